From an optimization exercise on the open Yosys and OpenROAD flow, aimed at small area and few clock cycles; shortcuts taken in it are not production practice. At most, simulation tests tie the RTL to the original design; equivalence was not proved. Order is by start time. A run may have started before the one above it ended, and the first run may already hold edits. Not every run is shown, and edits may drop behaviour that the tests do not exercise. Only the layout flow was run in runs 4 and 5; the RTL was not checked for function there.

File: design/flow/design.v
package imuf_pkg;
    localparam logic [7:0] HDR_BYTE   = 8'h55;
    localparam logic [7:0] TYPE_ACC   = 8'h51;
    localparam logic [7:0] TYPE_RATE  = 8'h52;
    localparam logic [7:0] TYPE_ANGLE = 8'h53;
    typedef logic [1:0] t_status;
    localparam t_status ST_ANGLE  = 2'd0;
    localparam t_status ST_RATE   = 2'd1;
    localparam t_status ST_OTHER  = 2'd2;
    localparam t_status ST_BADSUM = 2'd3;
    localparam int POS_BITS  = 4;
    localparam int PAY_BYTES = 6;
    localparam int N_AXES    = 3;
    localparam int CD_SCALE = 18000;
    localparam int CD_SHIFT = 15;
    localparam int PROD_W   = 31;
    localparam int QDEPTH    = 4;
    localparam int QPTR_BITS = $clog2(QDEPTH);
    localparam int QCNT_BITS = $clog2(QDEPTH + 1);
    typedef struct packed {
        logic                     done;
        t_status                  status;
        logic [N_AXES-1:0][15:0]  raw;
    } t_evt;
    localparam int EVT_W = 1 + 2 + N_AXES * 16;
endpackage
module imuf_queue (
    input  logic           i_clk,
    input  logic           i_rst_n,
    input  logic           i_wr,
    input  imuf_pkg::t_evt i_data,
    output logic           o_full,
    input  logic           i_rd,
    output logic           o_empty,
    output imuf_pkg::t_evt o_data
);
    localparam int QCNT_BITS = imuf_pkg::QCNT_BITS;
    localparam int QPTR_BITS = imuf_pkg::QPTR_BITS;
    localparam int EVT_W = imuf_pkg::EVT_W;
    logic [EVT_W-1:0]     r_mem [imuf_pkg::QDEPTH];
    logic [imuf_pkg::QPTR_BITS-1:0] r_wp;
    logic [imuf_pkg::QPTR_BITS-1:0] r_rp;
    logic [imuf_pkg::QCNT_BITS-1:0] r_cnt;
    assign o_full  = (r_cnt == QCNT_BITS'(imuf_pkg::QDEPTH));
    assign o_empty = (r_cnt == '0);
    assign o_data  = r_mem[r_rp];
    always_ff @(posedge i_clk) begin
        if (i_wr) begin
            r_mem[r_wp] <= i_data;
        end
    end
    always_ff @(posedge i_clk) begin
        if (!i_rst_n) begin
            r_wp  <= '0;
            r_rp  <= '0;
            r_cnt <= '0;
        end else begin
            if (i_wr) begin
                r_wp <= r_wp + QPTR_BITS'(1);
            end
            if (i_rd) begin
                r_rp <= r_rp + QPTR_BITS'(1);
            end
            if (i_wr && !i_rd) begin
                r_cnt <= r_cnt + QCNT_BITS'(1);
            end else if (!i_wr && i_rd) begin
                r_cnt <= r_cnt - QCNT_BITS'(1);
            end
        end
    end
endmodule
module imuf_front #(
    parameter int FRAME_BYTES = 11
) (
    input  logic          i_clk,
    input  logic          i_rst_n,
    input  logic          i_push,
    input  logic [7:0]    i_rx_byte,
    input  logic          i_full,
    output logic          o_wr,
    output imuf_pkg::t_evt o_evt
);
    localparam int POS_BITS = imuf_pkg::POS_BITS;
    localparam logic [imuf_pkg::POS_BITS-1:0] LAST_POS = POS_BITS'(FRAME_BYTES - 1);
    logic [imuf_pkg::POS_BITS-1:0] r_pos, n_pos;
    logic [7:0]          r_sum, n_sum;
    logic [7:0]          r_kind, n_kind;
    logic [7:0]          r_pay [imuf_pkg::PAY_BYTES];
    logic                accept;
    logic                good_type;
    assign accept    = i_push && !i_full;
    assign o_wr      = accept;
    assign good_type = (i_rx_byte == imuf_pkg::TYPE_ACC) || (i_rx_byte == imuf_pkg::TYPE_RATE) ||
                       (i_rx_byte == imuf_pkg::TYPE_ANGLE);
    always_comb begin
        for (int a = 0; a < imuf_pkg::N_AXES; a++) begin
            o_evt.raw[a] = {r_pay[2*a+1], r_pay[2*a]};
        end
        n_pos        = r_pos;
        n_sum        = r_sum;
        n_kind       = r_kind;
        o_evt.done   = 1'b0;
        o_evt.status = imuf_pkg::ST_ANGLE;
        if (r_pos == '0) begin
            if (i_rx_byte == imuf_pkg::HDR_BYTE) begin
                n_sum = imuf_pkg::HDR_BYTE;
                n_pos = POS_BITS'(1);
            end
        end else if (r_pos == POS_BITS'(1)) begin
            if (good_type) begin
                n_kind = i_rx_byte;
                n_sum  = r_sum + i_rx_byte;
                n_pos  = POS_BITS'(2);
            end else if (i_rx_byte == imuf_pkg::HDR_BYTE) begin
                n_sum = imuf_pkg::HDR_BYTE;
                n_pos = POS_BITS'(1);
            end else begin
                n_pos = '0;
            end
        end else if (r_pos >= LAST_POS) begin
            o_evt.done = 1'b1;
            n_pos      = '0;
            if (r_sum != i_rx_byte) begin
                o_evt.status = imuf_pkg::ST_BADSUM;
            end else if (r_kind == imuf_pkg::TYPE_RATE) begin
                o_evt.status = imuf_pkg::ST_RATE;
            end else if (r_kind == imuf_pkg::TYPE_ANGLE) begin
                o_evt.status = imuf_pkg::ST_ANGLE;
            end else begin
                o_evt.status = imuf_pkg::ST_OTHER;
            end
        end else begin
            n_sum = r_sum + i_rx_byte;
            n_pos = r_pos + POS_BITS'(1);
        end
    end
    always_ff @(posedge i_clk) begin
        if (!i_rst_n) begin
            r_pos  <= '0;
            r_sum  <= '0;
            r_kind <= '0;
        end else if (accept) begin
            r_pos  <= n_pos;
            r_sum  <= n_sum;
            r_kind <= n_kind;
        end
    end
    always_ff @(posedge i_clk) begin
        for (int k = 0; k < imuf_pkg::PAY_BYTES; k++) begin
            if (accept && (r_pos == POS_BITS'(k + 2)) && (r_pos < LAST_POS)) begin
                r_pay[k] <= i_rx_byte;
            end
        end
    end
endmodule
module imuf_back #(
    parameter int COUNT_BITS = 32
) (
    input  logic                  i_clk,
    input  logic                  i_rst_n,
    input  logic                  i_empty,
    input  imuf_pkg::t_evt        i_evt,
    output logic                  o_rd,
    input  logic                  i_pop,
    output logic                  o_valid,
    output logic                  o_done,
    output imuf_pkg::t_status     o_status,
    output logic [imuf_pkg::N_AXES-1:0][15:0] o_raw,
    output logic [imuf_pkg::N_AXES-1:0][15:0] o_cd,
    output logic [COUNT_BITS-1:0] o_total,
    output logic [COUNT_BITS-1:0] o_fail,
    output logic [COUNT_BITS-1:0] o_rate,
    output logic [COUNT_BITS-1:0] o_angle
);
    localparam int PROD_W   = imuf_pkg::PROD_W;
    localparam int CD_SCALE = imuf_pkg::CD_SCALE;
    localparam int CD_SHIFT = imuf_pkg::CD_SHIFT;
    logic                        r_valid;
    logic                        r_done;
    imuf_pkg::t_status                     r_status;
    logic [imuf_pkg::N_AXES-1:0][15:0]     r_raw;
    logic [imuf_pkg::N_AXES-1:0][15:0]     r_cd;
    logic [COUNT_BITS-1:0]       r_total;
    logic [COUNT_BITS-1:0]       r_fail;
    logic [COUNT_BITS-1:0]       r_rate;
    logic [COUNT_BITS-1:0]       r_angle;
    logic [imuf_pkg::N_AXES-1:0][15:0]     n_cd;
    logic                        latch;
    function automatic logic [15:0] f_centideg(input logic [15:0] raw);
        logic signed [PROD_W-1:0] prod;
        logic signed [PROD_W-1:0] adj;
        prod = PROD_W'($signed(raw)) * PROD_W'(CD_SCALE);
        adj  = prod;
        if (prod[PROD_W-1]) begin
            adj = prod + PROD_W'((1 << CD_SHIFT) - 1);
        end
        f_centideg = adj[CD_SHIFT +: 16];
    endfunction
    assign o_rd  = !i_empty && (!r_valid || i_pop);
    assign latch = i_evt.done && (i_evt.status == imuf_pkg::ST_ANGLE);
    always_comb begin
        for (int a = 0; a < imuf_pkg::N_AXES; a++) begin
            n_cd[a] = f_centideg(i_evt.raw[a]);
        end
    end
    always_ff @(posedge i_clk) begin
        if (!i_rst_n) begin
            r_valid  <= 1'b0;
            r_done   <= 1'b0;
            r_status <= imuf_pkg::ST_ANGLE;
            r_raw    <= '0;
            r_cd     <= '0;
            r_total  <= '0;
            r_fail   <= '0;
            r_rate   <= '0;
            r_angle  <= '0;
        end else if (o_rd) begin
            r_valid  <= 1'b1;
            r_done   <= i_evt.done;
            r_status <= i_evt.status;
            r_total  <= r_total + COUNT_BITS'(1);
            if (i_evt.done && (i_evt.status == imuf_pkg::ST_BADSUM)) begin
                r_fail <= r_fail + COUNT_BITS'(1);
            end
            if (i_evt.done && (i_evt.status == imuf_pkg::ST_RATE)) begin
                r_rate <= r_rate + COUNT_BITS'(1);
            end
            if (latch) begin
                r_angle <= r_angle + COUNT_BITS'(1);
                r_raw   <= i_evt.raw;
                r_cd    <= n_cd;
            end
        end else if (i_pop) begin
            r_valid <= 1'b0;
        end
    end
    assign o_valid  = r_valid;
    assign o_done   = r_done;
    assign o_status = r_status;
    assign o_raw    = r_raw;
    assign o_cd     = r_cd;
    assign o_total  = r_total;
    assign o_fail   = r_fail;
    assign o_rate   = r_rate;
    assign o_angle  = r_angle;
endmodule
module imu_uart_frame_parser #(
    parameter int FRAME_BYTES = 11,
    parameter int COUNT_BITS  = 32
) (
    input  logic        i_clk,
    input  logic        i_rst_n,
    input  logic        push,
    output logic        full,
    input  logic [7:0]  i_rx_byte,
    output logic        empty,
    input  logic        pop,
    output logic        o_frame_done,
    output logic [1:0]  o_frame_status,
    output logic signed [15:0] o_roll_sample,
    output logic signed [15:0] o_pitch_sample,
    output logic signed [15:0] o_yaw_sample,
    output logic signed [15:0] o_roll_centideg,
    output logic signed [15:0] o_pitch_centideg,
    output logic signed [15:0] o_yaw_centideg,
    output logic [31:0] o_total_bytes,
    output logic [31:0] o_checksum_failures,
    output logic [31:0] o_rate_frames,
    output logic [31:0] o_angle_frames
);
    logic                    q_wr;
    logic                    q_rd;
    logic                    q_full;
    logic                    q_empty;
    imuf_pkg::t_evt                    q_in;
    imuf_pkg::t_evt                    q_out;
    logic                    res_valid;
    logic                    res_done;
    imuf_pkg::t_status                 res_status;
    logic [imuf_pkg::N_AXES-1:0][15:0] res_raw;
    logic [imuf_pkg::N_AXES-1:0][15:0] res_cd;
    logic [COUNT_BITS-1:0]   cnt_total;
    logic [COUNT_BITS-1:0]   cnt_fail;
    logic [COUNT_BITS-1:0]   cnt_rate;
    logic [COUNT_BITS-1:0]   cnt_angle;
    imuf_front #(
        .FRAME_BYTES (FRAME_BYTES)
    ) u_front (
        .i_clk     (i_clk),
        .i_rst_n   (i_rst_n),
        .i_push    (push),
        .i_rx_byte (i_rx_byte),
        .i_full    (q_full),
        .o_wr      (q_wr),
        .o_evt     (q_in)
    );
    imuf_queue u_queue (
        .i_clk   (i_clk),
        .i_rst_n (i_rst_n),
        .i_wr    (q_wr),
        .i_data  (q_in),
        .o_full  (q_full),
        .i_rd    (q_rd),
        .o_empty (q_empty),
        .o_data  (q_out)
    );
    imuf_back #(
        .COUNT_BITS (COUNT_BITS)
    ) u_back (
        .i_clk    (i_clk),
        .i_rst_n  (i_rst_n),
        .i_empty  (q_empty),
        .i_evt    (q_out),
        .o_rd     (q_rd),
        .i_pop    (pop),
        .o_valid  (res_valid),
        .o_done   (res_done),
        .o_status (res_status),
        .o_raw    (res_raw),
        .o_cd     (res_cd),
        .o_total  (cnt_total),
        .o_fail   (cnt_fail),
        .o_rate   (cnt_rate),
        .o_angle  (cnt_angle)
    );
    assign full                = q_full;
    assign empty               = !res_valid;
    assign o_frame_done        = res_done;
    assign o_frame_status      = res_status;
    assign o_roll_sample       = res_raw[0];
    assign o_pitch_sample      = res_raw[1];
    assign o_yaw_sample        = res_raw[2];
    assign o_roll_centideg     = res_cd[0];
    assign o_pitch_centideg    = res_cd[1];
    assign o_yaw_centideg      = res_cd[2];
    assign o_total_bytes       = 32'(cnt_total);
    assign o_checksum_failures = 32'(cnt_fail);
    assign o_rate_frames       = 32'(cnt_rate);
    assign o_angle_frames      = 32'(cnt_angle);
endmodule
File: design/flow/run.sh
#!/bin/bash
# synth_recipe.tcl (not shown) runs the flow's synth.tcl, then flattens the netlist and writes it again
# the make line also repeats each setting of config.mk as NAME=value (left out here)
make -C /OpenROAD-flow-scripts/flow DESIGN_CONFIG=/design/flow/config.mk WORK_HOME=/design/flow/orfs CLKGATE_MAP_FILE= SYNTH_SCRIPT=/design/flow/synth_recipe.tcl finish
File: design/flow/config.mk
export PLATFORM = sky130hd
export DESIGN_NAME = imu_uart_frame_parser
export DESIGN_NICKNAME = imu_uart_frame_parser
export VERILOG_FILES = /design/flow/design.v
export SDC_FILE = /design/flow/constraint.sdc
export NUM_CORES = 4
export LEC_CHECK = 0
export CAP_MARGIN = 20
export CORE_MARGIN = 2
export CORE_UTILIZATION = 40
export SLEW_MARGIN = 20
File: design/flow/constraint.sdc
create_clock -name core_clock -period 10.0 [get_ports {i_clk}]
set_input_delay 2.0000 -clock core_clock [delete_from_list [all_inputs] [get_ports {i_clk}]]
set_output_delay 2.0000 -clock core_clock [all_outputs]
set_load 0.01 [all_outputs]
==> flow_summary.toml, run 1 <==
[sta]
skew_ns = 0.05540
slew_violations = 0
slew_headroom = 0.2450
fmax_mhz = 143.0
final.setup.worst_slack_ns = 3.009
period_needed_ns = 6.991
setup_viol = 0
finalCritPeriodShare = 0.6991
tightest_slew_ns = 1.123
tns_ns = 0
rsz0062_at_grt = "false"
finalHoldViolations = 0

[global_route]
antenna_found_initial = 1
grt-ovfl-total = 0
grt_pass1_vias = 21700
grt_pass1_wl_um = 119400
grtUsageTotal = 0.1922
grt_start_max_net_pins = 77

[floorplanning]
start_util = 0.4041
core-area_um2 = 74570
die_w_um = 278.5
io-pin-count = 241
die_area_um2 = 77550
die-height_um = 278.5
rows = 100

[setup_path]
ff2ff_path_depth = 20
cp_cell_sequence = "buf_4 -> mux4_2 -> ha_1 -> inv_1 -> fa_1 -> inv_1 -> fa_1 -> inv_1 -> fa_1 -> inv_1 -> ha_1 -> a21oi_1 -> o21ai_0 -> or3_1 -> o21ai_0 -> xnor2_1 -> nand4bb_1 -> nor4b_1 -> xnor2_1 -> a21oi_1"
cp.arrival_ns = 7.45
crit_fanout = 41
rrSetupSlack_ns = 3.01
crit_type = "flip-flop to flip-flop"
crit_required_ns = 10.45
end_kind = "flip-flop"
slowest_delay_ns = 0.61
worstSetupStartpointType = "flip-flop"
slowest_stage = "buf_4"
timing.rr.end = "u_back.r_cd[23]$_SDFFE_PN0P_"
worst_path_most_repeated_cell = "inv_1"

[clock_tree]
cts_resized = 0
cts_sinks = 509
clk_latency_ns = 0.65
postCtsHoldBufs = 0
cts_tree = "done"
cts_made_buffers = 56
path_clk_slew_ns = 0.06
cts_setup_buffers = 0
cts-root-buf = "clkbuf_16"
max-clock-path-buffers = 3
h-tree-depth = 2

[synthesis]
postSynthAreaPerCell_um2 = 10.58
syn_nets = 3243
synth_area_um2 = 30130
yosysWarnings = 4
synth_edf_count = 252
synth-seq-area-share = 0.4219
ys_ff_latch = 509
ys_async_sr_fraction = 0
synth_cell_types = 88
ys.flop_type = "dfxtp_1"
syn_inst = 2849

[cells_and_area]
final_nets = 3458
layout_common_cells = "272 x ha_1, 262 x inv_1, 255 x dfxtp_1"
layout-drive-gt1-share = 0.06812
synthToLayoutAreaGrowth_pct = 18.01
num-fill-cells = 6839
mostFrequentLayoutCell = "ha_1"

[detailed_routing]
drt_iter0_drc = 1358
first_pass_iters = 7
avgViaCountPerCell = 5.256
ant_nets = 0
via_count = 21460
wl_per_cell_um = 18.41
wl_um = 75150
drc_errors = 0

[place]
hpwlAfterDp_um = 54560
place.port_buffers = 240
gp_congestion = 0.8659
post-place-ws_ns = 2.983

[hold_path]
hold_start = "u_front.r_kind[6]$_SDFFE_PN0P_"
whs_path_depth = 2
hold_end = "u_front.r_kind[6]$_SDFFE_PN0P_"
hold_class = "flip-flop to flip-flop"

[status]
status = "no timing/DRC/antenna violations"

[job]
max_cap_violations = 0
per-stage QoR:
| step | utilization | instance area (um2) | hold slack (ns) | instances |
|---|---|---|---|---|
| 2_1_floorplan | - | 30130 | 0.4249 | 2849 |
| 6_report | 0.4769 | 35560 | 0.4488 | 4082 |
| 4_1_cts | 0.4768 | 35550 | 0.4497 | 4081 |
| 3_5_place_dp | 0.4489 | 33470 | 0.4391 | 3975 |
| 5_1_grt | 0.4768 | 35560 | 0.4757 | 4081 |
| 3_3_place_gp | 0.4489 | 33470 | 0.4336 | 3975 |
cells in the mapped netlist (30+ instances only):
master | instances | area share
ha_1 | 272 | 0.11
inv_1 | 262 | 0.033
dfxtp_1 | 257 | 0.17
edfxtp_1 | 252 | 0.25
nand2_1 | 239 | 0.030
nor2_1 | 220 | 0.027
a21oi_1 | 168 | 0.028
xor2_1 | 117 | 0.034
xnor2_1 | 115 | 0.033
fa_1 | 110 | 0.073
o21ai_0 | 90 | 0.015
clkbuf_1 | 79 | 0.0098
nand3_1 | 79 | 0.013
and3_1 | 49 | 0.010
mux4_2 | 48 | 0.036
nor3_1 | 40 | 0.0066
nand4_1 | 37 | 0.0077
a211oi_1 | 30 | 0.0075
flip-flops by register name, summed over array words and instances (netlist names), named ones only:
signal           flops
u_back.r_angle      32
u_back.r_cd         48
u_back.r_done        1
u_back.r_fail       32
u_back.r_rate       32
u_back.r_raw        48
u_back.r_status      2
u_back.r_total      32
u_back.r_valid       1
u_front.r_kind       8
u_front.r_pay       48
u_front.r_pos        4
u_front.r_sum        8
u_queue.r_cnt        3
u_queue.r_mem      204
u_queue.r_rp         2
u_queue.r_wp         2
metal layers:
metal  wire length (um)  track usage  vias to the layer above
met4               1564      0.04563                        0
li1                   -            -                    10480
met1              35010       0.2601                    10500
met2              35250       0.3222                      390
met5                  0            0                        -
met3               3326      0.03148                       92
worst max-delay path: cells and delay by family (launching register included):
family	cells	cell delay, ns
flip-flops	1	0.56
multiplexers	1	0.52
adder cells (fa/ha/maj)	5	2.31
AND/OR/NAND/NOR	3	1.28
AO/OA/AOI/OAI	4	0.86
buffers and inverters	5	0.82
XOR/XNOR	2	0.41
worst max path at each step:
stage                     startpoint                           end  slack (ns)  cells past startpoint
after floorplan            flip-flop   u_back.r_cd[7]$_SDFFE_PN0P_        3.12                     24
after global placement     flip-flop  u_back.r_cd[31]$_SDFFE_PN0P_        3.00                     18
after detailed placement   flip-flop  u_back.r_cd[23]$_SDFFE_PN0P_        2.98                     20
after CTS                  flip-flop  u_back.r_cd[31]$_SDFFE_PN0P_        2.95                     18
after global routing       flip-flop  u_back.r_cd[46]$_SDFFE_PN0P_        2.45                     20
final                      flip-flop  u_back.r_cd[23]$_SDFFE_PN0P_        3.01                     20
area by class of cell:
| cell class | instances | area, um2 | share of cell area |
|---|---|---|---|
| multi-input cells | 1983 | 16080 | 0.4522 |
| flip-flops and latches | 509 | 12720 | 0.3576 |
| repair buffers | 250 | 2472 | 0.06952 |
| clock buffers | 73 | 1555 | 0.04373 |
| well taps | 969 | 1212 | 0.03409 |
| inverters | 264 | 996.0 | 0.02801 |
| clock inverters | 33 | 525.5 | 0.01478 |
| diodes | 1 | 2.502 | 0.00007037 |
kinds of logic after synthesis:
family / count (synthesis) / synth area share
compound gates: 450 / 0.09417
xor+xnor: 232 / 0.06743
fa+ha+maj: 382 / 0.1860
buf+inv: 357 / 0.04530
flops: 509 / 0.4219
mux: 97 / 0.05319
simple gates: 822 / 0.1320
Testbench counts, summed over its fixed seeds: cycles 54,882.
Power of run 1 is left out: the tool's default activity adds up to more than one toggle a clock period on the data nets, which glitch-free logic cannot reach.
==> run 2, diff against run 1 <==
==> design/flow/design.v (replaced) <==
package imuf_pkg;
    localparam logic [7:0] HDR_BYTE   = 8'h55;
    localparam logic [7:0] TYPE_ACC   = 8'h51;
    localparam logic [7:0] TYPE_RATE  = 8'h52;
    localparam logic [7:0] TYPE_ANGLE = 8'h53;
    localparam logic [1:0] ST_ANGLE  = 2'd0;
    localparam logic [1:0] ST_RATE   = 2'd1;
    localparam logic [1:0] ST_OTHER  = 2'd2;
    localparam logic [1:0] ST_BADSUM = 2'd3;
endpackage
module imuf_back (
    input  logic [15:0] i_raw,
    output logic [15:0] o_cd
);
    logic signed [26:0] p125;
    logic signed [26:0] p1125;
    always_comb begin
        p125  = (27'($signed(i_raw)) <<< 7) - (27'($signed(i_raw)) <<< 2) + 27'($signed(i_raw));
        p1125 = p125 + (p125 <<< 3);
        o_cd  = p1125[26:11] + 16'(i_raw[15] && (i_raw[10:0] != '0));
    end
endmodule
module imu_uart_frame_parser #(
    parameter int FRAME_BYTES = 11,
    parameter int COUNT_BITS  = 32
) (
    input  logic        i_clk,
    input  logic        i_rst_n,
    input  logic        push,
    output logic        full,
    input  logic [7:0]  i_rx_byte,
    output logic        empty,
    input  logic        pop,
    output logic        o_frame_done,
    output logic [1:0]  o_frame_status,
    output logic signed [15:0] o_roll_sample,
    output logic signed [15:0] o_pitch_sample,
    output logic signed [15:0] o_yaw_sample,
    output logic signed [15:0] o_roll_centideg,
    output logic signed [15:0] o_pitch_centideg,
    output logic signed [15:0] o_yaw_centideg,
    output logic [31:0] o_total_bytes,
    output logic [31:0] o_checksum_failures,
    output logic [31:0] o_rate_frames,
    output logic [31:0] o_angle_frames
);
    localparam logic [3:0] LAST_POS = 4'(FRAME_BYTES - 1);
    logic        r_valid;
    logic        r_done;
    logic [1:0]  r_status;
    logic [3:0]  r_pos;
    logic [7:0]  r_sum;
    logic [1:0]  r_kind;           
    logic [7:0]  r_pay [6];        
    logic [15:0] r_raw [3];        
    logic [COUNT_BITS-1:0] r_total;
    logic [COUNT_BITS-1:0] r_fail;
    logic [COUNT_BITS-1:0] r_rate;
    logic [COUNT_BITS-1:0] r_angle;
    logic        accept;
    logic        hdr;
    logic        good_type;
    logic        close;
    logic [1:0]  status;
    assign full      = r_valid && !pop;
    assign accept    = push && !full;
    assign hdr       = (i_rx_byte == imuf_pkg::HDR_BYTE);
    assign good_type = (i_rx_byte == imuf_pkg::TYPE_ACC) || (i_rx_byte == imuf_pkg::TYPE_RATE) ||
                       (i_rx_byte == imuf_pkg::TYPE_ANGLE);
    assign close     = (r_pos == LAST_POS);
    assign status    = (r_sum != i_rx_byte) ? imuf_pkg::ST_BADSUM : r_kind;
    always_ff @(posedge i_clk) begin
        if (!i_rst_n) begin
            r_valid <= 1'b0;
        end else if (accept) begin
            r_valid <= 1'b1;
        end else if (pop) begin
            r_valid <= 1'b0;
        end
    end
    always_ff @(posedge i_clk) begin
        if (!i_rst_n) begin
            r_pos <= '0;
        end else if (accept) begin
            if (r_pos == 4'd0) begin
                r_pos <= hdr ? 4'd1 : 4'd0;
            end else if (r_pos == 4'd1) begin
                r_pos <= good_type ? 4'd2 : (hdr ? 4'd1 : 4'd0);
            end else if (close) begin
                r_pos <= 4'd0;
            end else begin
                r_pos <= r_pos + 4'd1;
            end
        end
    end
    always_ff @(posedge i_clk) begin
        if (accept) begin
            r_done   <= close;
            r_status <= close ? status : imuf_pkg::ST_ANGLE;
            if (r_pos == 4'd0 || (r_pos == 4'd1 && !good_type)) begin
                r_sum <= imuf_pkg::HDR_BYTE;
            end else begin
                r_sum <= r_sum + i_rx_byte;
            end
            if (r_pos == 4'd1) begin
                r_kind <= ~i_rx_byte[1:0];
            end
            for (int k = 0; k < 6; k++) begin
                if (r_pos == 4'(k + 2)) begin
                    r_pay[k] <= i_rx_byte;
                end
            end
        end
    end
    always_ff @(posedge i_clk) begin
        if (!i_rst_n) begin
            r_total <= '0;
            r_fail  <= '0;
            r_rate  <= '0;
            r_angle <= '0;
            for (int a = 0; a < 3; a++) begin
                r_raw[a] <= '0;
            end
        end else if (accept) begin
            r_total <= r_total + COUNT_BITS'(1);
            if (close && status == imuf_pkg::ST_BADSUM) begin
                r_fail <= r_fail + COUNT_BITS'(1);
            end
            if (close && status == imuf_pkg::ST_RATE) begin
                r_rate <= r_rate + COUNT_BITS'(1);
            end
            if (close && status == imuf_pkg::ST_ANGLE) begin
                r_angle <= r_angle + COUNT_BITS'(1);
                for (int a = 0; a < 3; a++) begin
                    r_raw[a] <= {r_pay[2*a+1], r_pay[2*a]};
                end
            end
        end
    end
    imuf_back u_cd_roll  (.i_raw(r_raw[0]), .o_cd(o_roll_centideg));
    imuf_back u_cd_pitch (.i_raw(r_raw[1]), .o_cd(o_pitch_centideg));
    imuf_back u_cd_yaw   (.i_raw(r_raw[2]), .o_cd(o_yaw_centideg));
    assign empty               = !r_valid;
    assign o_frame_done        = r_done;
    assign o_frame_status      = r_status;
    assign o_roll_sample       = r_raw[0];
    assign o_pitch_sample      = r_raw[1];
    assign o_yaw_sample        = r_raw[2];
    assign o_total_bytes       = 32'(r_total);
    assign o_checksum_failures = 32'(r_fail);
    assign o_rate_frames       = 32'(r_rate);
    assign o_angle_frames      = 32'(r_angle);
endmodule
==> run 2 against run 1 <==
Hold slack better by 0.031 ns. Die area down 37%. Synthesized cell count down 23%. Final cell count down 26%. Area after synthesis down 37%. Critical path type is now flip-flop to output pin. Still clean. Register-to-register slack better by 3.0 ns. First-iteration DRC count down 47%. Via count down 25%. Final area down 36%. Global-route usage down 0.31 points. Non-clock buffer count down 5. Maximum frequency down 25%.
==> flow_summary.toml, run 2 <==
[status]
status = "no timing/DRC/antenna violations"

[synthesis]
yosysWarnings = 6
ys_ff_latch = 242
ys.flop_type = "dfxtp_1"
synth_edf_count = 61
syn_inst = 2198
ys_top_cells_by_area = "dfxtp_1 19%, ha_1 12%, edfxtp_1 9.7%"
ys_async_sr_fraction = 0
syn_nets = 2417
ys_top_cells_by_count = "225 x nand2_1, 181 x dfxtp_1, 181 x xnor2_1"
synth_area_um2 = 18960
postSynthAreaPerCell_um2 = 8.625
synth_cell_types = 95
yosysTopAreaCellShare = 0.1911
post-synth-top-count-cell = "nand2_1"
synth-seq-area-share = 0.2878
synth_top_area_cell = "dfxtp_1"

[clock_tree]
max-clock-path-buffers = 3
cts_sinks = 242
cts_made_buffers = 27
clk_latency_ns = 0.53
h-tree-depth = 1
cts_tree = "done"
path_clk_slew_ns = 0.06
cts_resized = 0
cts_setup_buffers = 0
cts-root-buf = "clkbuf_16"
postCtsHoldBufs = 0

[sta]
period_needed_ns = 9.358
tns_ns = 0
slew_headroom = 0.3277
rsz0062_at_grt = "false"
slew_violations = 0
final.setup.worst_slack_ns = 0.6420
fmax_mhz = 106.9
setup_viol = 0
hold_ws_ns = 0.4800
finalCritPeriodShare = 0.9358
finalHoldViolations = 0
tightest_slew_ns = 1.001
skew_ns = 0.01404

[cells_and_area]
mostFrequentLayoutCell = "clkdlybuf4s50_1"
synthToLayoutAreaGrowth_pct = 20.03
final_nets = 2629
layout_common_cells = "239 x clkdlybuf4s50_1, 225 x nand2_1, 181 x xnor2_1, 181 x dfxtp_1, 176 x ha_1"
largestRegisters = "r_pay: 48 flops, r_raw: 48 flops"
layout-drive-gt1-share = 0.04280
stdcell_area_um2 = 22750

[setup_path]
worstSetupStartpointType = "flip-flop"
end_kind = "output pin"
crit_required_ns = 8.00
timing.rr.end = "r_rate[30]$_SDFFE_PN0P_"
cp.arrival_ns = 7.36
rrSetupSlack_ns = 6.05
crit_fanout = 8
slowest_delay_ns = 0.56
reg2reg_from = "r_sum[1]$_SDFFCE_PP0P_"
ff2ff_path_depth = 11
crit_type = "flip-flop to output pin"
slowest_stage = "clkdlybuf4s50_1"

[detailed_routing]
wl_met3_um = 3669
via_count = 16020
ant_nets = 0
avgViaCountPerCell = 5.272
wl_met1_um = 21990
drt_iter0_drc = 717
highest_layer = "met5"
dr_wl_met2_um = 21520
drc_errors = 0
wl_um = 47610
first_pass_iters = 16
wl_per_cell_um = 15.67

[global_route]
grt-ovfl-total = 0
grt_pass1_vias = 15770
grt_pass1_wl_um = 79160
antenna_found_initial = 4
grt_start_max_net_pins = 100
grtUsageTotal = 0.1891

[hold_path]
hold_class = "flip-flop to flip-flop"
hold_start = "r_raw[2][15]$_SDFFE_PN0P_"
hold_end = "r_raw[2][15]$_SDFFE_PN0P_"
whs_path_depth = 2

[floorplanning]
io-pin-count = 241
rows = 79
core-area_um2 = 46650
die-height_um = 221.7
start_util = 0.4063
die_w_um = 221.7
die_area_um2 = 49150

[place]
place_area_um2 = 21910
hpwlAfterDp_um = 36500
gp_congestion = 0.8521
post-place-ws_ns = 1.061
place.port_buffers = 240

[job]
max_cap_violations = 0
==> run 2: cell count changes after synthesis, moves of 78 or more <==
cell | before | now
a21oi_1 | 168 | 90
nor2_1 | 220 | 107
edfxtp_1 | 252 | 61
fa_1 | 110 | 31
inv_1 | 262 | 166
and2_1 | 28 | 118
ha_1 | 272 | 176
==> run 2: per-layer routing <==
| metal | GRT usage | up-vias |
|---|---|---|
| met5 | 0 | - |
| met4 | 0.02768 | 2 |
| met3 | 0.05208 | 35 |
| met2 | 0.3140 | 284 |
| met1 | 0.2500 | 7578 |
| li1 | - | 8122 |
==> run 2: critical path: cells and delay by family, from the launching register on <==
family	cells	cell delay [ns]
AOI/OAI and AO/OA	13	2.61
xor gates and xnor gates	2	0.34
adders and majority gates	3	1.00
buffers and inverters	3	0.81
DFF	1	0.48
muxes	1	0.39
and+or+nand+nor	5	1.17
==> run 2: metrics by stage <==
| stage | utilization | instances |
|---|---|---|
| 6_report | 0.4877 | 3039 |
| 5_1_grt | 0.4877 | 3038 |
| 4_1_cts | 0.4871 | 3037 |
| 3_5_place_dp | 0.4696 | 2988 |
| 3_3_place_gp | 0.4695 | 2988 |
| 2_1_floorplan | - | 2198 |
==> run 2: worst max path at each step <==
stage,from,to,slack (ns),depth (start not counted)
3_3_place_gp,r_raw[0][1]$_SDFFE_PN0P_,o_roll_centideg[15],1.21,27
5_1_grt,r_raw[0][1]$_SDFFE_PN0P_,o_roll_centideg[15],0.005,27
6_report,r_raw[0][1]$_SDFFE_PN0P_,o_roll_centideg[15],0.64,27
3_5_place_dp,r_raw[0][1]$_SDFFE_PN0P_,o_roll_centideg[15],1.06,27
2_1_floorplan,r_raw[0][1]$_SDFFE_PN0P_,o_roll_centideg[15],2.20,26
4_1_cts,r_raw[0][1]$_SDFFE_PN0P_,o_roll_centideg[15],0.48,27
==> run 2: area by class of cell <==
cell class,instances,area [um2]
diodes,2,5.005
repair buffers,245,2437
flip-flops and latches,242,5455
multi-input cells,1727,12650
well taps,607,759.5
clock buffers,35,715.7
inverters,167,626.9
clock inverters,14,100.1
fillers,4525,23900
==> run 2: cell families after synthesis <==
kind of cell	after synthesis	synth area share
AOI/OAI and AO/OA	433	0.1590
xor gates and xnor gates	262	0.1235
adders and majority gates	212	0.1515
buffers and inverters	229	0.04680
DFF	242	0.2878
muxes	7	0.003828
and+or+nand+nor	813	0.2276
Testbench counts for the RTL of run 2, summed over its fixed seeds: cycles 55,008.
Power of run 2 is not shown: the default activity estimate is doubtful for this run.
==> run 3, diff against run 2 <==
--- a/design/flow/design.v
+++ b/design/flow/design.v
@@ -12,12 +12,38 @@
     input  logic [15:0] i_raw,
     output logic [15:0] o_cd
 );
-    logic signed [26:0] p125;
-    logic signed [26:0] p1125;
+    logic [26:0] xs;       
+    logic [26:0] p129;     
+    logic [26:0] p125;     
+    logic [26:0] p1125;    
+    logic [27:0] c1, c2, c3;
+    logic [16:0] c4;
+    logic        sh7, nsh2, sh3;
     always_comb begin
-        p125  = (27'($signed(i_raw)) <<< 7) - (27'($signed(i_raw)) <<< 2) + 27'($signed(i_raw));
-        p1125 = p125 + (p125 <<< 3);
-        o_cd  = p1125[26:11] + 16'(i_raw[15] && (i_raw[10:0] != '0));
+        xs = 27'($signed(i_raw));
+        c1[0] = 1'b0;
+        c2[0] = 1'b1;
+        c3[0] = 1'b0;
+        for (int i = 0; i < 27; i++) begin
+            sh7      = (i >= 7) ? xs[i-7] : 1'b0;
+            p129[i]  = xs[i] ^ sh7 ^ c1[i];
+            c1[i+1]  = (xs[i] & sh7) | (c1[i] & (xs[i] ^ sh7));
+        end
+        for (int i = 0; i < 27; i++) begin
+            nsh2     = ~((i >= 2) ? xs[i-2] : 1'b0);
+            p125[i]  = p129[i] ^ nsh2 ^ c2[i];
+            c2[i+1]  = (p129[i] & nsh2) | (c2[i] & (p129[i] ^ nsh2));
+        end
+        for (int i = 0; i < 27; i++) begin
+            sh3      = (i >= 3) ? p125[i-3] : 1'b0;
+            p1125[i] = p125[i] ^ sh3 ^ c3[i];
+            c3[i+1]  = (p125[i] & sh3) | (c3[i] & (p125[i] ^ sh3));
+        end
+        c4[0] = i_raw[15] && (i_raw[10:0] != '0);
+        for (int i = 0; i < 16; i++) begin
+            o_cd[i]  = p1125[i+11] ^ c4[i];
+            c4[i+1]  = p1125[i+11] & c4[i];
+        end
     end
 endmodule
 module imu_uart_frame_parser #(
@@ -58,6 +84,10 @@
     logic [COUNT_BITS-1:0] r_rate;
     logic [COUNT_BITS-1:0] r_angle;
     logic        accept;
+    logic        inc_fail;
+    logic        inc_rate;
+    logic        inc_angle;
+    logic [7:0]  sum_next;
     logic        hdr;
     logic        good_type;
     logic        close;
@@ -69,6 +99,27 @@
                        (i_rx_byte == imuf_pkg::TYPE_ANGLE);
     assign close     = (r_pos == LAST_POS);
     assign status    = (r_sum != i_rx_byte) ? imuf_pkg::ST_BADSUM : r_kind;
+    function automatic logic [COUNT_BITS-1:0] f_inc(input logic [COUNT_BITS-1:0] x,
+                                                    input logic en);
+        logic c;
+        c = en;
+        for (int i = 0; i < COUNT_BITS; i++) begin
+            f_inc[i] = x[i] ^ c;
+            c        = x[i] & c;
+        end
+    endfunction
+    function automatic logic [7:0] f_add8(input logic [7:0] a, input logic [7:0] b);
+        logic c;
+        c = 1'b0;
+        for (int i = 0; i < 8; i++) begin
+            f_add8[i] = a[i] ^ b[i] ^ c;
+            c         = (a[i] & b[i]) | (c & (a[i] ^ b[i]));
+        end
+    endfunction
+    assign sum_next  = f_add8(r_sum, i_rx_byte);
+    assign inc_fail  = accept && close && (status == imuf_pkg::ST_BADSUM);
+    assign inc_rate  = accept && close && (status == imuf_pkg::ST_RATE);
+    assign inc_angle = accept && close && (status == imuf_pkg::ST_ANGLE);
     always_ff @(posedge i_clk) begin
         if (!i_rst_n) begin
             r_valid <= 1'b0;
@@ -100,7 +151,7 @@
             if (r_pos == 4'd0 || (r_pos == 4'd1 && !good_type)) begin
                 r_sum <= imuf_pkg::HDR_BYTE;
             end else begin
-                r_sum <= r_sum + i_rx_byte;
+                r_sum <= sum_next;
             end
             if (r_pos == 4'd1) begin
                 r_kind <= ~i_rx_byte[1:0];
@@ -121,16 +172,12 @@
             for (int a = 0; a < 3; a++) begin
                 r_raw[a] <= '0;
             end
-        end else if (accept) begin
-            r_total <= r_total + COUNT_BITS'(1);
-            if (close && status == imuf_pkg::ST_BADSUM) begin
-                r_fail <= r_fail + COUNT_BITS'(1);
-            end
-            if (close && status == imuf_pkg::ST_RATE) begin
-                r_rate <= r_rate + COUNT_BITS'(1);
-            end
-            if (close && status == imuf_pkg::ST_ANGLE) begin
-                r_angle <= r_angle + COUNT_BITS'(1);
+        end else begin
+            r_total <= f_inc(r_total, accept);
+            r_fail  <= f_inc(r_fail, inc_fail);
+            r_rate  <= f_inc(r_rate, inc_rate);
+            r_angle <= f_inc(r_angle, inc_angle);
+            if (inc_angle) begin
                 for (int a = 0; a < 3; a++) begin
                     r_raw[a] <= {r_pay[2*a+1], r_pay[2*a]};
                 end
==> run 3 against run 2 <==
The layout now fails its checks (setup timing). Clock skew shrank 0.0055 ns. Final area shrank 15%. Maximum frequency is 20% lower. Critical path depth rose by 10. Via count shrank 40%. Global-route usage fell by 1.3 points. Critical path type unchanged. Highest routed layer unchanged.
==> flow_summary.toml, run 3 <==
[clock_tree]
cts-root-buf = "clkbuf_16"
postCtsHoldBufs = 0
cts_tree = "done"
path_clk_slew_ns = 0.06
max-clock-path-buffers = 3
h-tree-depth = 1
cts_made_buffers = 26
cts_sinks = 242
clk_latency_ns = 0.52

[setup_path]
worst_path_most_repeated_cell = "fa_2"
rrSetupSlack_ns = 2.32
slowest_delay_ns = 0.47
setup.worst_path.start = "r_raw[2][2]$_SDFFE_PN0P_"
worstSetupStartpointType = "flip-flop"
timing.rr.end = "r_fail[31]$_SDFF_PN0_"
slowest_stage = "fa_1"
crit_fanout = 2
ff2ff_path_depth = 38
crit_required_ns = 8.00
cp.arrival_ns = 9.75
crit_end = "o_yaw_centideg[15]"
reg2reg_from = "r_sum[6]$_SDFFCE_PP1P_"
crit_type = "flip-flop to output pin"
end_kind = "output pin"

[hold_path]
hold_class = "flip-flop to flip-flop"

[synthesis]
synthXorXnorAreaFrac = 0.005521
ys_top_cells_by_area = "dfxtp_1 25%, fa_1 21%, ha_1 18%"
synth_top_area_cell = "dfxtp_1"
syn_nets = 1544
post-synth-top-count-cell = "ha_1"
synth_cell_types = 44
synth_mux_area_frac = 0
synth_compound_area_frac = 0.06108
synth-simple-area-share = 0.1007
synth_edf_count = 61
ys.flop_type = "dfxtp_1"
synthAdderAreaFrac = 0.3924
yosysWarnings = 6
synth_area_um2 = 14280
synth-seq-area-share = 0.3821
ys_top_cells_by_count = "203 x ha_1, 181 x dfxtp_1, 153 x fa_1"
ys_ff_latch = 242
postSynthAreaPerCell_um2 = 12.14
synth_comb_area_leader = "adder cells"
yosysTopAreaCellShare = 0.2538
ys_async_sr_fraction = 0
syn_inst = 1176

[sta]
setup_viol = 21
rsz0062_at_grt = "true"
slew_headroom = 0.3375
finalCritPeriodShare = 1.175
period_needed_ns = 11.75
skew_ns = 0.008497
finalHoldViolations = 0
final.setup.worst_slack_ns = -1.750
fmax_mhz = 85.10
slew_violations = 0
tightest_slew_ns = 0.9938

[cells_and_area]
num-fill-cells = 3084
final_nets = 1888
post-route-util = 0.5480
mostFrequentLayoutCell = "clkdlybuf4s50_1"
layout-drive-gt1-share = 0.2279
largestRegisters = "r_pay: 48 flops, r_raw: 48 flops"
layout_common_cells = "212 x clkdlybuf4s50_1, 180 x ha_1, 174 x dfxtp_1"
final_cells = 2002
synthToLayoutAreaGrowth_pct = 35.87

[place]
dp.cells = 1950
place.port_buffers = 240
hpwlAfterDp_um = 24630
gp_congestion = 0.8202

[status]
status = "finished with violations"
so_faults = "setup timing"

[detailed_routing]
drt_iter0_drc = 531
wl_um = 32100
ant_nets = 0
avgViaCountPerCell = 4.825
via_count = 9660
wl_per_cell_um = 16.03
drc_errors = 0
first_pass_iters = 4

[global_route]
grt_pass1_vias = 10100
grt_pass1_wl_um = 51870
grtUsageTotal = 0.1757
antenna_found_initial = 6
grt_start_max_net_pins = 130
grt-ovfl-total = 0

[floorplanning]
die-height_um = 192.9
rows = 69
die_area_um2 = 37220
start_util = 0.4034
die_w_um = 192.9
io-pin-count = 241
core-area_um2 = 35400

[job]
max_cap_violations = 0
## run 3: worst max-delay path, delay by kind of cell (launching register included)
| kind | cells | cell delay (ns) |
|---|---|---|
| flops | 1 | 0.35 |
| fa+ha+maj | 26 | 8.05 |
| xor+xnor | 1 | 0.13 |
| compound gates | 2 | 0.24 |
| buf+inv | 7 | 0.42 |
| simple gates | 1 | 0.05 |
## run 3: how the worst min path moves through the flow
stage          slack [ns]  depth (start not counted)                      from                       end
2_1_floorplan        0.49                          2  r_raw[2][1]$_SDFFE_PN0P_  r_raw[2][1]$_SDFFE_PN0P_
3_3_place_gp         0.49                          2    r_total[31]$_SDFF_PN0_    r_total[31]$_SDFF_PN0_
3_5_place_dp         0.51                          2     r_fail[31]$_SDFF_PN0_     r_fail[31]$_SDFF_PN0_
4_1_cts              0.52                          2     r_fail[31]$_SDFF_PN0_     r_fail[31]$_SDFF_PN0_
5_1_grt              0.54                          2    r_total[31]$_SDFF_PN0_    r_total[31]$_SDFF_PN0_
6_report             0.51                          2    r_angle[31]$_SDFF_PN0_    r_angle[31]$_SDFF_PN0_
## run 3: cells by family after synthesis
kind of cell | after synthesis
adders and majority gates | 356
DFF | 242
and+or+nand+nor | 235
AOI/OAI and AO/OA | 132
buffers and inverters | 202
xor gates and xnor gates | 9
## run 3: per-stage QoR
step | setup TNS, ns | setup slack (ns) | instance area, um2 | hold WS (ns)
3_3_place_gp | -19.52 | -1.548 | 18340 | 0.4907
4_1_cts | -24.97 | -1.804 | 19350 | 0.5213
5_1_grt | -29.38 | -1.996 | 19400 | 0.5385
2_1_floorplan | -8.869 | -0.9256 | 14670 | 0.4947
3_5_place_dp | -22.03 | -1.641 | 18340 | 0.5056
6_report | -23.73 | -1.750 | 19400 | 0.5089
## run 3: cell type report
type	instances	area, um2	share of cell area
Multi-Input combinational cell	732	8511	0.4387
Sequential cell	242	5474	0.2822
Timing Repair Buffer	374	3406	0.1756
Clock buffer	35	735.7	0.03793
Tap cell	461	576.8	0.02973
Inverter	144	548.0	0.02825
Clock inverter	13	145.1	0.007482
Antenna cell	1	2.502	0.0001290
## run 3: repair_timing
action                     4_1_cts  5_1_grt
pin swaps                       12        5
setup endpoints to repair       27       25
resized for setup              147        7
setup buffers                    2        1
## run 3: layer usage
layer | vias up | share of wire | global-route usage
met5 | - | 0.0014 | 0
met2 | 229 | 0.47 | 0.2943
li1 | 4693 | - | -
met4 | 8 | 0.013 | 0.03089
met1 | 4692 | 0.41 | 0.2134
met3 | 38 | 0.10 | 0.07529
Testbench counts for the RTL of run 3, summed over its fixed seeds: cycles 55,008.
Power of run 3 is not shown: the default activity estimate is doubtful for this run.
==> run 4, diff against run 3 <==
--- a/design/flow/design.v
+++ b/design/flow/design.v
@@ -8,36 +8,72 @@
     localparam logic [1:0] ST_OTHER  = 2'd2;
     localparam logic [1:0] ST_BADSUM = 2'd3;
 endpackage
-module imuf_back (
+module imuf_cd_lo (
     input  logic [15:0] i_raw,
-    output logic [15:0] o_cd
+    output logic [5:0]  o_lo      
 );
-    logic [26:0] xs;       
-    logic [26:0] p129;     
-    logic [26:0] p125;     
-    logic [26:0] p1125;    
-    logic [27:0] c1, c2, c3;
-    logic [16:0] c4;
-    logic        sh7, nsh2, sh3;
+    logic [10:0] xs, p129, p125;
+    logic [11:0] c1, c2, c3;
+    logic        t, s;
     always_comb begin
-        xs = 27'($signed(i_raw));
+        xs = i_raw[10:0];
         c1[0] = 1'b0;
         c2[0] = 1'b1;
         c3[0] = 1'b0;
-        for (int i = 0; i < 27; i++) begin
-            sh7      = (i >= 7) ? xs[i-7] : 1'b0;
-            p129[i]  = xs[i] ^ sh7 ^ c1[i];
-            c1[i+1]  = (xs[i] & sh7) | (c1[i] & (xs[i] ^ sh7));
-        end
-        for (int i = 0; i < 27; i++) begin
-            nsh2     = ~((i >= 2) ? xs[i-2] : 1'b0);
-            p125[i]  = p129[i] ^ nsh2 ^ c2[i];
-            c2[i+1]  = (p129[i] & nsh2) | (c2[i] & (p129[i] ^ nsh2));
-        end
-        for (int i = 0; i < 27; i++) begin
-            sh3      = (i >= 3) ? p125[i-3] : 1'b0;
-            p1125[i] = p125[i] ^ sh3 ^ c3[i];
-            c3[i+1]  = (p125[i] & sh3) | (c3[i] & (p125[i] ^ sh3));
+        for (int i = 0; i < 11; i++) begin
+            t        = (i >= 7) ? xs[i-7] : 1'b0;
+            p129[i]  = xs[i] ^ t ^ c1[i];
+            c1[i+1]  = (xs[i] & t) | (c1[i] & (xs[i] ^ t));
+        end
+        for (int i = 0; i < 11; i++) begin
+            t        = ~((i >= 2) ? xs[i-2] : 1'b0);
+            p125[i]  = p129[i] ^ t ^ c2[i];
+            c2[i+1]  = (p129[i] & t) | (c2[i] & (p129[i] ^ t));
+        end
+        for (int i = 0; i < 11; i++) begin
+            t        = (i >= 3) ? p125[i-3] : 1'b0;
+            s        = p125[i] ^ t ^ c3[i];
+            c3[i+1]  = (p125[i] & t) | (c3[i] & (p125[i] ^ t));
+        end
+        o_lo = {p125[10:8], c3[11], c2[11], c1[11]};
+    end
+endmodule
+module imuf_cd_hi (
+    input  logic [15:0] i_raw,
+    input  logic [5:0]  i_lo,
+    output logic [15:0] o_cd
+);
+    logic [26:0] xs;
+    logic [26:0] p129, p125, p1125;
+    logic [27:0] c1, c2, c3;
+    logic [16:0] c4;
+    logic        t;
+    always_comb begin
+        xs = 27'($signed(i_raw));
+        p129  = '0;
+        p125  = '0;
+        p1125 = '0;
+        c1 = '0;
+        c2 = '0;
+        c3 = '0;
+        p125[10:8] = i_lo[5:3];
+        c1[11] = i_lo[0];
+        c2[11] = i_lo[1];
+        c3[11] = i_lo[2];
+        for (int i = 11; i < 27; i++) begin
+            t        = xs[i-7];
+            p129[i]  = xs[i] ^ t ^ c1[i];
+            c1[i+1]  = (xs[i] & t) | (c1[i] & (xs[i] ^ t));
+        end
+        for (int i = 11; i < 27; i++) begin
+            t        = ~xs[i-2];
+            p125[i]  = p129[i] ^ t ^ c2[i];
+            c2[i+1]  = (p129[i] & t) | (c2[i] & (p129[i] ^ t));
+        end
+        for (int i = 11; i < 27; i++) begin
+            t        = p125[i-3];
+            p1125[i] = p125[i] ^ t ^ c3[i];
+            c3[i+1]  = (p125[i] & t) | (c3[i] & (p125[i] ^ t));
         end
         c4[0] = i_raw[15] && (i_raw[10:0] != '0);
         for (int i = 0; i < 16; i++) begin
@@ -79,6 +115,8 @@
     logic [1:0]  r_kind;           
     logic [7:0]  r_pay [6];        
     logic [15:0] r_raw [3];        
+    logic [5:0]  r_lo [3];         
+    logic [5:0]  n_lo [3];
     logic [COUNT_BITS-1:0] r_total;
     logic [COUNT_BITS-1:0] r_fail;
     logic [COUNT_BITS-1:0] r_rate;
@@ -171,6 +209,7 @@
             r_angle <= '0;
             for (int a = 0; a < 3; a++) begin
                 r_raw[a] <= '0;
+                r_lo[a]  <= 6'b000010;     
             end
         end else begin
             r_total <= f_inc(r_total, accept);
@@ -180,13 +219,17 @@
             if (inc_angle) begin
                 for (int a = 0; a < 3; a++) begin
                     r_raw[a] <= {r_pay[2*a+1], r_pay[2*a]};
+                    r_lo[a]  <= n_lo[a];
                 end
             end
         end
     end
-    imuf_back u_cd_roll  (.i_raw(r_raw[0]), .o_cd(o_roll_centideg));
-    imuf_back u_cd_pitch (.i_raw(r_raw[1]), .o_cd(o_pitch_centideg));
-    imuf_back u_cd_yaw   (.i_raw(r_raw[2]), .o_cd(o_yaw_centideg));
+    imuf_cd_lo u_lo_roll  (.i_raw({r_pay[1], r_pay[0]}), .o_lo(n_lo[0]));
+    imuf_cd_lo u_lo_pitch (.i_raw({r_pay[3], r_pay[2]}), .o_lo(n_lo[1]));
+    imuf_cd_lo u_lo_yaw   (.i_raw({r_pay[5], r_pay[4]}), .o_lo(n_lo[2]));
+    imuf_cd_hi u_hi_roll  (.i_raw(r_raw[0]), .i_lo(r_lo[0]), .o_cd(o_roll_centideg));
+    imuf_cd_hi u_hi_pitch (.i_raw(r_raw[1]), .i_lo(r_lo[1]), .o_cd(o_pitch_centideg));
+    imuf_cd_hi u_hi_yaw   (.i_raw(r_raw[2]), .i_lo(r_lo[2]), .o_cd(o_yaw_centideg));
     assign empty               = !r_valid;
     assign o_frame_done        = r_done;
     assign o_frame_status      = r_status;
--- a/design/flow/config.mk
+++ b/design/flow/config.mk
@@ -7,5 +7,6 @@
 export LEC_CHECK = 0
 export CAP_MARGIN = 20
 export CORE_MARGIN = 2
-export CORE_UTILIZATION = 40
+export CORE_UTILIZATION = 65
+export CTS_BUF_LIST = sky130_fd_sc_hd__clkbuf_4
 export SLEW_MARGIN = 20
==> run 4 against run 3 <==
The run now finishes clean. Critical path depth down 15. Clock skew rose by 0.031 ns. First-iteration DRC count grew 25%. Non-clock buffer count down 95. Sequential cell count increased by 18. Hold slack worse by 0.042 ns. Register-to-register slack better by 0.20 ns. Sequential share of layout area is 3.1 points higher. Area after synthesis is 2.6% higher. Core utilization rose by 30 points.
==> flow_summary.toml, run 4 <==
[status]
status = "no timing/DRC/antenna violations"

[synthesis]
synthAdderAreaFrac = 0.3827
ys_top_cells_by_count = "203 x ha_1, 199 x dfxtp_1, 153 x fa_1"
synth_mux_area_frac = 0
synth_area_um2 = 14640
synth_comb_area_leader = "adder cells"
postSynthAreaPerCell_um2 = 11.92
synth_top_area_cell = "dfxtp_1"
synth-seq-area-share = 0.3972
synth_edf_count = 61
ys_async_sr_fraction = 0
synthXorXnorAreaFrac = 0.006580
post-synth-top-count-cell = "ha_1"
syn_nets = 1596
yosysTopAreaCellShare = 0.2721
ys.flop_type = "dfxtp_1"
synth-simple-area-share = 0.1130
synth_compound_area_frac = 0.04939
yosysWarnings = 10
ys_ff_latch = 260
syn_inst = 1228
ys_top_cells_by_area = "dfxtp_1 27%, fa_1 21%, ha_1 17%"
synth_cell_types = 41

[job]
max_cap_violations = 0

[place]
dp.cells = 1738
hpwlAfterDp_um = 22580
place.port_buffers = 240
gp_congestion = 0.8821

[cells_and_area]
mostFrequentLayoutCell = "clkdlybuf4s50_1"
layout-drive-gt1-share = 0.1646
synthToLayoutAreaGrowth_pct = 27.11
largestRegisters = "r_pay: 48 flops, r_raw: 48 flops"
post-route-util = 0.8475
final_cells = 1867
layout_common_cells = "229 x clkdlybuf4s50_1, 200 x ha_1, 190 x dfxtp_1"
final_nets = 1908

[floorplanning]
core-area_um2 = 21960
rows = 54
io-pin-count = 241
die_area_um2 = 23740
start_util = 0.6668
die-height_um = 154.1
die_w_um = 154.1

[sta]
finalHoldViolations = 0
fmax_mhz = 101.0
skew_ns = 0.03935
setup_viol = 0
period_needed_ns = 9.901
finalCritPeriodShare = 0.9901
tightest_slew_ns = 0.9561
slew_headroom = 0.3626
rsz0062_at_grt = "true"
slew_violations = 0

[detailed_routing]
avgViaCountPerCell = 5.279
drc_errors = 0
dr_wl_met2_um = 15700
wl_um = 31010
via_count = 9856
first_pass_iters = 5
wl_met3_um = 2084
drt_iter0_drc = 663
ant_nets = 0
wl_per_cell_um = 16.61
wl_met1_um = 12110
highest_layer = "met4"

[setup_path]
crit_fanout = 2
crit_required_ns = 8.00
slowest_stage = "fa_1"
crit_type = "flip-flop to output pin"
end_kind = "output pin"
cp.arrival_ns = 7.90
worst_path_most_repeated_cell = "fa_2"
slowest_delay_ns = 0.56
cp_top_family = "adder cells"
worstSetupStartpointType = "flip-flop"
cp_cell_sequence = "fa_2 -> inv_2 -> fa_2 -> fa_2 -> fa_2 -> fa_2 -> fa_2 -> fa_2 -> fa_2 -> fa_2 -> fa_2 -> fa_2 -> fa_2 -> fa_1 -> fa_2 -> inv_2 -> fa_2 -> fa_2 -> fa_1 -> ha_2 -> xor2_1 -> buf_2"
crit_buf_inv = 3

[clock_tree]
max-clock-path-buffers = 3
cts_made_buffers = 68
path_clk_slew_ns = 0.06
cts_sinks = 260
postCtsHoldBufs = 0
clk_latency_ns = 0.65
h-tree-depth = 3
cts_tree = "done"
cts-root-buf = "clkbuf_4"

[global_route]
grt-ovfl-total = 0
grtUsageTotal = 0.2715
antenna_found_initial = 1
grt_pass1_vias = 10550
grt_start_max_net_pins = 126
grt_pass1_wl_um = 50900

[hold_path]
hold_class = "flip-flop to flip-flop"
## run 4: cell types whose count changed in the layout (fill, tap and decap cells not counted), sizes merged, moves of 6 or more
| cell | change |
|---|---|
| and2 | +6 |
| clkdlybuf4s50 | +17 |
| buf | -115 |
| o21ai | +6 |
| dfxtp | +18 |
| nand4 | -48 |
| nand2 | +125 |
| clkbuf | +73 |
| o31ai | -48 |
| a21boi | +56 |
| a21oi | -46 |
## run 4: tightest hold or removal path: cells and delay by family (launching register included)
| family | cells | cell delay [ns] |
|---|---|---|
| AO/OA/AOI/OAI | 1 | 0.05 |
| flip-flops | 1 | 0.32 |
| AND/OR/NAND/NOR | 1 | 0.05 |
## run 4: timing repair
action                     4_1_cts  5_1_grt
gates resized for setup        106       15
setup buffers                    6        6
setup endpoints to repair       12       11
gates cloned                     0        0
pin swaps                       21        8
## run 4: area by class of cell
cell class / count / area [um2]
diodes: 1 / 2.502
clock buffers: 106 / 795.8
clock inverters: 10 / 118.9
fillers: 1212 / 3348
inverters: 150 / 563.0
multi-input cells: 781 / 8284
flip-flops and latches: 260 / 5827
well taps: 280 / 350.3
repair buffers: 279 / 2669
## run 4: cell families (layout without fill, tap and decap cells)
group | after synthesis | after routing
simple gates | 313 | 313
compound gates | 101 | 101
xor+xnor | 11 | 11
flops | 260 | 260
other cells | 0 | 1
fa+ha+maj | 356 | 356
buf+inv | 187 | 545
## run 4: worst paths after layout
path                                               start                       end  slack (ns)  cells after the start
worst max register to register    r_sum[5]$_SDFFCE_PP0P_     r_fail[31]$_SDFF_PN0_        2.52                     38
worst min register to register  r_raw[0][3]$_SDFFE_PN0N_  r_raw[0][3]$_SDFFE_PN0N_        0.47                      2
worst max-delay path            r_raw[0][4]$_SDFFE_PN0N_       o_roll_centideg[15]         0.1                     22
worst min-delay path            r_raw[0][3]$_SDFFE_PN0N_  r_raw[0][3]$_SDFFE_PN0N_        0.47                      2
## run 4: metrics by stage
stage	hold slack, ns	cell area (um2)	TNS, ns	setup slack [ns]
final	0.4665	18610	0	0.09912
after global routing	0.4988	18610	-0.3629	-0.1633
after detailed placement	0.4630	17410	-0.2866	-0.1311
after floorplan	0.4543	14640	0	0.5503
after CTS	0.4709	18550	0	0.00006040
after global placement	0.4548	17400	0	0.02713
## run 4: per-layer routing
metal  vias to the layer above  track usage
li1                       4642            -
met1                      4801       0.3152
met2                       321       0.4732
met3                        92      0.06849
met4                         0       0.1277
met5                         -            0
Power of run 4 is not shown: the default activity estimate is doubtful for this run.
==> run 5, diff against run 4 <==
==> design/flow/flow/run.sh (new file) <==
#!/bin/bash
# Own layout flow: the standard flow (standard synthesis, floorplan, power
# grid, placement, CTS, routing) with two settings changed:
#  - the port buffers that global placement inserts are buf_1 cells;
#  - CTS does not add dummy loads to balance the clock tree.
# make's full output goes to flow_make.log in the work folder; ORFS keeps
# each step's log under orfs/logs.
set -euo pipefail
export BUFFER_PORTS_ARGS="-buffer_cell sky130_fd_sc_hd__buf_1"
export CTS_ARGS="-sink_clustering_enable -repair_clock_nets -dont_use_dummy_load -buf_list sky130_fd_sc_hd__clkbuf_4"
bash standard.sh finish > flow_make.log 2>&1
==> design/flow/standard.sh (new file) <==
#!/bin/bash
# synth_recipe.tcl (not shown) runs the flow's synth.tcl, then flattens the netlist and writes it again
# the make line also repeats each setting of config.mk as NAME=value (left out here)
make -C /OpenROAD-flow-scripts/flow DESIGN_CONFIG=/design/flow/config.mk WORK_HOME=/design/flow/orfs CLKGATE_MAP_FILE= SYNTH_SCRIPT=/design/flow/synth_recipe.tcl "${@:-finish}"
removed: design/flow/run.sh
==> run 5 against run 4 <==
Still clean on timing, DRC and antenna. Non-clock buffer count is 19 lower. Global-route usage is 2.4 points lower. Hold slack lost 0.0053 ns. Maximum frequency about the same. Register-to-register slack lost 0.13 ns. Wire length fell by 9.1%. Setup slack gained 0.0077 ns. Clock skew rose by 0.044 ns. First-iteration DRC count decreased by 37%.
==> flow_summary.toml, run 5 <==
[synthesis]
synth_comb_area_leader = "adder cells"
synth_cell_types = 41
post-synth-top-count-cell = "ha_1"
yosysWarnings = 10
yosysTopAreaCellShare = 0.2721
synth_compound_area_frac = 0.04939
syn_inst = 1228
synth_mux_area_frac = 0
synth_area_um2 = 14640
synth-simple-area-share = 0.1130
synthAdderAreaFrac = 0.3827
ys_ff_latch = 260
ys_top_cells_by_count = "203 x ha_1, 199 x dfxtp_1, 153 x fa_1"
postSynthAreaPerCell_um2 = 11.92
synth_edf_count = 61
synth-seq-area-share = 0.3972
ys_async_sr_fraction = 0
ys_top_cells_by_area = "dfxtp_1 27%, fa_1 21%, ha_1 17%"
synth_top_area_cell = "dfxtp_1"
synthXorXnorAreaFrac = 0.006580
syn_nets = 1596
ys.flop_type = "dfxtp_1"

[floorplanning]
core-area_um2 = 21960
io-pin-count = 241
die_area_um2 = 23740
rows = 54
die-height_um = 154.1
start_util = 0.6668
die_w_um = 154.1

[detailed_routing]
wl_met3_um = 1660
highest_layer = "met4"
ant_nets = 0
wl_um = 28210
avgViaCountPerCell = 5.186
drt_iter0_drc = 418
dr_wl_met2_um = 14330
wl_met1_um = 11540
first_pass_iters = 5
via_count = 9356
drc_errors = 0
wl_per_cell_um = 15.63

[cells_and_area]
num-fill-cells = 1537
final_nets = 1892
mostFrequentLayoutCell = "buf_1"
layout_common_cells = "234 x buf_1, 201 x ha_1, 189 x dfxtp_1"
largestRegisters = "r_pay: 48 flops, r_raw: 48 flops"
synthToLayoutAreaGrowth_pct = 13.68
layout-drive-gt1-share = 0.1321
stdcell_area_um2 = 16640
post-route-util = 0.7580

[sta]
hold_ws_ns = 0.4613
tightest_slew_ns = 1.031
slew_headroom = 0.3075
skew_ns = 0.08296
setup_viol = 0
slew_violations = 0
finalHoldViolations = 0
rsz0062_at_grt = "true"
period_needed_ns = 9.893
finalCritPeriodShare = 0.9893
fmax_mhz = 101.1

[setup_path]
end_kind = "output pin"
crit_type = "flip-flop to output pin"
crit_fanout = 3
crit_required_ns = 8.00
cp.arrival_ns = 7.89
worstSetupStartpointType = "flip-flop"

[place]
place.port_buffers = 240
place_area_um2 = 15800
hpwlAfterDp_um = 21220
gp_congestion = 0.8541

[clock_tree]
path_clk_slew_ns = 0.06
h-tree-depth = 3
cts_made_buffers = 71
cts-root-buf = "clkbuf_4"
cts_tree = "done"
clk_latency_ns = 0.66
max-clock-path-buffers = 3
cts_sinks = 260

[status]
status = "no timing/DRC/antenna violations"

[global_route]
grt_start_max_net_pins = 140
grt_pass1_vias = 9739
grt_pass1_wl_um = 46920
grt-ovfl-total = 0
grtUsageTotal = 0.2471
antenna_found_initial = 2

[hold_path]
hold_class = "flip-flop to flip-flop"

[job]
max_cap_violations = 0
## run 5: final cells by class
cell class	count	area (um2)	area share
well taps	280	350.3	0.02105
multi-input cells	781	8292	0.4982
clock buffers	71	533.0	0.03202
diodes	2	5.005	0.0003007
flip-flops and latches	260	5841	0.3509
repair buffers	260	1061	0.06375
inverters	150	563.0	0.03383
## run 5: worst paths after layout
path                                          startpoint                         to  slack (ns)  cells past startpoint
worst min-delay path               r_pay[1][3]$_DFFE_PP_  r_raw[0][11]$_SDFFE_PN0N_        0.46                      2
worst max register to register    r_sum[5]$_SDFFCE_PP0P_      r_fail[31]$_SDFF_PN0_        2.39                     38
worst max-delay path            r_raw[0][4]$_SDFFE_PN0N_        o_roll_centideg[15]        0.11                     22
worst min register to register     r_pay[1][3]$_DFFE_PP_  r_raw[0][11]$_SDFFE_PN0N_        0.46                      2
## run 5: worst max-delay path, stage by stage (launching register included)
cell and delay [ns]:
dfxtp_4 0.35, fa_2 0.38, inv_2 0.07, fa_2 0.43, fa_2 0.35, fa_2 0.34
fa_2 0.37, fa_2 0.38, fa_2 0.35, fa_2 0.35, fa_2 0.34, fa_2 0.34
fa_2 0.35, fa_2 0.35, fa_2 0.57, fa_2 0.20, inv_2 0.04, fa_2 0.34
fa_2 0.39, fa_1 0.49, ha_1 0.16, xor2_1 0.15, buf_2 0.15
## run 5: kinds of logic after synthesis
kind of cell               after synthesis
and+or+nand+nor                        313
AOI/OAI and AO/OA                      101
DFF                                    260
adders and majority gates              356
xor gates and xnor gates                11
buffers and inverters                  187
## run 5: metal layers
| metal | vias to the layer above | track usage |
|---|---|---|
| met4 | 0 | 0.1001 |
| li1 | 4568 | - |
| met1 | 4479 | 0.2975 |
| met2 | 248 | 0.4311 |
| met3 | 61 | 0.05609 |
| met5 | - | 0 |
## run 5: per-stage QoR
| step | cells | setup TNS [ns] | setup WS (ns) |
|---|---|---|---|
| after floorplan | 1228 | 0 | 0.5503 |
| after global placement | 1723 | 0 | 0.3715 |
| after detailed placement | 1723 | 0 | 0.2035 |
| after CTS | 1797 | 0 | 0.01177 |
| after global routing | 1804 | -0.2325 | -0.1254 |
| final | 1804 | 0 | 0.1068 |
## run 5: repair_timing
item | CTS | global route
pin swaps | 14 | 19
endpoints found under the hold margin | 0 | 0
cloned | 0 | 0
endpoints found under the setup margin | 8 | 7
hold buffers | 0 | 0
setup buffers | 3 | 5
resized for setup | 73 | 36
Power of run 5 is not shown: the default activity estimate is doubtful for this run.
==> run 6, diff against run 5 <==
--- a/design/flow/design.v
+++ b/design/flow/design.v
@@ -60,15 +60,18 @@
         c1[11] = i_lo[0];
         c2[11] = i_lo[1];
         c3[11] = i_lo[2];
-        for (int i = 11; i < 27; i++) begin
+        for (int i = 11; i < 24; i++) begin
             t        = xs[i-7];
             p129[i]  = xs[i] ^ t ^ c1[i];
             c1[i+1]  = (xs[i] & t) | (c1[i] & (xs[i] ^ t));
         end
-        for (int i = 11; i < 27; i++) begin
+        for (int i = 11; i < 23; i++) begin
             t        = ~xs[i-2];
             p125[i]  = p129[i] ^ t ^ c2[i];
             c2[i+1]  = (p129[i] & t) | (c2[i] & (p129[i] ^ t));
+        end
+        for (int i = 23; i < 27; i++) begin
+            p125[i]  = p125[22];
         end
         for (int i = 11; i < 27; i++) begin
             t        = p125[i-3];
@@ -107,16 +110,19 @@
     output logic [31:0] o_angle_frames
 );
     localparam logic [3:0] LAST_POS = 4'(FRAME_BYTES - 1);
+    localparam logic [3:0] POS_DONE = 4'd12;
     logic        r_valid;
-    logic        r_done;
-    logic [1:0]  r_status;
     logic [3:0]  r_pos;
     logic [7:0]  r_sum;
     logic [1:0]  r_kind;           
     logic [7:0]  r_pay [6];        
     logic [15:0] r_raw [3];        
-    logic [5:0]  r_lo [3];         
-    logic [5:0]  n_lo [3];
+    logic [15:0] r_cd [3];         
+    logic [15:0] r_cdq [2];        
+    logic [5:0]  r_lo;             
+    logic [5:0]  n_lo;
+    logic [15:0] cd_in;
+    logic [15:0] cd_out;
     logic [COUNT_BITS-1:0] r_total;
     logic [COUNT_BITS-1:0] r_fail;
     logic [COUNT_BITS-1:0] r_rate;
@@ -126,6 +132,8 @@
     logic        inc_rate;
     logic        inc_angle;
     logic [7:0]  sum_next;
+    logic        hunt;
+    logic        done;
     logic        hdr;
     logic        good_type;
     logic        close;
@@ -135,6 +143,8 @@
     assign hdr       = (i_rx_byte == imuf_pkg::HDR_BYTE);
     assign good_type = (i_rx_byte == imuf_pkg::TYPE_ACC) || (i_rx_byte == imuf_pkg::TYPE_RATE) ||
                        (i_rx_byte == imuf_pkg::TYPE_ANGLE);
+    assign done      = (r_pos[3:2] == 2'b11);
+    assign hunt      = (r_pos == 4'd0) || done;
     assign close     = (r_pos == LAST_POS);
     assign status    = (r_sum != i_rx_byte) ? imuf_pkg::ST_BADSUM : r_kind;
     function automatic logic [COUNT_BITS-1:0] f_inc(input logic [COUNT_BITS-1:0] x,
@@ -171,12 +181,12 @@
         if (!i_rst_n) begin
             r_pos <= '0;
         end else if (accept) begin
-            if (r_pos == 4'd0) begin
+            if (hunt) begin
                 r_pos <= hdr ? 4'd1 : 4'd0;
             end else if (r_pos == 4'd1) begin
                 r_pos <= good_type ? 4'd2 : (hdr ? 4'd1 : 4'd0);
             end else if (close) begin
-                r_pos <= 4'd0;
+                r_pos <= POS_DONE | {2'b00, status};
             end else begin
                 r_pos <= r_pos + 4'd1;
             end
@@ -184,9 +194,7 @@
     end
     always_ff @(posedge i_clk) begin
         if (accept) begin
-            r_done   <= close;
-            r_status <= close ? status : imuf_pkg::ST_ANGLE;
-            if (r_pos == 4'd0 || (r_pos == 4'd1 && !good_type)) begin
+            if (hunt || (r_pos == 4'd1 && !good_type)) begin
                 r_sum <= imuf_pkg::HDR_BYTE;
             end else begin
                 r_sum <= sum_next;
@@ -194,10 +202,18 @@
             if (r_pos == 4'd1) begin
                 r_kind <= ~i_rx_byte[1:0];
             end
-            for (int k = 0; k < 6; k++) begin
-                if (r_pos == 4'(k + 2)) begin
-                    r_pay[k] <= i_rx_byte;
+            if (r_pos >= 4'd2 && r_pos <= 4'd7) begin
+                for (int k = 0; k < 5; k++) begin
+                    r_pay[k] <= r_pay[k+1];
                 end
+                r_pay[5] <= i_rx_byte;
+            end
+            r_lo <= n_lo;
+            if (r_pos == 4'd5) begin
+                r_cdq[0] <= cd_out;
+            end
+            if (r_pos == 4'd7) begin
+                r_cdq[1] <= cd_out;
             end
         end
     end
@@ -209,7 +225,7 @@
             r_angle <= '0;
             for (int a = 0; a < 3; a++) begin
                 r_raw[a] <= '0;
-                r_lo[a]  <= 6'b000010;     
+                r_cd[a]  <= '0;
             end
         end else begin
             r_total <= f_inc(r_total, accept);
@@ -219,23 +235,25 @@
             if (inc_angle) begin
                 for (int a = 0; a < 3; a++) begin
                     r_raw[a] <= {r_pay[2*a+1], r_pay[2*a]};
-                    r_lo[a]  <= n_lo[a];
                 end
-            end
-        end
-    end
-    imuf_cd_lo u_lo_roll  (.i_raw({r_pay[1], r_pay[0]}), .o_lo(n_lo[0]));
-    imuf_cd_lo u_lo_pitch (.i_raw({r_pay[3], r_pay[2]}), .o_lo(n_lo[1]));
-    imuf_cd_lo u_lo_yaw   (.i_raw({r_pay[5], r_pay[4]}), .o_lo(n_lo[2]));
-    imuf_cd_hi u_hi_roll  (.i_raw(r_raw[0]), .i_lo(r_lo[0]), .o_cd(o_roll_centideg));
-    imuf_cd_hi u_hi_pitch (.i_raw(r_raw[1]), .i_lo(r_lo[1]), .o_cd(o_pitch_centideg));
-    imuf_cd_hi u_hi_yaw   (.i_raw(r_raw[2]), .i_lo(r_lo[2]), .o_cd(o_yaw_centideg));
+                r_cd[0] <= r_cdq[0];
+                r_cd[1] <= r_cdq[1];
+                r_cd[2] <= cd_out;
+            end
+        end
+    end
+    assign cd_in = r_pos[3] ? {r_pay[5], r_pay[4]} : {r_pay[4], r_pay[3]};
+    imuf_cd_lo u_cd_lo (.i_raw({r_pay[5], r_pay[4]}), .o_lo(n_lo));
+    imuf_cd_hi u_cd_hi (.i_raw(cd_in), .i_lo(r_lo), .o_cd(cd_out));
     assign empty               = !r_valid;
-    assign o_frame_done        = r_done;
-    assign o_frame_status      = r_status;
+    assign o_frame_done        = done;
+    assign o_frame_status      = done ? r_pos[1:0] : imuf_pkg::ST_ANGLE;
     assign o_roll_sample       = r_raw[0];
     assign o_pitch_sample      = r_raw[1];
     assign o_yaw_sample        = r_raw[2];
+    assign o_roll_centideg     = r_cd[0];
+    assign o_pitch_centideg    = r_cd[1];
+    assign o_yaw_centideg      = r_cd[2];
     assign o_total_bytes       = 32'(r_total);
     assign o_checksum_failures = 32'(r_fail);
     assign o_rate_frames       = 32'(r_rate);
==> design/flow/flow/run.sh (replaced) <==
#!/bin/bash
# Own layout flow: the standard flow (standard synthesis, floorplan, power
# grid, placement, CTS, routing) with these settings changed:
#  - the port buffers that global placement inserts are buf_1 cells;
#  - CTS builds the tree from clkbuf_8 cells, clusters up to 20 registers per
#    leaf buffer and adds no dummy loads.
# make's full output goes to flow_make.log in the work folder; ORFS keeps
# each step's own log under orfs/logs.
set -euo pipefail
export BUFFER_PORTS_ARGS="-buffer_cell sky130_fd_sc_hd__buf_1"
export CTS_ARGS="-sink_clustering_enable -repair_clock_nets -dont_use_dummy_load -buf_list sky130_fd_sc_hd__clkbuf_8 -sink_clustering_size 20 -sink_clustering_max_diameter 80"
bash standard.sh finish > flow_make.log 2>&1
--- a/design/flow/config.mk
+++ b/design/flow/config.mk
@@ -5,8 +5,8 @@
 export SDC_FILE = /design/flow/constraint.sdc
 export NUM_CORES = 4
 export LEC_CHECK = 0
+export ABC_AREA = 1
 export CAP_MARGIN = 20
 export CORE_MARGIN = 2
-export CORE_UTILIZATION = 65
-export CTS_BUF_LIST = sky130_fd_sc_hd__clkbuf_4
+export CORE_UTILIZATION = 70
 export SLEW_MARGIN = 20
==> run 6 against run 5 <==
Maximum frequency grew 11%. Sequential share of layout area rose by 14 points. Area after synthesis decreased by 5.3%. First-iteration DRC count shrank 8.4%. Critical endpoint is now r_cd[2][15]$_SDFFE_PN0N_.
==> flow_summary.toml, run 6 <==
[detailed_routing]
wl_um = 25560
via_count = 9167
avgViaCountPerCell = 5.037
drc_errors = 0
wl_per_cell_um = 14.05
first_pass_iters = 4
ant_nets = 0
drt_iter0_drc = 383

[sta]
period_needed_ns = 8.877
setup_viol = 0
tns_ns = 0
hold_ws_ns = 0.4605
tightest_slew_ns = 1.008
skew_ns = 0.06031
finalCritPeriodShare = 0.8877
finalHoldViolations = 0
slew_violations = 0
rsz0062_at_grt = "false"
slew_headroom = 0.3281
fmax_mhz = 112.6

[synthesis]
synth_comb_area_leader = "adder cells"
syn_inst = 1331
ys_top_cells_by_area = "dfxtp_1 33%, edfxtp_1 21%, ha_1 14%"
synth_top_area_cell = "dfxtp_1"
synth-seq-area-share = 0.5384
ys.flop_type = "dfxtp_1"
syn_nets = 1555
ys_async_sr_fraction = 0
synth_compound_area_frac = 0.03789
synthXorXnorAreaFrac = 0.006857
synth-simple-area-share = 0.1251
yosysWarnings = 7
synthAdderAreaFrac = 0.2200
synth_mux_area_frac = 0
ys_top_cells_by_count = "229 x dfxtp_1, 216 x nor2_1, 207 x inv_1"
post-synth-top-count-cell = "dfxtp_1"
postSynthAreaPerCell_um2 = 10.42
ys_ff_latch = 325
synth_cell_types = 30
synth_area_um2 = 13870
yosysTopAreaCellShare = 0.3306
synth_edf_count = 96

[global_route]
grt_pass1_wl_um = 40530
grt-ovfl-total = 0
grt_use_met3 = 0.04245
grt-busiest-layer = "met2"
use_met1 = 0.3134
grt_pass1_vias = 8673
grt_start_max_net_pins = 97
grt.met2_usage = 0.4211
grtUsageTotal = 0.2410
antenna_found_initial = 0

[clock_tree]
h-tree-depth = 1
max-clock-path-buffers = 3
cts_setup_buffers = 0
clk_latency_ns = 0.54
cts_sinks = 325
cts_made_buffers = 20
cts_tree = "done"
postCtsHoldBufs = 0
cts-root-buf = "clkbuf_8"
path_clk_slew_ns = 0.12
cts_resized = 0

[cells_and_area]
synthToLayoutAreaGrowth_pct = 10.11
largestRegisters = "r_cd: 48 flops, r_pay: 48 flops, r_raw: 48 flops"
layout-drive-gt1-share = 0.03666
layout_common_cells = "239 x buf_1, 229 x dfxtp_1, 216 x nor2_1"
final_nets = 1781
post-route-util = 0.7846
mostFrequentLayoutCell = "buf_1"
antenna_cells = 0
final_cells = 1820

[setup_path]
crit_type = "flip-flop to flip-flop"
end_kind = "flip-flop"
rrSetupSlack_ns = 1.12
crit_required_ns = 10.48
cp.arrival_ns = 9.35
crit_fanout = 6
worstSetupStartpointType = "flip-flop"

[floorplanning]
die_w_um = 144.8
die_area_um2 = 20950
core-area_um2 = 19460
start_util = 0.7126
rows = 51
die-height_um = 144.8
io-pin-count = 241

[place]
gp_congestion = 0.9003
dp.cells = 1800
place.port_buffers = 240
hpwlAfterDp_um = 18570

[hold_path]
hold_class = "flip-flop to flip-flop"

[job]
max_cap_violations = 0

[status]
status = "no timing/DRC/antenna violations"
==> run 6: critical path: stages (launching register included) <==
cell and delay, ns:
edfxtp_1 0.54, o21ai_0 0.47, inv_1 0.18, fa_1 0.42, inv_1 0.09, fa_1 0.44, fa_1 0.42, fa_1 0.41
fa_1 0.53, fa_1 0.44, fa_1 0.40, fa_1 0.40, fa_1 0.40, fa_1 0.40, fa_1 0.40, fa_1 0.39
fa_1 0.39, fa_1 0.40, fa_1 0.37, inv_1 0.08, fa_1 0.41, ha_1 0.21, ha_1 0.18, xnor2_1 0.22
nor2_1 0.08, nor2_1 0.14
==> run 6: layer usage <==
| layer | up-vias | part of all wire |
|---|---|---|
| li1 | 4601 | - |
| met1 | 4290 | 0.42 |
| met2 | 234 | 0.50 |
| met3 | 42 | 0.056 |
| met4 | 0 | 0.024 |
| met5 | - | 0 |
==> run 6: area by class of cell <==
class / count / area, um2
Sequential cell: 325 / 7467
Multi-Input combinational cell: 750 / 5425
Fill cell: 1361 / 4192
Timing Repair Buffer: 251 / 987.2
Inverter: 209 / 784.5
Tap cell: 265 / 331.6
Clock buffer: 20 / 275.3
==> run 6: final timing paths <==
kind                               from                  endpoint  cells past startpoint
setup / recovery  r_pay[4][3]$_DFFE_PP_  r_cd[2][15]$_SDFFE_PN0N_                     25
hold / removal    r_pay[1][6]$_DFFE_PP_     r_pay[0][6]$_DFFE_PP_                      0
setup reg to reg  r_pay[4][3]$_DFFE_PP_  r_cd[2][15]$_SDFFE_PN0N_                     25
hold reg to reg   r_pay[1][6]$_DFFE_PP_     r_pay[0][6]$_DFFE_PP_                      0
==> run 6: metrics by stage <==
step / area (um2) / setup slack [ns]
global placement: 15000 / 0.8786
detailed placement: 15000 / 0.6294
global route: 15270 / 0.6799
floorplan: 13870 / 1.315
CTS: 15270 / 1.137
finish: 15270 / 1.123
==> run 6: cell families (layout without fill, tap and decap cells) <==
kind of cell / Yosys count / in the layout
simple gates: 424 / 424
compound gates: 104 / 104
flops: 325 / 325
fa+ha+maj: 212 / 212
xor+xnor: 10 / 10
buf+inv: 256 / 480
Testbench counts for the RTL of run 6, summed over its fixed seeds: cycles 55,008.
Power of run 6 is not shown: the default activity estimate is doubtful for this run.
==> run 7, diff against run 6 <==
--- a/design/flow/design.v
+++ b/design/flow/design.v
@@ -208,11 +208,13 @@
                 end
                 r_pay[5] <= i_rx_byte;
             end
-            r_lo <= n_lo;
-            if (r_pos == 4'd5) begin
+            if (r_pos == 4'd3 || r_pos == 4'd5 || r_pos == 4'd7) begin
+                r_lo <= n_lo;
+            end
+            if (r_pos == 4'd4) begin
                 r_cdq[0] <= cd_out;
             end
-            if (r_pos == 4'd7) begin
+            if (r_pos == 4'd6) begin
                 r_cdq[1] <= cd_out;
             end
         end
@@ -242,8 +244,8 @@
             end
         end
     end
-    assign cd_in = r_pos[3] ? {r_pay[5], r_pay[4]} : {r_pay[4], r_pay[3]};
-    imuf_cd_lo u_cd_lo (.i_raw({r_pay[5], r_pay[4]}), .o_lo(n_lo));
+    assign cd_in = {r_pay[5], r_pay[4]};
+    imuf_cd_lo u_cd_lo (.i_raw({i_rx_byte, r_pay[5]}), .o_lo(n_lo));
     imuf_cd_hi u_cd_hi (.i_raw(cd_in), .i_lo(r_lo), .o_cd(cd_out));
     assign empty               = !r_valid;
     assign o_frame_done        = done;
==> run 7 against run 6 <==
Final area shrank 1.3%. Clock skew is 0.024 ns lower. Die area decreased by 1.2%. Critical path depth increased by 16. Maximum frequency fell by 1.2%. Hold slack worse by 0.016 ns. Register-to-register slack improved by 0.49 ns. Setup slack worse by 0.11 ns. Core utilization is 0.48 points lower. Final cell count down 2.5%.
==> flow_summary.toml, run 7 <==
[clock_tree]
cts_made_buffers = 20
cts_tree = "done"
cts-root-buf = "clkbuf_8"
max-clock-path-buffers = 3
postCtsHoldBufs = 0
cts_resized = 0
cts_setup_buffers = 0
path_clk_slew_ns = 0.12
cts_sinks = 325
h-tree-depth = 1
clk_latency_ns = 0.55

[setup_path]
end_kind = "flip-flop"
crit_type = "input port to flip-flop"
crit_required_ns = 10.41
cp.arrival_ns = 9.40
worst_path_most_repeated_cell = "ha_1"
worstSetupStartpointType = "input port"
slowest_delay_ns = 0.28
slowest_stage = "ha_1"
crit_fanout = 5

[detailed_routing]
ant_nets = 0
avgViaCountPerCell = 5.077
drt_iter0_drc = 544
wl_per_cell_um = 15.38
via_count = 9007
first_pass_iters = 5
drc_errors = 0
wl_um = 27290

[global_route]
grt_pass1_vias = 8721
grt-ovfl-total = 0
antenna_found_initial = 0
grt_start_max_net_pins = 121
grtUsageTotal = 0.2648
grt_pass1_wl_um = 42890

[synthesis]
synth-seq-area-share = 0.5450
ys.flop_type = "dfxtp_1"
syn_inst = 1288
ys_top_cells_by_count = "229 x dfxtp_1, 217 x nor2_1, 193 x inv_1"
synth_area_um2 = 13700
synth_top_area_cell = "dfxtp_1"
yosysTopAreaCellShare = 0.3346
ys_async_sr_fraction = 0
syn_nets = 1512
postSynthAreaPerCell_um2 = 10.64
yosysWarnings = 7
post-synth-top-count-cell = "dfxtp_1"
ys_top_cells_by_area = "dfxtp_1 33%, edfxtp_1 21%, ha_1 15%"
synth_cell_types = 30
ys_ff_latch = 325
synth_edf_count = 96

[hold_path]
hold_class = "flip-flop to flip-flop"

[sta]
hold_ws_ns = 0.4448
skew_ns = 0.03645
fmax_mhz = 111.3
finalCritPeriodShare = 0.8988
tns_ns = 0
setup_viol = 0
rsz0062_at_grt = "false"
tightest_slew_ns = 1.100
slew_headroom = 0.2664
period_needed_ns = 8.988
slew_violations = 0
finalHoldViolations = 0

[floorplanning]
die_area_um2 = 20710
die_w_um = 143.9
rows = 51
start_util = 0.7086
die-height_um = 143.9
core-area_um2 = 19330
io-pin-count = 241

[place]
hpwlAfterDp_um = 19590
gp_congestion = 0.9046
dp.cells = 1754
place.port_buffers = 240

[cells_and_area]
synthToLayoutAreaGrowth_pct = 10.05
largestRegisters = "r_cd: 48 flops, r_pay: 48 flops, r_raw: 48 flops"
final_nets = 1735
post-route-util = 0.7798
layout-drive-gt1-share = 0.03313
mostFrequentLayoutCell = "buf_1"
final_cells = 1774
antenna_cells = 0
layout_common_cells = "239 x buf_1, 229 x dfxtp_1, 217 x nor2_1"
num-fill-cells = 1356

[job]
max_cap_violations = 0

[status]
status = "no timing/DRC/antenna violations"
run 7: changes by cell type in the layout (fill, tap and decap cells not counted), moves of 4 or more:
cell | previous run | this run
buf_4 | 11 | 7
nor3_2 | 14 | 10
nand2_1 | 165 | 149
o21ai_0 | 90 | 69
o21ai_1 | 6 | 21
inv_1 | 207 | 193
run 7: worst max-delay path, delay by kind of cell:
| kind | cells | cell delay [ns] |
|---|---|---|
| adder cells (fa/ha/maj) | 32 | 5.98 |
| AND/OR/NAND/NOR | 6 | 0.94 |
| buffers and inverters | 2 | 0.30 |
| XOR/XNOR | 1 | 0.17 |
run 7: cell families after synthesis:
family | after synthesis | synth area share
XOR/XNOR | 11 | 0.007581
flip-flops | 325 | 0.5450
adder cells (fa/ha/maj) | 212 | 0.2226
AO/OA/AOI/OAI | 99 | 0.03680
AND/OR/NAND/NOR | 400 | 0.1186
buffers and inverters | 241 | 0.06932
run 7: layer usage:
layer	vias up	GRT usage	share of wire
li1	4477	-	-
met1	4234	0.3402	0.41
met2	254	0.4541	0.48
met3	42	0.06731	0.081
met4	0	0.06192	0.020
met5	-	0	0
run 7: area by class of cell:
cell class / instances / area [um2] / area share
inverters: 195 / 732.0 / 0.04854
flip-flops and latches: 325 / 7467 / 0.4952
well taps: 265 / 331.6 / 0.02199
multi-input cells: 722 / 5315 / 0.3525
repair buffers: 247 / 957.2 / 0.06348
clock buffers: 20 / 275.3 / 0.01826
run 7: final timing paths:
path / from / endpoint / slack (ns) / cells after the start
max: i_rx_byte[3] / r_rate[31]$_SDFF_PN0_ / 1.01 / 41
min: r_cdq[1][0]$_DFFE_PP_ / r_cd[1][0]$_SDFFE_PN0N_ / 0.44 / 2
max reg2reg: r_pay[5][3]$_DFFE_PP_ / r_cd[2][15]$_SDFFE_PN0N_ / 1.61 / 24
min reg2reg: r_cdq[1][0]$_DFFE_PP_ / r_cd[1][0]$_SDFFE_PN0N_ / 0.44 / 2
run 7: stage by stage:
| stage | worst slack [ns] | area (um2) |
|---|---|---|
| after CTS | 0.9974 | 15080 |
| after global placement | 0.7043 | 14800 |
| final | 1.012 | 15080 |
| after global routing | 0.5962 | 15080 |
| after floorplan | 1.376 | 13700 |
| after detailed placement | 0.4415 | 14800 |
Testbench counts for the RTL of run 7, summed over its fixed seeds: cycles 55,008.
Power of run 7 is not shown: the default activity estimate is doubtful for this run.
==> run 8, diff against run 7 <==
==> design/flow/flow/run.sh (replaced) <==
#!/bin/bash
# Own layout flow: the standard flow (standard synthesis, floorplan, power
# grid, placement, CTS, routing) with these settings changed:
#  - the port buffers that global placement inserts are buf_1 cells;
#  - CTS builds the tree from clkbuf_4 and clkbuf_8 cells, clusters up to 16 registers per
#    leaf buffer and adds no dummy loads.
# make's full output goes to flow_make.log in the work folder; ORFS keeps
# each step's own log under orfs/logs.
set -euo pipefail
export BUFFER_PORTS_ARGS="-buffer_cell sky130_fd_sc_hd__buf_1"
export CTS_ARGS="-sink_clustering_enable -repair_clock_nets -dont_use_dummy_load -buf_list {sky130_fd_sc_hd__clkbuf_4 sky130_fd_sc_hd__clkbuf_8} -sink_clustering_size 16 -sink_clustering_max_diameter 80"
bash standard.sh finish > flow_make.log 2>&1
==> run 8 against run 7 <==
Setup slack gained 0.038 ns. Clock skew grew 0.0048 ns. Die area is the same. Final cell count grew 0.23%. Critical path type unchanged. Area after synthesis is the same. Via count shrank 0.17%. Maximum frequency grew 0.43%. Wire length shrank 0.77%. Largest cell class unchanged. Register-to-register slack gained 0.03 ns. Core utilization grew 0.28 points. Final area grew 0.37%. Non-clock buffer count is the same.
==> flow_summary.toml, run 8 <==
[clock_tree]
path_clk_slew_ns = 0.10
max-clock-path-buffers = 3
h-tree-depth = 1
cts_setup_buffers = 0
postCtsHoldBufs = 0
cts_made_buffers = 24
clk_latency_ns = 0.54
cts-root-buf = "clkbuf_8"
cts_sinks = 325
cts_resized = 0
cts_tree = "done"

[synthesis]
yosysTopAreaCellShare = 0.3346
ys_top_cells_by_area = "dfxtp_1 33%, edfxtp_1 21%, ha_1 15%"
ys_top_cells_by_count = "229 x dfxtp_1, 217 x nor2_1, 193 x inv_1"
postSynthAreaPerCell_um2 = 10.64
synth_cell_types = 30
syn_nets = 1512
synth_edf_count = 96
synth_top_area_cell = "dfxtp_1"
syn_inst = 1288
yosysWarnings = 7
ys_ff_latch = 325
synth-seq-area-share = 0.5450
ys.flop_type = "dfxtp_1"
post-synth-top-count-cell = "dfxtp_1"
ys_async_sr_fraction = 0
synth_area_um2 = 13700

[setup_path]
cp.arrival_ns = 9.35
rrSetupSlack_ns = 1.64
slowest_stage = "ha_1"
worst_path_most_repeated_cell = "ha_1"
crit_required_ns = 10.40
crit_fanout = 5
worstSetupStartpointType = "input port"
crit_type = "input port to flip-flop"
end_kind = "flip-flop"
timing.rr.end = "r_cd[2][15]$_SDFFE_PN0N_"
ff2ff_path_depth = 24
slowest_delay_ns = 0.28
reg2reg_from = "r_pay[5][3]$_DFFE_PP_"

[detailed_routing]
wl_per_cell_um = 15.23
wl_um = 27080
avgViaCountPerCell = 5.057
drc_errors = 0
via_count = 8992
drt_iter0_drc = 566
ant_nets = 0
first_pass_iters = 5

[cells_and_area]
final_nets = 1739
num-fill-cells = 1365
largestRegisters = "r_cd: 48 flops, r_pay: 48 flops, r_raw: 48 flops"
antenna_cells = 0
mostFrequentLayoutCell = "buf_1"
synthToLayoutAreaGrowth_pct = 10.46
layout_common_cells = "239 x buf_1, 229 x dfxtp_1, 217 x nor2_1"
layout-drive-gt1-share = 0.03569

[sta]
tightest_slew_ns = 1.096
rsz0062_at_grt = "false"
fmax_mhz = 111.7
period_needed_ns = 8.950
slew_violations = 0
finalHoldViolations = 0
skew_ns = 0.04120
finalCritPeriodShare = 0.8950
tns_ns = 0
setup_viol = 0
slew_headroom = 0.2694

[global_route]
grt_pass1_wl_um = 42600
grt-ovfl-total = 0
antenna_found_initial = 0
grt_start_max_net_pins = 121
grtUsageTotal = 0.2629
grt_pass1_vias = 8684

[floorplanning]
io-pin-count = 241
core-area_um2 = 19330
die-height_um = 143.9
die_w_um = 143.9
start_util = 0.7086
rows = 51
die_area_um2 = 20710

[place]
gp_congestion = 0.9046
place.port_buffers = 240
hpwlAfterDp_um = 19590

[hold_path]
hold_end = "r_cd[1][0]$_SDFFE_PN0N_"
hold_start = "r_cdq[1][0]$_DFFE_PP_"
hold_class = "flip-flop to flip-flop"
whs_path_depth = 2

[job]
max_cap_violations = 0

[status]
status = "no timing/DRC/antenna violations"
==> run 8: cell counts after synthesis <==
No cell type changed its count.
==> run 8: area by class of cell <==
cell class              instances  area (um2)  area share
inverters                     195       732.0     0.04837
multi-input cells             722        5315      0.3512
flip-flops and latches        325        7467      0.4934
well taps                     265       331.6     0.02191
clock buffers                  24       330.3     0.02183
repair buffers                247       957.2     0.06325
==> run 8: kinds of logic after synthesis <==
logic type | Yosys count | synth area share
adder cells (fa/ha/maj) | 212 | 0.2226
XOR/XNOR | 11 | 0.007581
AND/OR/NAND/NOR | 400 | 0.1186
flip-flops | 325 | 0.5450
AO/OA/AOI/OAI | 99 | 0.03680
buffers and inverters | 241 | 0.06932
==> run 8: how the worst max path moves through the flow <==
stage / cells after the start / end / slack (ns) / startpoint
5_1_grt: 41 / r_rate[31]$_SDFF_PN0_ / 0.61 / i_rx_byte[4]
4_1_cts: 41 / r_rate[31]$_SDFF_PN0_ / 1.00 / i_rx_byte[3]
2_1_floorplan: 40 / r_rate[31]$_SDFF_PN0_ / 1.38 / i_rx_byte[0]
6_report: 41 / r_rate[31]$_SDFF_PN0_ / 1.05 / i_rx_byte[3]
3_5_place_dp: 41 / r_rate[31]$_SDFF_PN0_ / 0.44 / i_rx_byte[3]
3_3_place_gp: 41 / r_rate[31]$_SDFF_PN0_ / 0.70 / i_rx_byte[3]
==> run 8: stage by stage <==
stage | hold WS [ns] | util | worst slack (ns) | instance area [um2] | cells
after floorplan | 0.4272 | - | 1.376 | 13700 | 1288
after global placement | 0.4323 | 0.7656 | 0.7043 | 14800 | 1754
after detailed placement | 0.4347 | 0.7656 | 0.4415 | 14800 | 1754
after CTS | 0.4491 | 0.7827 | 1.001 | 15130 | 1778
after global routing | 0.4655 | 0.7827 | 0.6106 | 15130 | 1778
final | 0.4538 | 0.7827 | 1.051 | 15130 | 1778
==> run 8: worst max-delay path, delay by kind of cell <==
kind	cells	cell delay, ns
and+or+nand+nor	6	0.94
xor gates and xnor gates	1	0.16
adders and majority gates	32	5.96
buffers and inverters	2	0.30
==> run 8: per-layer routing <==
metal	wire, um	GRT usage	up-vias
met1	11360	0.3387	4223
li1	-	-	4481
met5	0	0	-
met2	13040	0.4499	243
met4	731	0.06914	0
met3	1945	0.06198	45
Power of run 8 is not shown: the default activity estimate is doubtful for this run.

## re-timing with driven ports
Ports are ideal in the flow. The routed layouts listed here were re-timed in OpenROAD.
Step 1 assumes that a clkbuf_16 drives the clock port and a buf_2 every other input.
Step 2 also shifts input and output timing later by t, the mid clock arrival at the registers, as if the neighbouring blocks saw the same clock.
Three values: ideal ports, drivers, drivers and shift; two values: the first two.
run | shift t [ns] | setup slack, ns | clock arrival spread, ns | worst data-port slew with drivers (ns)
run 1 | 0.684 | 3.009 / 3.009 / 3.009 | 0.056 / 0.056 | 0.05
run 2 | 0.568 | 0.642 / 0.598 / 1.166 | 0.015 / 0.014 | 0.08
run 3 | 0.564 | -1.750 / -1.798 / -1.235 | 0.009 / 0.009 | 0.09
run 4 | 0.678 | 0.099 / 0.057 / 0.333 | 0.047 / 0.048 | 0.06
run 5 | 0.666 | 0.107 / 0.064 / 0.620 | 0.085 / 0.085 | 0.08
run 6 | 0.554 | 1.123 / 1.123 / 0.720 | 0.061 / 0.061 | 0.03
run 7 | 0.575 | 1.012 / 1.033 / 0.458 | 0.037 / 0.036 | 0.03
run 8 | 0.578 | 1.051 / 1.070 / 0.492 | 0.065 / 0.065 | 0.03
For run 8, which loses most, drivers alone change the setup slack by +0.019 ns; drivers and shift together by -0.559 ns.
